Source: an optimization exercise on an open RTL-to-GDS flow (aim: small area, a short achievable clock period and few clock cycles per item). Production flows keep margins and buffers that such runs may drop. RTL that was checked went through simulation tests only; none was proved equivalent to the original. Runs are listed by start time; runs that overlapped did not see each other's results, and the first one shown may already differ from the original design. Some runs may be left out. An edit can pass the tests and still lose a function that they never use. No functional check of the RTL was part of run 2.

## design/flow/run.sh

```bash
#!/bin/bash
# synth_recipe.tcl (not shown) runs the flow's synth.tcl, then flattens the netlist and writes it again
# the make line also repeats each setting of config.mk as NAME=value (left out here)
make -C /OpenROAD-flow-scripts/flow DESIGN_CONFIG=/design/flow/config.mk WORK_HOME=/design/flow/orfs CLKGATE_MAP_FILE= SYNTH_SCRIPT=/design/flow/synth_recipe.tcl finish
```

## design/flow/config.mk

```make
export PLATFORM = sky130hd
export DESIGN_NAME = double_ended_queue_unit
export DESIGN_NICKNAME = double_ended_queue_unit
export VERILOG_FILES = /design/flow/design.v
export SDC_FILE = /design/flow/constraint.sdc
export NUM_CORES = 4
export LEC_CHECK = 0
export CAP_MARGIN = 20
export CORE_MARGIN = 2
export CORE_UTILIZATION = 40
export SLEW_MARGIN = 20
```

## design/flow/constraint.sdc

```tcl
create_clock -name core_clock -period 4.0 [get_ports {i_clk}]
set_input_delay 0.8000 -clock core_clock [delete_from_list [all_inputs] [get_ports {i_clk}]]
set_output_delay 0.8000 -clock core_clock [all_outputs]
set_load 0.01 [all_outputs]
```

## design/flow/design.v

```verilog
`default_nettype none
package deq_pkg;
    localparam int DEPTH      = 64;
    localparam int WORD_WIDTH = 32;
    localparam int IDX_W      = $clog2(DEPTH);
    localparam int CNT_W      = $clog2(DEPTH + 1);
    typedef enum logic [2:0] {
        OP_PUSH_FRONT = 3'd0,
        OP_PUSH_BACK  = 3'd1,
        OP_POP_FRONT  = 3'd2,
        OP_POP_BACK   = 3'd3,
        OP_PEEK_FRONT = 3'd4,
        OP_PEEK_BACK  = 3'd5
    } t_op;
    typedef enum logic [1:0] {
        ST_OK    = 2'd0,
        ST_EMPTY = 2'd1,
        ST_FULL  = 2'd2
    } t_status;
endpackage
`default_nettype wire
`default_nettype none
import deq_pkg::*;
module double_ended_queue_unit
(
    input  wire logic                         i_clk,
    input  wire logic                         i_rst_n,
    input  wire logic                         start,
    output logic                              busy,
    input  wire logic        [2:0]            i_operation,
    input  wire logic signed [WORD_WIDTH-1:0] i_push_value,
    output logic                              o_valid,
    output logic             [1:0]            o_status,
    output logic signed      [WORD_WIDTH-1:0] o_peek_value,
    output logic             [CNT_W-1:0]      o_element_count
);
    logic                  c_valid;
    logic [2:0]            c_op;
    logic [WORD_WIDTH-1:0] c_value;
    always_ff @(posedge i_clk) begin
        if (!i_rst_n) c_valid <= 1'b0;
        else          c_valid <= start;
        c_op    <= i_operation;
        c_value <= i_push_value;
    end
    logic [IDX_W-1:0] r_head;    
    logic [IDX_W-1:0] r_tail;    
    logic [CNT_W-1:0] r_count;
    logic w_empty, w_full;
    assign w_empty = (r_count == '0);
    assign w_full  = r_count[IDX_W];
    logic w_pf, w_pb, w_qf, w_qb, w_kf, w_kb;
    assign w_pf = c_valid && (c_op == 3'd0) && !w_full;    
    assign w_pb = c_valid && (c_op == 3'd1) && !w_full;    
    assign w_qf = c_valid && (c_op == 3'd2) && !w_empty;   
    assign w_qb = c_valid && (c_op == 3'd3) && !w_empty;   
    assign w_kf = (c_op == 3'd4) && !w_empty;              
    assign w_kb = (c_op == 3'd5) && !w_empty;              
    logic [IDX_W-1:0] w_head_m1, w_head_p1, w_tail_m1, w_tail_p1;
    assign w_head_m1 = r_head - IDX_W'(1);
    assign w_head_p1 = r_head + IDX_W'(1);
    assign w_tail_m1 = r_tail - IDX_W'(1);
    assign w_tail_p1 = r_tail + IDX_W'(1);
    always_ff @(posedge i_clk) begin
        if (!i_rst_n) begin
            r_head  <= '0;
            r_tail  <= '0;
            r_count <= '0;
        end else begin
            if (w_pf)      r_head <= w_head_m1;
            else if (w_qf) r_head <= w_head_p1;
            if (w_pb)      r_tail <= w_tail_p1;
            else if (w_qb) r_tail <= w_tail_m1;
            if (w_pf || w_pb)      r_count <= r_count + CNT_W'(1);
            else if (w_qf || w_qb) r_count <= r_count - CNT_W'(1);
        end
    end
    logic [IDX_W-1:0]      w_waddr;
    logic                  w_wen;
    assign w_waddr = w_pf ? w_head_m1 : r_tail;
    assign w_wen   = w_pf || w_pb;
    logic [WORD_WIDTH-1:0] r_ring [DEPTH];
    for (genvar g = 0; g < DEPTH; g++) begin : g_word
        always_ff @(posedge i_clk) begin
            if (w_wen && (w_waddr == IDX_W'(g))) r_ring[g] <= c_value;
        end
    end
    logic                  s_valid;
    logic [1:0]            s_status;
    logic [CNT_W-1:0]      s_count;
    logic                  s_peek;
    logic [IDX_W-1:0]      s_raddr;
    always_ff @(posedge i_clk) begin
        if (!i_rst_n) s_valid <= 1'b0;
        else          s_valid <= c_valid;
        s_peek  <= c_valid && (w_kf || w_kb);
        s_raddr <= w_kb ? w_tail_m1 : r_head;
        if ((c_op == 3'd0 || c_op == 3'd1) && w_full) begin
            s_status <= ST_FULL;
            s_count  <= r_count;
        end else if (c_op[2:1] != 2'b11 && c_op != 3'd0 && c_op != 3'd1 && w_empty) begin
            s_status <= ST_EMPTY;
            s_count  <= r_count;
        end else begin
            s_status <= ST_OK;
            if (c_op == 3'd0 || c_op == 3'd1)      s_count <= r_count + CNT_W'(1);
            else if (c_op == 3'd2 || c_op == 3'd3) s_count <= r_count - CNT_W'(1);
            else                                   s_count <= r_count;
        end
    end
    logic [WORD_WIDTH-1:0] w_rdata;
    always_comb begin
        w_rdata = '0;
        for (int i = 0; i < DEPTH; i++) begin
            if (s_raddr == IDX_W'(i)) w_rdata = w_rdata | r_ring[i];
        end
    end
    logic                  r_valid;
    logic [1:0]            r_status;
    logic [WORD_WIDTH-1:0] r_value;
    logic [CNT_W-1:0]      r_ocount;
    always_ff @(posedge i_clk) begin
        if (!i_rst_n) r_valid <= 1'b0;
        else          r_valid <= s_valid;
        r_status <= s_status;
        r_ocount <= s_count;
        r_value  <= s_peek ? w_rdata : '0;
    end
    assign busy            = 1'b0;
    assign o_valid         = r_valid;
    assign o_status        = r_status;
    assign o_peek_value    = r_value;
    assign o_element_count = r_ocount;
endmodule
`default_nettype wire
```

==> results_dict.tcl, run 1 <==
set metrics [dict create \
    status "timing/DRC/antenna clean" \
    overflow 0 \
    cts_resized 0 \
    nets 4797 \
    synth_cell_types 69 \
    dpl_cell_area_um2 86400 \
    io_pins 81 \
    die_h_um 447 \
    cap_violations 0 \
    maxSlewViolCount 0 \
    gp_congestion 0.966 \
    routed_wl_um 347000 \
    cp-start-kind "register" \
    routedWlPerCell_um 45.8 \
    clkTransAtPathRegs_ns 0.06 \
    ant_nets 0 \
    cpMostUsedCell "buf_4" \
    start_util_pct 40.2 \
    grt_max_degree 65 \
    endpoint_kind "register" \
    drc 0 \
    cts_tree "built" \
    postLayoutCoreUtil_pct 47.9 \
    cts_root_buffer "clkbuf_16" \
    syn_inst 4335 \
    worst_path_max_delay_cell "dfxtp_2" \
    synth_flop_cell "edfxtp_1" \
    async_flop_share_pct 0 \
    vias 53100 \
    path_class "reg -> reg" \
    hold_violations 0 \
    area_growth_pct 19.1 \
    grt_pass1_wl_um 450000 \
    final_cell_mix "edfxtp_1, a22oi_1, buf_4" \
    ys_seq_area_share_pct 81.4 \
    crit_required_ns 4.78 \
    dp_hpwl_um 201000 \
    dieArea_um2 199000 \
    skew_ns 0.0980 \
    cts_made_buffers 211 \
    final_area_um2 93400 \
    cp.arrival_ns 4.62 \
    max_freq_mhz 260 \
    synth_edf_count 2048 \
    clkSinkCount 2162 \
    synth_nets 4382 \
    synth-seq-cells 2162 \
    fin_crit_ns 3.84 \
    drive_gt1_share_pct 18.5 \
    rsz0062_at_grt "no" \
    rows 162 \
    period_share_pct 96.1 \
    tightest_slew_ns 1.23 \
    h-tree-depth 4 \
    antenna_found_initial 21 \
    cts_buffer_depth 3 \
    grt_usage_pct 34.2 \
    grt_pass1_vias 48100 \
    cp_num_buf_inv 2 \
    netlist_area_um2 78400 \
    yosysWarnings 2 \
    drtIter0Drc 12000 \
    core_area_um2 195000 \
    relSlewSlack_pct 17.4 \
    setup_viol_count_final 0 \
    io_buffers 79 \
    max_stage_delay_ns 0.68 \
    postCtsSetupBuffers 0 \
    hold_class "reg -> reg" \
    crit_fanout 20 \
    clk_latency_ns 0.90 \
    crit_family "compound AO/OA/AOI/OAI gates" \
    path_cells "buf_4 > or2_2 > nor3_2 > buf_4 > a22oi_1 > o211ai_1 > or4_1 > o41a_1" \
    drt_pass1_iterations 10 \
    syn_area_per_cell_um2 18.1 \
    fin_tns_setup_ns 0 \
    postCtsHoldBufs 0 \
    vias_per_cell 7.01 \
    final_common_cell "edfxtp_1" \
    fp.dieW_um 447 \
]
[kinds of logic after synthesis]
| logic type | Yosys count | share of synthesized area [%] |
|---|---|---|
| simple gates | 746 | 5.30 |
| flops | 2162 | 81.4 |
| buf+inv | 261 | 1.39 |
| fa+ha+maj | 9 | 0.144 |
| other cells | 1 | 0.00479 |
| compound gates | 1050 | 10.4 |
| xor+xnor | 24 | 0.268 |
| mux | 82 | 1.10 |
[final timing paths]
path,slack (ns),start,cells after the start,endpoint
worst min register to register,0.33,s_count[4],0,r_ocount[4]
worst max register to register,0.16,s_raddr[2],8,r_value[26]
worst max-delay path,0.16,s_raddr[2],8,r_value[26]
worst min-delay path,0.33,s_count[4],0,r_ocount[4]
[state kept, by name, indices dropped and copies added (netlist names)]
signal and count:
r_ring 2048, c_value 32, r_value 32, r_count 7
r_ocount 7, s_count 7, r_head 6, r_tail 6
s_raddr 6, c_op 3, r_status 2, s_status 2
c_valid 1, r_valid 1, s_peek 1, s_valid 1
[metal layers]
metal / up-vias / routed length (µm) / track usage (%) / share of wire, %
met1: 26900 / 114000 / 43.5 / 33
met3: 1352 / 57500 / 11.9 / 17
met5: - / 237 / 0.464 / 0.068
li1: 19000 / - / - / -
met2: 5780 / 146000 / 49.1 / 42
met4: 22 / 29600 / 23.7 / 8.5
[metrics by stage]
stage,worst slack (ns),hold WS [ns],cells
floorplan,0.00624,0.310,4335
global placement,0.359,0.319,7157
detailed placement,0.357,0.315,7160
CTS,0.331,0.297,7562
global route,0.0907,0.331,7564
finish,0.156,0.328,7577
[area by class of cell]
class                           instances  area [µm²]
Antenna cell                           14        35.0
Fill cell                           16100      101000
Clock buffer                          259        5630
Sequential cell                      2162       63900
Tap cell                             2624        3280
Inverter                               13        48.8
Multi-Input combinational cell       1912       14400
Clock inverter                        143        1230
Timing Repair Buffer                  450        4910
[cell usage after synthesis, types with 10 or more instances]
cell	count	share of area (%)
a2111oi_0	25	0.28
a21oi_1	39	0.25
a221oi_1	63	0.70
a222oi_1	20	0.26
a22o_1	82	0.92
a22oi_1	709	6.8
and2_1	19	0.15
and3_1	111	0.89
and4_1	20	0.22
buf_1	25	0.12
buf_2	78	0.50
clkbuf_1	142	0.68
dfxtp_1	114	2.9
edfxtp_1	2048	78
inv_1	13	0.062
mux2_2	31	0.45
mux2i_1	51	0.65
nand2_1	68	0.33
nand2b_1	10	0.080
nand3_1	119	0.76
nand4_1	134	1.1
nor2_1	126	0.60
nor3_1	46	0.29
nor4_1	20	0.16
o21ai_0	20	0.13
o2bb2ai_1	14	0.16
o41a_1	27	0.39
or4_1	29	0.28
xnor2_1	14	0.16
xor2_1	10	0.11
Testbench counts, summed over its fixed seeds: cycles 24,024, ops 24,000.
Power of run 1 is not shown: the default activity estimate is doubtful for this run.
==> run 2: changes to the inputs <==
==> design/flow/design.v (replaced) <==
`default_nettype none
package deq_pkg;
    localparam int DEPTH      = 64;
    localparam int WORD_WIDTH = 32;
    localparam int IDX_W      = $clog2(DEPTH);
    localparam int CNT_W      = $clog2(DEPTH + 1);
    typedef enum logic [2:0] {
        OP_PUSH_FRONT = 3'd0,
        OP_PUSH_BACK  = 3'd1,
        OP_POP_FRONT  = 3'd2,
        OP_POP_BACK   = 3'd3,
        OP_PEEK_FRONT = 3'd4,
        OP_PEEK_BACK  = 3'd5
    } t_op;
    typedef enum logic [1:0] {
        ST_OK    = 2'd0,
        ST_EMPTY = 2'd1,
        ST_FULL  = 2'd2
    } t_status;
endpackage
`default_nettype wire
`default_nettype none
import deq_pkg::*;
module double_ended_queue_unit
(
    input  wire logic                         i_clk,
    input  wire logic                         i_rst_n,
    input  wire logic                         start,
    output logic                              busy,
    input  wire logic        [2:0]            i_operation,
    input  wire logic signed [WORD_WIDTH-1:0] i_push_value,
    output logic                              o_valid,
    output logic             [1:0]            o_status,
    output logic signed      [WORD_WIDTH-1:0] o_peek_value,
    output logic             [CNT_W-1:0]      o_element_count
);
    logic                  c_valid;
    logic                  c_push_f, c_push_b, c_pop_f, c_pop_b, c_peek_f, c_peek_b;
    logic [WORD_WIDTH-1:0] c_value;
    always_ff @(posedge i_clk) begin
        if (!i_rst_n) begin
            c_valid  <= 1'b0;
            c_push_f <= 1'b0;
            c_push_b <= 1'b0;
            c_pop_f  <= 1'b0;
            c_pop_b  <= 1'b0;
            c_peek_f <= 1'b0;
            c_peek_b <= 1'b0;
        end else begin
            c_valid  <= start;
            c_push_f <= start && (i_operation == 3'd0);
            c_push_b <= start && (i_operation == 3'd1);
            c_pop_f  <= start && (i_operation == 3'd2);
            c_pop_b  <= start && (i_operation == 3'd3);
            c_peek_f <= start && (i_operation == 3'd4);
            c_peek_b <= start && (i_operation == 3'd5);
        end
        c_value <= i_push_value;
    end
    logic [IDX_W-1:0] r_head;      
    logic [IDX_W-1:0] r_head_m1;   
    logic [IDX_W-1:0] r_tail;      
    logic [IDX_W-1:0] r_tail_m1;   
    logic [CNT_W-1:0] r_count;
    logic             r_empty;     
    logic             r_full;      
    logic             r_one;       
    logic             r_almost;    
    logic w_pf, w_pb, w_qf, w_qb, w_push, w_pop;
    assign w_pf   = c_push_f && !r_full;
    assign w_pb   = c_push_b && !r_full;
    assign w_qf   = c_pop_f  && !r_empty;
    assign w_qb   = c_pop_b  && !r_empty;
    assign w_push = w_pf || w_pb;
    assign w_pop  = w_qf || w_qb;
    always_ff @(posedge i_clk) begin
        if (!i_rst_n) begin
            r_head    <= '0;
            r_head_m1 <= '1;
            r_tail    <= '0;
            r_tail_m1 <= '1;
            r_count   <= '0;
            r_empty   <= 1'b1;
            r_full    <= 1'b0;
            r_one     <= 1'b0;
            r_almost  <= 1'b0;
        end else begin
            if (w_pf) begin
                r_head    <= r_head_m1;
                r_head_m1 <= r_head_m1 - IDX_W'(1);
            end else if (w_qf) begin
                r_head    <= r_head + IDX_W'(1);
                r_head_m1 <= r_head;
            end
            if (w_pb) begin
                r_tail    <= r_tail + IDX_W'(1);
                r_tail_m1 <= r_tail;
            end else if (w_qb) begin
                r_tail    <= r_tail_m1;
                r_tail_m1 <= r_tail_m1 - IDX_W'(1);
            end
            if (w_push) begin
                r_count  <= r_count + CNT_W'(1);
                r_empty  <= 1'b0;
                r_full   <= r_almost;
                r_one    <= r_empty;
                r_almost <= (r_count == CNT_W'(DEPTH - 2));
            end else if (w_pop) begin
                r_count  <= r_count - CNT_W'(1);
                r_empty  <= r_one;
                r_full   <= 1'b0;
                r_one    <= (r_count == CNT_W'(2));
                r_almost <= r_full;
            end
        end
    end
    logic [WORD_WIDTH-1:0] r_ring [DEPTH];
    for (genvar g = 0; g < DEPTH; g++) begin : g_word
        logic w_we;
        assign w_we = (w_pf && (r_head_m1 == IDX_W'(g))) || (w_pb && (r_tail == IDX_W'(g)));
        always_ff @(posedge i_clk) begin
            if (w_we) r_ring[g] <= c_value;
        end
    end
    logic                  s_valid;
    logic [1:0]            s_status;
    logic [CNT_W-1:0]      s_count;
    logic                  s_peek;
    logic [IDX_W-1:0]      s_raddr;
    always_ff @(posedge i_clk) begin
        if (!i_rst_n) s_valid <= 1'b0;
        else          s_valid <= c_valid;
        s_peek  <= (c_peek_f || c_peek_b) && !r_empty;
        s_raddr <= c_peek_b ? r_tail_m1 : r_head;
        if ((c_push_f || c_push_b) && r_full) begin
            s_status <= ST_FULL;
        end else if ((c_pop_f || c_pop_b || c_peek_f || c_peek_b) && r_empty) begin
            s_status <= ST_EMPTY;
        end else begin
            s_status <= ST_OK;
        end
        if (w_push)     s_count <= r_count + CNT_W'(1);
        else if (w_pop) s_count <= r_count - CNT_W'(1);
        else            s_count <= r_count;
    end
    logic [WORD_WIDTH-1:0] w_rdata;
    always_comb begin
        w_rdata = '0;
        for (int i = 0; i < DEPTH; i++) begin
            if (s_raddr == IDX_W'(i)) w_rdata = w_rdata | r_ring[i];
        end
    end
    logic                  r_valid;
    logic [1:0]            r_status;
    logic [WORD_WIDTH-1:0] r_value;
    logic [CNT_W-1:0]      r_ocount;
    always_ff @(posedge i_clk) begin
        if (!i_rst_n) r_valid <= 1'b0;
        else          r_valid <= s_valid;
        r_status <= s_status;
        r_ocount <= s_count;
        r_value  <= s_peek ? w_rdata : '0;
    end
    assign busy            = 1'b0;
    assign o_valid         = r_valid;
    assign o_status        = r_status;
    assign o_peek_value    = r_value;
    assign o_element_count = r_ocount;
endmodule
`default_nettype wire
--- a/design/flow/config.mk
+++ b/design/flow/config.mk
@@ -8,4 +8,5 @@
 export CAP_MARGIN = 20
 export CORE_MARGIN = 2
 export CORE_UTILIZATION = 40
+export SETUP_SLACK_MARGIN = 1.6
 export SLEW_MARGIN = 20
==> results_dict.tcl, run 2 <==
set metrics [dict create \
    vias_per_cell 6.98 \
    synth_area_leaders "edfxtp_1, a22oi_1, dfxtp_1, nand4_1, nand2_1" \
    yosysWarnings 2 \
    period_share_pct 71.6 \
    synth_comb_area_leader "compound AO/OA/AOI/OAI gates" \
    path_class "reg -> reg" \
    grt_usage_pct 35.2 \
    path_cells "buf_12 > buf_4 > nor2b_1 > a22oi_1 > nor3_1 > a31oi_1 > or3_1 > a41oi_2" \
    grt_max_degree 65 \
    synth_simple_gate_area_share_pct 5.10 \
    nets 5257 \
    reg.largest.list "r_ring: 2048 flops, c_value: 32 flops, r_value: 32 flops" \
    cap_violations 0 \
    overflow 0 \
    cts_made_buffers 208 \
    synth-seq-cells 2181 \
    fillers 15500 \
    clk_latency_ns 0.93 \
    yosys.area.top_type_share_pct 77.9 \
    clkSinkCount 2181 \
    holdPathStages 0 \
    cts_tree "built" \
    fin_tns_setup_ns 0 \
    fp.dieW_um 448 \
    regMostFlops "r_ring" \
    synth_compound_area_share_pct 10.7 \
    crit_required_ns 4.78 \
    synth_flop_cell "edfxtp_1" \
    skew_ns 0.104 \
    h-tree-depth 4 \
    clkTransAtPathRegs_ns 0.06 \
    maxSlewViolCount 0 \
    worst_path_max_delay_cell "nor2b_1" \
    io_buffers 79 \
    drt_pass1_iterations 9 \
    cts_buffer_depth 3 \
    io_pins 81 \
    synth_xor_area_share_pct 0.155 \
    r2r_cells 8 \
    rows 163 \
    start_util_pct 40.1 \
    synth_nets 4487 \
    gp_congestion 0.938 \
    endpoint_kind "register" \
    regArea_um2 64300 \
    final_common_cell "edfxtp_1" \
    cp.arrival_ns 3.64 \
    ant_nets 0 \
    max_stage_delay_ns 0.91 \
    setup_viol_count_final 0 \
    multi_input_comb_area_um2 16600 \
    routed_wl_um 363000 \
    yosysTopAreaCell "edfxtp_1" \
    crit_fanout 6 \
    routedWlPerCell_um 45.1 \
    synth_edf_count 2048 \
    vias 56200 \
    die_h_um 448 \
    synth_adder_area_share_pct 0.222 \
    drive_gt1_share_pct 27.9 \
    synthMuxAreaShare_pct 1.03 \
    dp_hpwl_um 191000 \
    cp-start-kind "register" \
    netlist_area_um2 78900 \
    antenna_found_initial 22 \
    dieArea_um2 201000 \
    yosysMostFrequentCell "edfxtp_1" \
    drc 0 \
    rsz0062_at_grt "yes" \
    final_cell_mix "edfxtp_1, a22oi_1, buf_4" \
    async_flop_share_pct 0 \
    drtIter0Drc 12800 \
    relSlewSlack_pct 20.1 \
    hold_class "reg -> reg" \
    core_area_um2 197000 \
    ys_seq_area_share_pct 81.3 \
    ys_top_cells_by_count "edfxtp_1, a22oi_1, nand2_1" \
    area_growth_pct 27.9 \
    synth_cell_types 75 \
    tightest_slew_ns 1.20 \
    largest_register_ffs 2048 \
    max_freq_mhz 349 \
    cts_root_buffer "clkbuf_16" \
    syn_area_per_cell_um2 17.8 \
    syn_inst 4435 \
    grt_pass1_vias 50400 \
    status "timing/DRC/antenna clean" \
    fin_crit_ns 2.87 \
    grt_pass1_wl_um 467000 \
    hold_violations 0 \
]
## run 2: cell count changes after synthesis, sizes merged, moves of 34 or more
cell    delta
a22oi    +133
nand2    +106
o22ai     +64
nand3     -55
a221oi    -53
and3      -49
a22o      -47
nor4      +34
## run 2: worst paths after layout
| check | endpoint | slack (ns) | from |
|---|---|---|---|
| setup / recovery | r_value[17] | 1.13 | s_raddr[0] |
| hold / removal | r_ocount[6] | 0.32 | s_count[6] |
| setup reg to reg | r_value[17] | 1.13 | s_raddr[0] |
| hold reg to reg | r_ocount[6] | 0.32 | s_count[6] |
## run 2: metrics by stage
| step | cells | hold WS, ns | setup slack (ns) | instance area (µm²) | utilization (%) |
|---|---|---|---|---|---|
| after floorplan | 4435 | 0.310 | 0.942 | 79600 | - |
| after global placement | 7214 | 0.312 | 0.300 | 86700 | 44.1 |
| after detailed placement | 7221 | 0.315 | 0.326 | 86900 | 44.2 |
| after CTS | 7937 | 0.312 | 1.27 | 98800 | 50.2 |
| after global routing | 8031 | 0.324 | 1.27 | 101000 | 51.3 |
| final | 8048 | 0.324 | 1.13 | 101000 | 51.3 |
## run 2: critical path, delay by kind of cell, from the launching register on
| family | cells | cell delay (ns) |
|---|---|---|
| DFF | 1 | 0.38 |
| buffers and inverters | 2 | 0.31 |
| AOI/OAI and AO/OA | 3 | 0.50 |
| and+or+nand+nor | 3 | 1.58 |
## run 2: timing repair
item                       in CTS  in global routing
setup buffers                 303                 85
resized for setup             406                208
hold buffers                    0                  0
pin swaps                     178                122
setup endpoints to repair    1782               1054
cloned                         18                  6
## run 2: per-layer routing
metal,vias to the layer above,wire length [µm],track usage (%)
li1,20100,-,-
met1,27900,115000,44.3
met2,6468,151000,49.8
met3,1659,66200,14.4
met4,24,31000,23.7
met5,-,162,0
## run 2: cell families (layout without fill, tap and decap cells)
family,Yosys count,after routing
flip-flops,2181,2181
AO/OA/AOI/OAI,1133,1133
AND/OR/NAND/NOR,759,765
buffers and inverters,257,1206
multiplexers,76,76
adder cells (fa/ha/maj),14,14
XOR/XNOR,14,14
other,1,19
## run 2: final cells by class
cell class,count,area share (%)
Antenna cell,18,0.0446
Clock buffer,287,5.72
Clock inverter,108,1.15
Inverter,16,0.0632
Multi-Input combinational cell,2003,16.5
Sequential cell,2181,63.7
Tap cell,2640,3.27
Timing Repair Buffer,795,9.53
Power of run 2 is not shown: the default activity estimate is doubtful for this run.
==> run 3: changes to the inputs <==
--- a/design/flow/design.v
+++ b/design/flow/design.v
@@ -34,29 +34,6 @@
     output logic signed      [WORD_WIDTH-1:0] o_peek_value,
     output logic             [CNT_W-1:0]      o_element_count
 );
-    logic                  c_valid;
-    logic                  c_push_f, c_push_b, c_pop_f, c_pop_b, c_peek_f, c_peek_b;
-    logic [WORD_WIDTH-1:0] c_value;
-    always_ff @(posedge i_clk) begin
-        if (!i_rst_n) begin
-            c_valid  <= 1'b0;
-            c_push_f <= 1'b0;
-            c_push_b <= 1'b0;
-            c_pop_f  <= 1'b0;
-            c_pop_b  <= 1'b0;
-            c_peek_f <= 1'b0;
-            c_peek_b <= 1'b0;
-        end else begin
-            c_valid  <= start;
-            c_push_f <= start && (i_operation == 3'd0);
-            c_push_b <= start && (i_operation == 3'd1);
-            c_pop_f  <= start && (i_operation == 3'd2);
-            c_pop_b  <= start && (i_operation == 3'd3);
-            c_peek_f <= start && (i_operation == 3'd4);
-            c_peek_b <= start && (i_operation == 3'd5);
-        end
-        c_value <= i_push_value;
-    end
     logic [IDX_W-1:0] r_head;      
     logic [IDX_W-1:0] r_head_m1;   
     logic [IDX_W-1:0] r_tail;      
@@ -66,11 +43,22 @@
     logic             r_full;      
     logic             r_one;       
     logic             r_almost;    
-    logic w_pf, w_pb, w_qf, w_qb, w_push, w_pop;
-    assign w_pf   = c_push_f && !r_full;
-    assign w_pb   = c_push_b && !r_full;
-    assign w_qf   = c_pop_f  && !r_empty;
-    assign w_qb   = c_pop_b  && !r_empty;
+    logic w_take;
+    logic w_is_pf, w_is_pb, w_is_qf, w_is_qb, w_is_kf, w_is_kb;
+    logic w_pf, w_pb, w_qf, w_qb, w_kf, w_kb, w_push, w_pop;
+    assign w_take  = i_rst_n && start;
+    assign w_is_pf = (i_operation == 3'd0);
+    assign w_is_pb = (i_operation == 3'd1);
+    assign w_is_qf = (i_operation == 3'd2);
+    assign w_is_qb = (i_operation == 3'd3);
+    assign w_is_kf = (i_operation == 3'd4);
+    assign w_is_kb = (i_operation == 3'd5);
+    assign w_pf   = w_take && w_is_pf && !r_full;
+    assign w_pb   = w_take && w_is_pb && !r_full;
+    assign w_qf   = w_take && w_is_qf && !r_empty;
+    assign w_qb   = w_take && w_is_qb && !r_empty;
+    assign w_kf   = w_take && w_is_kf && !r_empty;
+    assign w_kb   = w_take && w_is_kb && !r_empty;
     assign w_push = w_pf || w_pb;
     assign w_pop  = w_qf || w_qb;
     always_ff @(posedge i_clk) begin
@@ -114,27 +102,24 @@
             end
         end
     end
-    logic [WORD_WIDTH-1:0] r_ring [DEPTH];
-    for (genvar g = 0; g < DEPTH; g++) begin : g_word
-        logic w_we;
-        assign w_we = (w_pf && (r_head_m1 == IDX_W'(g))) || (w_pb && (r_tail == IDX_W'(g)));
-        always_ff @(posedge i_clk) begin
-            if (w_we) r_ring[g] <= c_value;
-        end
-    end
+    logic [DEPTH-1:0]      s_we;       
+    logic [WORD_WIDTH-1:0] s_wdata;
+    logic [DEPTH-1:0]      s_rsel;     
     logic                  s_valid;
     logic [1:0]            s_status;
     logic [CNT_W-1:0]      s_count;
-    logic                  s_peek;
-    logic [IDX_W-1:0]      s_raddr;
     always_ff @(posedge i_clk) begin
-        if (!i_rst_n) s_valid <= 1'b0;
-        else          s_valid <= c_valid;
-        s_peek  <= (c_peek_f || c_peek_b) && !r_empty;
-        s_raddr <= c_peek_b ? r_tail_m1 : r_head;
-        if ((c_push_f || c_push_b) && r_full) begin
+        for (int i = 0; i < DEPTH; i++) begin
+            s_we[i]   <= (w_pf && (r_head_m1 == IDX_W'(i))) ||
+                         (w_pb && (r_tail    == IDX_W'(i)));
+            s_rsel[i] <= (w_kf && (r_head    == IDX_W'(i))) ||
+                         (w_kb && (r_tail_m1 == IDX_W'(i)));
+        end
+        s_wdata <= i_push_value;
+        s_valid <= w_take;
+        if ((w_is_pf || w_is_pb) && r_full) begin
             s_status <= ST_FULL;
-        end else if ((c_pop_f || c_pop_b || c_peek_f || c_peek_b) && r_empty) begin
+        end else if ((w_is_qf || w_is_qb || w_is_kf || w_is_kb) && r_empty) begin
             s_status <= ST_EMPTY;
         end else begin
             s_status <= ST_OK;
@@ -143,11 +128,17 @@
         else if (w_pop) s_count <= r_count - CNT_W'(1);
         else            s_count <= r_count;
     end
+    logic [WORD_WIDTH-1:0] r_ring [DEPTH];
+    for (genvar g = 0; g < DEPTH; g++) begin : g_word
+        always_ff @(posedge i_clk) begin
+            if (s_we[g]) r_ring[g] <= s_wdata;
+        end
+    end
     logic [WORD_WIDTH-1:0] w_rdata;
     always_comb begin
         w_rdata = '0;
         for (int i = 0; i < DEPTH; i++) begin
-            if (s_raddr == IDX_W'(i)) w_rdata = w_rdata | r_ring[i];
+            w_rdata = w_rdata | ({WORD_WIDTH{s_rsel[i]}} & r_ring[i]);
         end
     end
     logic                  r_valid;
@@ -159,7 +150,7 @@
         else          r_valid <= s_valid;
         r_status <= s_status;
         r_ocount <= s_count;
-        r_value  <= s_peek ? w_rdata : '0;
+        r_value  <= w_rdata;
     end
     assign busy            = 1'b0;
     assign o_valid         = r_valid;
--- a/design/flow/config.mk
+++ b/design/flow/config.mk
@@ -7,6 +7,6 @@
 export LEC_CHECK = 0
 export CAP_MARGIN = 20
 export CORE_MARGIN = 2
-export CORE_UTILIZATION = 40
-export SETUP_SLACK_MARGIN = 1.6
+export CORE_UTILIZATION = 60
+export SETUP_SLACK_MARGIN = 2.0
 export SLEW_MARGIN = 20
==> results_dict.tcl, run 3 <==
set metrics [dict create \
    clk_latency_ns 0.87 \
    cts_root_buffer "clkbuf_16" \
    drtIter0Drc 12800 \
    max_freq_mhz 451 \
    cp.arrival_ns 2.94 \
    path_class "reg -> reg" \
    core_area_um2 133000 \
    regMostFlops "r_ring" \
    hold_violations 0 \
    syn_inst 4166 \
    yosysTopAreaCell "edfxtp_1" \
    dpl_cell_area_um2 83500 \
    gp_congestion 0.900 \
    fin_tns_setup_ns 0 \
    cts_buffer_depth 3 \
    fin_cells 6583 \
    overflow 0 \
    path_cells "buf_12 > a22o_1 > a221oi_1 > nand4_1 > or4_4" \
    start_util_pct 60.2 \
    cp-start-kind "register" \
    cap_violations 0 \
    drt_pass1_iterations 8 \
    dp_hpwl_um 157000 \
    yosysWarnings 2 \
    maxSlewViolCount 0 \
    vias_per_cell 8.18 \
    fin_ws_ns 1.78 \
    crit_fanout 32 \
    grt_max_degree 65 \
    max_stage_delay_ns 0.60 \
    yosysMostFrequentCell "edfxtp_1" \
    netlist_area_um2 80200 \
    h-tree-depth 4 \
    synth-seq-cells 2295 \
    rows 134 \
    period_share_pct 55.5 \
    die_h_um 370 \
    skew_ns 0.0356 \
    final_cell_mix "edfxtp_1, a22o_1, a221oi_1" \
    antenna_found_initial 18 \
    endpoint_kind "register" \
    grt_pass1_wl_um 443000 \
    final_common_cell "edfxtp_1" \
    drc 0 \
    nets 4668 \
    synth_cell_types 63 \
    synth_edf_count 2048 \
    vias 53800 \
    worst_path_max_delay_cell "or4_4" \
    io_pins 81 \
    synth_nets 4225 \
    rsz0062_at_grt "yes" \
    dp_slack_ns 0.761 \
    fin_crit_ns 2.22 \
    tightest_slew_ns 1.36 \
    setup_viol_count_final 0 \
    area_growth_pct 20.8 \
    dp.cells 5886 \
    clkTransAtPathRegs_ns 0.06 \
    relSlewSlack_pct 9.49 \
    cts_tree "built" \
    dieArea_um2 137000 \
    drive_gt1_share_pct 24.5 \
    ys_seq_area_share_pct 82.9 \
    grt_usage_pct 50.3 \
    grt_pass1_vias 47200 \
    status "timing/DRC/antenna clean" \
    clkSinkCount 2295 \
    final_area_um2 96800 \
    fp.dieW_um 370 \
    async_flop_share_pct 0 \
    largest_register_ffs 2048 \
    hold_class "reg -> reg" \
    syn_area_per_cell_um2 19.2 \
    ant_nets 0 \
    cts_made_buffers 218 \
    routedWlPerCell_um 53.6 \
    routed_wl_um 353000 \
    ys_top_cells_by_count "edfxtp_1, a221oi_1, a22o_1" \
    yosys.area.top_type_share_pct 76.7 \
    synth_area_leaders "edfxtp_1, dfxtp_1, a221oi_1, a22o_1, nand4_1" \
    fillers 7997 \
    crit_required_ns 4.72 \
    reg.largest.list "r_ring: 2048 flops, s_rsel: 64 flops, s_we: 64 flops" \
    io_buffers 79 \
    synth_flop_cell "edfxtp_1" \
]
-- run 3: cell count changes after synthesis, sizes merged, moves of 42 or more --
cell	previous run	this run
a22oi	842	6
a221oi	10	513
a22o	35	512
dfxtp	133	247
nand2	175	64
nor2	122	19
buf	104	20
clkbuf	137	220
o22ai	66	127
and3	62	4
nor4	54	3
nor3	54	12
-- run 3: stage by stage --
step                      util [%]  hold WS (ns)
after global placement        62.7         0.312
after floorplan                  -         0.310
after detailed placement      62.7         0.312
after CTS                     70.9         0.326
after global routing          72.7         0.328
final                         72.7         0.325
-- run 3: layout make-up --
cell class              count  area [µm²]  share of cell area [%]
repair buffers            463        6210                    6.41
well taps                1768        2210                    2.28
flip-flops and latches   2295       67000                    69.2
clock inverters            64         410                   0.424
clock buffers             348        6360                    6.56
inverters                  18        67.6                  0.0698
diodes                     14        35.0                  0.0362
multi-input cells        1613       14600                    15.0
-- run 3: cells by family after synthesis --
kind of cell / share of synthesized area, %
compound gates: 12.7
xor+xnor: 0.0874
fa+ha+maj: 0.328
buf+inv: 1.24
flops: 82.9
mux: 0.0640
other cells: 0.00468
simple gates: 2.65
-- run 3: metal layers --
layer / up-vias / wire, µm / share of wire [%] / track usage (%)
li1: 19000 / - / - / -
met1: 26900 / 109000 / 31 / 66.0
met2: 6253 / 143000 / 41 / 69.6
met3: 1628 / 68100 / 19 / 19.7
met4: 18 / 31900 / 9.0 / 33.7
met5: - / 194 / 0.055 / 0.463
-- run 3: worst paths after layout --
path	slack [ns]	cells past startpoint	start	end
setup / recovery	1.78	5	s_rsel[62]	r_value[2]
hold / removal	0.32	0	s_count[2]	r_ocount[2]
setup reg to reg	1.78	5	s_rsel[62]	r_value[2]
hold reg to reg	0.32	0	s_count[2]	r_ocount[2]
-- run 3: critical path, delay by kind of cell (launching register included) --
kind            cells  cell delay, ns
simple gates        2            0.73
flops               1            0.33
compound gates      2            0.62
buf+inv             1            0.17
-- run 3: timing repair --
item,in CTS,in global routing
cloned,18,15
resized for setup,621,229
pin swaps,47,86
setup endpoints to repair,204,119
hold buffers,0,0
hold endpoints to repair,0,0
setup buffers,157,80
Testbench counts for the RTL of run 3, summed over its fixed seeds: cycles 24,016, ops 24,000.
Power of run 3 is not shown: the default activity estimate is doubtful for this run.
==> run 4: changes to the inputs <==
--- a/design/flow/design.v
+++ b/design/flow/design.v
@@ -35,14 +35,16 @@
     output logic             [CNT_W-1:0]      o_element_count
 );
     logic [IDX_W-1:0] r_head;      
-    logic [IDX_W-1:0] r_head_m1;   
     logic [IDX_W-1:0] r_tail;      
-    logic [IDX_W-1:0] r_tail_m1;   
     logic [CNT_W-1:0] r_count;
     logic             r_empty;     
     logic             r_full;      
     logic             r_one;       
     logic             r_almost;    
+    logic [IDX_W-1:0] w_head_m1;   
+    logic [IDX_W-1:0] w_tail_m1;   
+    assign w_head_m1 = r_head - IDX_W'(1);
+    assign w_tail_m1 = r_tail - IDX_W'(1);
     logic w_take;
     logic w_is_pf, w_is_pb, w_is_qf, w_is_qb, w_is_kf, w_is_kb;
     logic w_pf, w_pb, w_qf, w_qb, w_kf, w_kb, w_push, w_pop;
@@ -64,29 +66,17 @@
     always_ff @(posedge i_clk) begin
         if (!i_rst_n) begin
             r_head    <= '0;
-            r_head_m1 <= '1;
             r_tail    <= '0;
-            r_tail_m1 <= '1;
             r_count   <= '0;
             r_empty   <= 1'b1;
             r_full    <= 1'b0;
             r_one     <= 1'b0;
             r_almost  <= 1'b0;
         end else begin
-            if (w_pf) begin
-                r_head    <= r_head_m1;
-                r_head_m1 <= r_head_m1 - IDX_W'(1);
-            end else if (w_qf) begin
-                r_head    <= r_head + IDX_W'(1);
-                r_head_m1 <= r_head;
-            end
-            if (w_pb) begin
-                r_tail    <= r_tail + IDX_W'(1);
-                r_tail_m1 <= r_tail;
-            end else if (w_qb) begin
-                r_tail    <= r_tail_m1;
-                r_tail_m1 <= r_tail_m1 - IDX_W'(1);
-            end
+            if (w_pf)      r_head <= w_head_m1;
+            else if (w_qf) r_head <= r_head + IDX_W'(1);
+            if (w_pb)      r_tail <= r_tail + IDX_W'(1);
+            else if (w_qb) r_tail <= w_tail_m1;
             if (w_push) begin
                 r_count  <= r_count + CNT_W'(1);
                 r_empty  <= 1'b0;
@@ -107,13 +97,12 @@
     logic [DEPTH-1:0]      s_rsel;     
     logic                  s_valid;
     logic [1:0]            s_status;
-    logic [CNT_W-1:0]      s_count;
     always_ff @(posedge i_clk) begin
         for (int i = 0; i < DEPTH; i++) begin
-            s_we[i]   <= (w_pf && (r_head_m1 == IDX_W'(i))) ||
+            s_we[i]   <= (w_pf && (w_head_m1 == IDX_W'(i))) ||
                          (w_pb && (r_tail    == IDX_W'(i)));
             s_rsel[i] <= (w_kf && (r_head    == IDX_W'(i))) ||
-                         (w_kb && (r_tail_m1 == IDX_W'(i)));
+                         (w_kb && (w_tail_m1 == IDX_W'(i)));
         end
         s_wdata <= i_push_value;
         s_valid <= w_take;
@@ -124,9 +113,6 @@
         end else begin
             s_status <= ST_OK;
         end
-        if (w_push)     s_count <= r_count + CNT_W'(1);
-        else if (w_pop) s_count <= r_count - CNT_W'(1);
-        else            s_count <= r_count;
     end
     logic [WORD_WIDTH-1:0] r_ring [DEPTH];
     for (genvar g = 0; g < DEPTH; g++) begin : g_word
@@ -149,7 +135,7 @@
         if (!i_rst_n) r_valid <= 1'b0;
         else          r_valid <= s_valid;
         r_status <= s_status;
-        r_ocount <= s_count;
+        r_ocount <= r_count;    
         r_value  <= w_rdata;
     end
     assign busy            = 1'b0;
==> design/flow/flow/run.sh (new file) <==
#!/bin/bash
set -euo pipefail
bash standard.sh MATCH_CELL_FOOTPRINT=0 "BUFFER_PORTS_ARGS=-buffer_cell sky130_fd_sc_hd__buf_4" finish > flow_make.log 2>&1
==> design/flow/standard.sh (new file) <==
#!/bin/bash
# synth_recipe.tcl (not shown) runs the flow's synth.tcl, then flattens the netlist and writes it again
# the make line also repeats each setting of config.mk as NAME=value (left out here)
make -C /OpenROAD-flow-scripts/flow DESIGN_CONFIG=/design/flow/config.mk WORK_HOME=/design/flow/orfs CLKGATE_MAP_FILE= SYNTH_SCRIPT=/design/flow/synth_recipe.tcl "${@:-finish}"
--- a/design/flow/config.mk
+++ b/design/flow/config.mk
@@ -8,5 +8,5 @@
 export CAP_MARGIN = 20
 export CORE_MARGIN = 2
 export CORE_UTILIZATION = 60
-export SETUP_SLACK_MARGIN = 2.0
+export SETUP_SLACK_MARGIN = 1.8
 export SLEW_MARGIN = 20
removed: design/flow/run.sh
==> results_dict.tcl, run 4 <==
set metrics [dict create \
    r2r_cells 5 \
    largest_register_ffs 2048 \
    yosysTopAreaCell "edfxtp_1" \
    synth_flop_cell "edfxtp_1" \
    io_pins 81 \
    crit_required_ns 4.70 \
    path_class "reg -> reg" \
    dp_hpwl_um 159000 \
    area_growth_pct 15.4 \
    status "timing/DRC/antenna clean" \
    synth_edf_count 2048 \
    hold_violations 0 \
    cap_violations 0 \
    die_h_um 369 \
    grt_pass1_vias 47900 \
    drt_pass1_iterations 7 \
    routedWlPerCell_um 52.0 \
    drtIter0Drc 12800 \
    clkTransAtPathRegs_ns 0.06 \
    synth-seq-cells 2276 \
    hold_class "in -> reg" \
    cp-start-kind "register" \
    max_freq_mhz 441 \
    tightest_slew_ns 1.37 \
    drc 0 \
    core_area_um2 132000 \
    postLayoutCoreUtil_pct 70.0 \
    crit_fanout 14 \
    ant_nets 0 \
    yosysWarnings 2 \
    final_common_cell "edfxtp_1" \
    grt_pass1_wl_um 429000 \
    start_util_pct 60.6 \
    overflow 0 \
    cts_tree "built" \
    endpoint_kind "register" \
    synth_cell_types 70 \
    cts_root_buffer "clkbuf_16" \
    vias 52600 \
    skew_ns 0.0334 \
    synth_nets 4207 \
    cts_made_buffers 213 \
    async_flop_share_pct 0 \
    yosysMostFrequentCell "edfxtp_1" \
    vias_per_cell 8.27 \
    maxSlewViolCount 0 \
    routed_wl_um 331000 \
    holdPathStages 1 \
    synth_area_leaders "edfxtp_1, dfxtp_1, a221oi_1, a22o_1, nand4_1" \
    period_share_pct 56.6 \
    reg.largest.list "r_ring: 2048 flops, s_rsel: 64 flops, s_we: 64 flops" \
    fillers 8117 \
    grt_usage_pct 48.2 \
    clkSinkCount 2276 \
    fin_crit_ns 2.27 \
    rsz0062_at_grt "yes" \
    drive_gt1_share_pct 19.0 \
    netlist_area_um2 80000 \
    final_cell_mix "edfxtp_1, a22o_1, a221oi_1" \
    io_buffers 79 \
    nets 4460 \
    grt_max_degree 65 \
    relSlewSlack_pct 8.56 \
    syn_inst 4151 \
    cp.arrival_ns 2.97 \
    syn_area_per_cell_um2 19.3 \
    antenna_found_initial 19 \
    clk_latency_ns 0.86 \
    dieArea_um2 136000 \
    fp.dieW_um 369 \
    ys_top_cells_by_count "edfxtp_1, a221oi_1, a22o_1" \
    fin_tns_setup_ns 0 \
    ys_seq_area_share_pct 82.6 \
    h-tree-depth 4 \
    cts_buffer_depth 3 \
    gp_congestion 0.879 \
    yosys.area.top_type_share_pct 76.9 \
    setup_viol_count_final 0 \
    rows 133 \
    regMostFlops "r_ring" \
]
[run 4: cell types whose count changed in the layout (fill, tap and decap cells not counted), moves of 29 or more]
cell / change
a221oi_1: +218
a221oi_2: -213
buf_12: -62
o22ai_1: -44
o32ai_1: +39
clkbuf_1: -38
clkdlybuf4s50_1: -33
dfxtp_4: -31
buf_16: -29
[run 4: routing by layer]
metal  vias to the layer above  global-route usage (%)  share of wire (%)
li1                      18600                       -                  -
met1                     26300                    64.1                 31
met2                      6246                    67.6                 42
met3                      1473                    17.9                 19
met4                        12                    30.6                8.3
met5                         -                       0              0.026
[run 4: final cells by class]
cell class	count	area (µm²)	area share, %
timing repair buffer	282	3030	3.28
inverter	15	58.8	0.0637
clock inverter	78	787	0.852
antenna	12	30.0	0.0325
multi-input combinational	1616	13400	14.5
tap	1755	2200	2.38
clock buffer	328	6350	6.87
sequential	2276	66500	72.0
[run 4: logic make-up (layout without fill, tap and decap cells)]
kind of cell / Yosys count / count (layout) / share of synthesized area, %
compound gates: 1223 / 1223 / 13.0
xor+xnor: 9 / 9 / 0.0985
fa+ha+maj: 18 / 18 / 0.291
buf+inv: 260 / 703 / 1.29
flops: 2276 / 2276 / 82.6
mux: 8 / 8 / 0.102
other cells: 1 / 13 / 0.00469
simple gates: 356 / 357 / 2.62
[run 4: final timing paths]
| path | slack [ns] | startpoint | end |
|---|---|---|---|
| setup / recovery | 1.73 | s_rsel[4] | r_value[8] |
| hold / removal | 0.05 | i_push_value[23] | s_wdata[23] |
| setup reg to reg | 1.73 | s_rsel[4] | r_value[8] |
| hold reg to reg | 0.34 | s_status[0] | r_status[0] |
[run 4: worst max-delay path: stages (launching register included)]
cell and delay (ns):
dfxtp_4 0.46, buf_16 0.27, a22o_1 0.24, a221oi_1 0.30, nand4_1 0.27, or4_4 0.57
[run 4: repair_timing]
action                                  CTS  global route
pin swaps                                11             9
resized for setup                       220            58
setup buffers                            38            20
cloned                                    5             5
endpoints found under the setup margin  170           157
hold buffers                              0             0
[run 4: through the flow]
step	instance area, µm²	instances	setup slack [ns]	hold WS, ns
2_1_floorplan	80100	4151	1.60	0.310
3_3_place_gp	83300	5871	0.916	0.324
3_5_place_dp	83300	5872	0.977	0.325
4_1_cts	91600	6321	1.69	0.0154
5_1_grt	92300	6350	1.73	0.0328
6_report	92400	6362	1.73	0.0504
Testbench counts for the RTL of run 4, summed over its fixed seeds: cycles 24,016, ops 24,000.
Power of run 4 is not shown: the default activity estimate is doubtful for this run.
==> run 5: changes to the inputs <==
--- a/design/flow/config.mk
+++ b/design/flow/config.mk
@@ -8,5 +8,7 @@
 export CAP_MARGIN = 20
 export CORE_MARGIN = 2
 export CORE_UTILIZATION = 60
+export CTS_CLUSTER_DIAMETER = 60
+export CTS_CLUSTER_SIZE = 30
 export SETUP_SLACK_MARGIN = 1.8
 export SLEW_MARGIN = 20
==> results_dict.tcl, run 5 <==
set metrics [dict create \
    yosys.area.top_type_share_pct 76.9 \
    max_freq_mhz 438 \
    io_pins 81 \
    synth_cell_types 70 \
    maxSlewViolCount 0 \
    rsz0062_at_grt "yes" \
    status "timing/DRC/antenna clean" \
    skew_ns 0.0476 \
    fp.dieW_um 369 \
    path_class "reg -> reg" \
    overflow 0 \
    start_util_pct 60.6 \
    crit_required_ns 4.68 \
    synth_edf_count 2048 \
    cap_violations 0 \
    grt_usage_pct 47.5 \
    period_share_pct 57.1 \
    drtIter0Drc 12200 \
    gp_congestion 0.879 \
    reg.largest.list "r_ring: 2048 flops, s_rsel: 64 flops, s_we: 64 flops" \
    fin_crit_ns 2.29 \
    yosysTopAreaCell "edfxtp_1" \
    postCtsHoldBufs 0 \
    dp.cells 5872 \
    final_common_cell "edfxtp_1" \
    clkSinkCount 2276 \
    drive_gt1_share_pct 17.5 \
    routed_wl_um 325000 \
    grt_pass1_vias 47000 \
    async_flop_share_pct 0 \
    cts_made_buffers 142 \
    yosysMostFrequentCell "edfxtp_1" \
    setup_viol_count_final 0 \
    worst_path_max_delay_cell "or4_4" \
    antenna_found_initial 16 \
    yosysWarnings 2 \
    relSlewSlack_pct 9.25 \
    largest_register_ffs 2048 \
    cp.arrival_ns 2.97 \
    dieArea_um2 136000 \
    vias 51700 \
    endpoint_kind "register" \
    tightest_slew_ns 1.36 \
    fin_cells 6210 \
    vias_per_cell 8.33 \
    synth_flop_cell "edfxtp_1" \
    final_cell_mix "edfxtp_1, a22o_1, a221oi_1" \
    h-tree-depth 4 \
    routedWlPerCell_um 52.4 \
    cts_tree "built" \
    grt_pass1_wl_um 423000 \
    clkTransAtPathRegs_ns 0.09 \
    io_buffers 79 \
    cts_root_buffer "clkbuf_16" \
    synth_area_leaders "edfxtp_1, dfxtp_1, a221oi_1, a22o_1, nand4_1" \
    regMostFlops "r_ring" \
    path_cells "buf_4 > a22o_1 > a221oi_1 > nand4_1 > or4_4" \
    max_stage_delay_ns 0.60 \
    die_h_um 369 \
    clk_latency_ns 0.82 \
    hold_class "in -> reg" \
    fin_tns_setup_ns 0 \
    cts_buffer_depth 3 \
    cp-start-kind "register" \
    grt_max_degree 65 \
    rows 133 \
    drt_pass1_iterations 6 \
    hold_violations 0 \
    nets 4378 \
    syn_inst 4151 \
    syn_area_per_cell_um2 19.3 \
    ys_top_cells_by_count "edfxtp_1, a221oi_1, a22o_1" \
    ys_seq_area_share_pct 82.6 \
    synth-seq-cells 2276 \
    dp_hpwl_um 159000 \
    netlist_area_um2 80000 \
    ant_nets 0 \
    area_growth_pct 12.3 \
    drc 0 \
    core_area_um2 132000 \
    crit_fanout 14 \
    synth_nets 4207 \
]
[run 5: cell count changes in the layout (fill, tap and decap cells not counted), sizes merged]
cell | previous run | this run
clkbuf | 337 | 166
inv | 20 | 58
clkinv | 57 | 34
clkinvlp | 3 | 16
bufinv | 13 | 8
buf | 273 | 269
diode | 12 | 13
nand3 | 31 | 30
[run 5: final cells by class]
| class | count | area, µm² |
|---|---|---|
| Antenna cell | 13 | 32.5 |
| Timing Repair Buffer | 272 | 2760 |
| Sequential cell | 2276 | 66500 |
| Clock inverter | 101 | 1090 |
| Multi-Input combinational cell | 1615 | 13400 |
| Fill cell | 8370 | 42100 |
| Tap cell | 1755 | 2200 |
| Clock buffer | 163 | 3890 |
| Inverter | 15 | 58.8 |
[run 5: logic make-up (layout without fill, tap and decap cells)]
kind of cell / Yosys count / in the layout / synth area share [%]
flops: 2276 / 2276 / 82.6
compound gates: 1223 / 1223 / 13.0
simple gates: 356 / 356 / 2.62
buf+inv: 260 / 551 / 1.29
fa+ha+maj: 18 / 18 / 0.291
xor+xnor: 9 / 9 / 0.0985
mux: 8 / 8 / 0.102
other cells: 1 / 14 / 0.00469
[run 5: layer usage]
| metal | global-route usage [%] | part of all wire (%) |
|---|---|---|
| met1 | 63.6 | 32 |
| met2 | 67.2 | 42 |
| met3 | 16.8 | 18 |
| met4 | 29.2 | 7.8 |
| met5 | 0.570 | 0.020 |
[run 5: repair_timing]
action                                 CTS  global route
setup endpoints to repair              168           153
gates resized for setup                205            48
cloned                                   1             2
pin swaps                               10             8
endpoints found under the hold margin    0             0
setup buffers                           29            25
[run 5: through the flow]
| step | hold slack (ns) | util [%] | area (µm²) | setup slack [ns] |
|---|---|---|---|---|
| floorplan | 0.310 | - | 80100 | 1.60 |
| global placement | 0.324 | 63.1 | 83300 | 0.916 |
| detailed placement | 0.325 | 63.1 | 83300 | 0.977 |
| CTS | 0.0516 | 67.6 | 89300 | 1.72 |
| global route | 0.0650 | 68.1 | 89800 | 1.68 |
| finish | 0.0793 | 68.1 | 89900 | 1.71 |
[run 5: final timing paths]
check | from | to | slack [ns] | depth (start not counted)
setup reg to reg | s_rsel[55] | r_value[5] | 1.71 | 5
hold / removal | i_push_value[12] | s_wdata[12] | 0.08 | 1
setup / recovery | s_rsel[55] | r_value[5] | 1.71 | 5
hold reg to reg | s_status[0] | r_status[0] | 0.33 | 0
[run 5: critical path, delay by kind of cell (launching register included)]
| family | cells | cell delay, ns |
|---|---|---|
| AO/OA/AOI/OAI | 2 | 0.49 |
| buffers and inverters | 1 | 0.32 |
| flip-flops | 1 | 0.50 |
| AND/OR/NAND/NOR | 2 | 0.81 |
Power of run 5 is not shown: the default activity estimate is doubtful for this run.
==> run 6: changes to the inputs <==
--- a/design/flow/design.v
+++ b/design/flow/design.v
@@ -120,12 +120,27 @@
             if (s_we[g]) r_ring[g] <= s_wdata;
         end
     end
-    logic [WORD_WIDTH-1:0] w_rdata;
+    localparam int HALF = DEPTH / 2;
+    logic [WORD_WIDTH-1:0] w_part_lo, w_part_hi;
+    logic [WORD_WIDTH-1:0] m_part_lo, m_part_hi;
+    logic                  m_valid;
+    logic [1:0]            m_status;
+    logic [CNT_W-1:0]      m_count;
     always_comb begin
-        w_rdata = '0;
-        for (int i = 0; i < DEPTH; i++) begin
-            w_rdata = w_rdata | ({WORD_WIDTH{s_rsel[i]}} & r_ring[i]);
+        w_part_lo = '0;
+        w_part_hi = '0;
+        for (int i = 0; i < HALF; i++) begin
+            w_part_lo = w_part_lo | ({WORD_WIDTH{s_rsel[i]}}        & r_ring[i]);
+            w_part_hi = w_part_hi | ({WORD_WIDTH{s_rsel[HALF + i]}} & r_ring[HALF + i]);
         end
+    end
+    always_ff @(posedge i_clk) begin
+        if (!i_rst_n) m_valid <= 1'b0;
+        else          m_valid <= s_valid;
+        m_status  <= s_status;
+        m_count   <= r_count;    
+        m_part_lo <= w_part_lo;
+        m_part_hi <= w_part_hi;
     end
     logic                  r_valid;
     logic [1:0]            r_status;
@@ -133,10 +148,10 @@
     logic [CNT_W-1:0]      r_ocount;
     always_ff @(posedge i_clk) begin
         if (!i_rst_n) r_valid <= 1'b0;
-        else          r_valid <= s_valid;
-        r_status <= s_status;
-        r_ocount <= r_count;    
-        r_value  <= w_rdata;
+        else          r_valid <= m_valid;
+        r_status <= m_status;
+        r_ocount <= m_count;
+        r_value  <= m_part_lo | m_part_hi;
     end
     assign busy            = 1'b0;
     assign o_valid         = r_valid;
--- a/design/flow/config.mk
+++ b/design/flow/config.mk
@@ -10,5 +10,5 @@
 export CORE_UTILIZATION = 60
 export CTS_CLUSTER_DIAMETER = 60
 export CTS_CLUSTER_SIZE = 30
-export SETUP_SLACK_MARGIN = 1.8
+export SETUP_SLACK_MARGIN = 1.9
 export SLEW_MARGIN = 20
==> results_dict.tcl, run 6 <==
set metrics [dict create \
    status "timing/DRC/antenna clean" \
    grt_max_degree 65 \
    final_common_cell "edfxtp_1" \
    synth_edf_count 2048 \
    drc 0 \
    yosysMostFrequentCell "edfxtp_1" \
    io_buffers 79 \
    synth_nets 4475 \
    relSlewSlack_pct 12.8 \
    crit_required_ns 4.70 \
    r2r-end "s_rsel[60]" \
    max_stage_delay_ns 0.50 \
    start_util_pct 60.3 \
    holdPathStages 1 \
    yosysTopAreaCell "edfxtp_1" \
    ys_top_cells_by_count "edfxtp_1, a22oi_1, dfxtp_1" \
    fin_cells 6465 \
    clk_latency_ns 0.82 \
    nets 4616 \
    dp_hpwl_um 148000 \
    ant_nets 0 \
    grt_usage_pct 40.1 \
    ys_seq_area_share_pct 82.9 \
    path_class "reg -> reg" \
    yosys.area.top_type_share_pct 75.5 \
    overflow 0 \
    path_cells "buf_12 > or4_4 > or3_4 > a21o_4 > o32ai_1" \
    largest_register_ffs 2048 \
    netlist_area_um2 81400 \
    cts_buffer_depth 3 \
    cap_violations 0 \
    fin_crit_ns 2.11 \
    area_growth_pct 11.2 \
    clkSinkCount 2350 \
    skew_ns 0.0466 \
    min_to "s_wdata[31]" \
    crit_fanout 23 \
    dieArea_um2 139000 \
    fp.dieW_um 372 \
    cp-start-kind "register" \
    vias 48700 \
    drive_gt1_share_pct 16.9 \
    regMostFlops "r_ring" \
    io_pins 81 \
    cts_made_buffers 144 \
    drtIter0Drc 9327 \
    final_cell_mix "edfxtp_1, a22oi_1, nand4_1" \
    r2r_cells 5 \
    fin_tns_setup_ns 0 \
    synth_area_leaders "edfxtp_1, a22oi_1, dfxtp_1, nand4_1, clkbuf_1" \
    grt_pass1_wl_um 373000 \
    cp.arrival_ns 2.80 \
    reg.largest.list "r_ring: 2048 flops, s_rsel: 64 flops, s_we: 64 flops" \
    final_area_um2 90600 \
    worst_path_max_delay_cell "or4_4" \
    hold_violations 0 \
    async_flop_share_pct 0 \
    period_share_pct 52.7 \
    worstHoldStart "i_push_value[31]" \
    yosysWarnings 2 \
    die_h_um 372 \
    tightest_slew_ns 1.31 \
    core_area_um2 135000 \
    drt_pass1_iterations 6 \
    cts_root_buffer "clkbuf_16" \
    synth_cell_types 66 \
    routed_wl_um 279000 \
    syn_inst 4419 \
    vias_per_cell 7.54 \
    max_freq_mhz 475 \
    dpl_cell_area_um2 84700 \
    r2r_slack_ns 1.89 \
    rsz0062_at_grt "yes" \
    endpoint_kind "register" \
    gp_congestion 0.845 \
    grt_pass1_vias 44600 \
    antenna_found_initial 13 \
    cts_tree "built" \
    maxSlewViolCount 0 \
    h-tree-depth 4 \
    hold_class "in -> reg" \
    fillers 9035 \
    routedWlPerCell_um 43.1 \
    synth_flop_cell "edfxtp_1" \
    rows 135 \
    reg2reg_from "r_tail[2]" \
    syn_area_per_cell_um2 18.4 \
    clkTransAtPathRegs_ns 0.10 \
    synth-seq-cells 2350 \
    setup_viol_count_final 0 \
    dp.cells 6178 \
]
==> run 6: worst max-delay path, delay by kind of cell (launching register included) <==
family                 cells  cell delay, ns
buffers and inverters      1            0.15
and+or+nand+nor            2            0.96
AOI/OAI and AO/OA          2            0.54
DFF                        1            0.33
==> run 6: worst max-delay path by stage <==
| stage | from | end | slack (ns) | depth (start not counted) |
|---|---|---|---|---|
| after floorplan | i_operation[2] | r_count[4] | 1.57 | 8 |
| after global placement | i_rst_n | s_we[9] | 1.14 | 5 |
| after detailed placement | i_rst_n | s_we[13] | 1.10 | 5 |
| after CTS | r_tail[2] | s_rsel[47] | 1.84 | 5 |
| after global routing | r_tail[2] | s_rsel[60] | 1.83 | 5 |
| final | r_tail[2] | s_rsel[60] | 1.89 | 5 |
==> run 6: kinds of logic (layout without fill, tap and decap cells) <==
logic type | after synthesis | after routing | synth area share [%]
and+or+nand+nor | 541 | 543 | 4.03
muxes | 9 | 9 | 0.112
buffers and inverters | 259 | 518 | 1.25
other | 1 | 3 | 0.00460
DFF | 2350 | 2350 | 82.9
adders and majority gates | 18 | 18 | 0.286
AOI/OAI and AO/OA | 1232 | 1234 | 11.3
xor gates and xnor gates | 9 | 9 | 0.0968
==> run 6: cell type report <==
type	count	area, µm²	area share (%)
sequential	2350	67900	75.0
tap	1781	2230	2.46
timing repair inverter	1	5.00	0.00553
multi-input combinational	1814	13400	14.8
clock buffer	170	3990	4.40
inverter	16	65.1	0.0718
timing repair buffer	233	1840	2.03
clock inverter	98	1090	1.21
antenna	2	5.00	0.00553
==> run 6: stage by stage <==
| step | hold slack (ns) | utilization [%] | worst slack, ns |
|---|---|---|---|
| floorplan | 0.310 | - | 1.57 |
| global route | 0.0675 | 67.0 | 1.83 |
| finish | 0.0858 | 67.0 | 1.89 |
| CTS | 0.0563 | 66.7 | 1.84 |
| detailed placement | 0.314 | 62.7 | 1.10 |
| global placement | 0.315 | 62.7 | 1.14 |
==> run 6: repair_timing <==
item / CTS / global route
cloned: 1 / 4
setup buffers: 4 / 8
hold buffers: 0 / 0
pin swaps: 4 / 8
resized for setup: 84 / 60
setup endpoints to repair: 164 / 143
hold endpoints to repair: 0 / 0
==> run 6: layer usage <==
metal	up-vias	GRT usage (%)	part of all wire, %
met2	3977	63.1	46
met5	-	0	0.022
met4	10	14.0	4.4
met3	708	8.24	13
met1	25100	56.4	36
li1	18900	-	-
Testbench counts for the RTL of run 6, summed over its fixed seeds: cycles 24,024, ops 24,000.
Power of run 6 is not shown: the default activity estimate is doubtful for this run.
==> run 7: changes to the inputs <==
--- a/design/flow/design.v
+++ b/design/flow/design.v
@@ -35,16 +35,14 @@
     output logic             [CNT_W-1:0]      o_element_count
 );
     logic [IDX_W-1:0] r_head;      
+    logic [IDX_W-1:0] r_head_m1;   
     logic [IDX_W-1:0] r_tail;      
+    logic [IDX_W-1:0] r_tail_m1;   
     logic [CNT_W-1:0] r_count;
     logic             r_empty;     
     logic             r_full;      
     logic             r_one;       
     logic             r_almost;    
-    logic [IDX_W-1:0] w_head_m1;   
-    logic [IDX_W-1:0] w_tail_m1;   
-    assign w_head_m1 = r_head - IDX_W'(1);
-    assign w_tail_m1 = r_tail - IDX_W'(1);
     logic w_take;
     logic w_is_pf, w_is_pb, w_is_qf, w_is_qb, w_is_kf, w_is_kb;
     logic w_pf, w_pb, w_qf, w_qb, w_kf, w_kb, w_push, w_pop;
@@ -66,17 +64,29 @@
     always_ff @(posedge i_clk) begin
         if (!i_rst_n) begin
             r_head    <= '0;
+            r_head_m1 <= '1;
             r_tail    <= '0;
+            r_tail_m1 <= '1;
             r_count   <= '0;
             r_empty   <= 1'b1;
             r_full    <= 1'b0;
             r_one     <= 1'b0;
             r_almost  <= 1'b0;
         end else begin
-            if (w_pf)      r_head <= w_head_m1;
-            else if (w_qf) r_head <= r_head + IDX_W'(1);
-            if (w_pb)      r_tail <= r_tail + IDX_W'(1);
-            else if (w_qb) r_tail <= w_tail_m1;
+            if (w_pf) begin
+                r_head    <= r_head_m1;
+                r_head_m1 <= r_head_m1 - IDX_W'(1);
+            end else if (w_qf) begin
+                r_head    <= r_head + IDX_W'(1);
+                r_head_m1 <= r_head;
+            end
+            if (w_pb) begin
+                r_tail    <= r_tail + IDX_W'(1);
+                r_tail_m1 <= r_tail;
+            end else if (w_qb) begin
+                r_tail    <= r_tail_m1;
+                r_tail_m1 <= r_tail_m1 - IDX_W'(1);
+            end
             if (w_push) begin
                 r_count  <= r_count + CNT_W'(1);
                 r_empty  <= 1'b0;
@@ -99,10 +109,10 @@
     logic [1:0]            s_status;
     always_ff @(posedge i_clk) begin
         for (int i = 0; i < DEPTH; i++) begin
-            s_we[i]   <= (w_pf && (w_head_m1 == IDX_W'(i))) ||
+            s_we[i]   <= (w_pf && (r_head_m1 == IDX_W'(i))) ||
                          (w_pb && (r_tail    == IDX_W'(i)));
             s_rsel[i] <= (w_kf && (r_head    == IDX_W'(i))) ||
-                         (w_kb && (w_tail_m1 == IDX_W'(i)));
+                         (w_kb && (r_tail_m1 == IDX_W'(i)));
         end
         s_wdata <= i_push_value;
         s_valid <= w_take;
==> results_dict.tcl, run 7 <==
set metrics [dict create \
    vias_per_cell 7.51 \
    tightest_slew_ns 1.23 \
    drt_pass1_iterations 6 \
    hold_class "in -> reg" \
    antenna_found_initial 17 \
    max_freq_mhz 463 \
    relSlewSlack_pct 17.7 \
    cts_root_buffer "clkbuf_16" \
    fillers 9160 \
    synth_area_leaders "edfxtp_1, a22oi_1, dfxtp_1, nand4_1, clkbuf_1" \
    largest_register_ffs 2048 \
    grt_pass1_vias 44900 \
    grt_max_degree 65 \
    skew_ns 0.0344 \
    routedWlPerCell_um 42.9 \
    ant_nets 0 \
    overflow 0 \
    regArea_um2 68200 \
    yosysTopAreaCell "edfxtp_1" \
    dieArea_um2 139000 \
    max_stage_delay_ns 0.60 \
    async_flop_share_pct 0 \
    cts_made_buffers 144 \
    multi_input_comb_area_um2 12900 \
    ys_top_cells_by_count "edfxtp_1, a22oi_1, dfxtp_1" \
    grt_pass1_wl_um 374000 \
    start_util_pct 60.3 \
    core_area_um2 135000 \
    dp_hpwl_um 147000 \
    clkSinkCount 2362 \
    regMostFlops "r_ring" \
    cts_tree "built" \
    hold_violations 0 \
    cts_buffer_depth 3 \
    die_h_um 373 \
    path_class "reg -> reg" \
    grt_usage_pct 39.6 \
    io_buffers 79 \
    crit_fanout 19 \
    crit_required_ns 4.64 \
    synth-seq-cells 2362 \
    cp.arrival_ns 2.80 \
    cp-start-kind "register" \
    cp_num_buf_inv 1 \
    period_share_pct 54.0 \
    clk_latency_ns 0.81 \
    fin_crit_ns 2.16 \
    yosys.area.top_type_share_pct 75.3 \
    synth_flop_cell "edfxtp_1" \
    gp_congestion 0.854 \
    drtIter0Drc 8651 \
    rsz0062_at_grt "yes" \
    r2r_slack_ns 1.84 \
    holdWs_ns 0.0786 \
    fp.dieW_um 373 \
    final_cell_mix "edfxtp_1, a22oi_1, nand4_1" \
    endpoint_kind "register" \
    area_growth_pct 10.7 \
    crit_family "simple AND/OR/NAND/NOR gates" \
    drive_gt1_share_pct 15.3 \
    syn_area_per_cell_um2 18.4 \
    synth_edf_count 2048 \
    h-tree-depth 4 \
    reg.largest.list "r_ring: 2048 flops, s_rsel: 64 flops, s_we: 64 flops" \
    setup_viol_count_final 0 \
    ys_seq_area_share_pct 83.0 \
    drc 0 \
    io_pins 81 \
    netlist_area_um2 81600 \
    vias 48700 \
    nets 4644 \
    status "timing/DRC/antenna clean" \
    yosysMostFrequentCell "edfxtp_1" \
    fin_tns_setup_ns 0 \
    synth_nets 4506 \
    clkTransAtPathRegs_ns 0.10 \
    path_cells "buf_4 > a22oi_1 > nand4_1 > or4_1" \
    final_common_cell "edfxtp_1" \
    synth_cell_types 70 \
    worst_path_max_delay_cell "dfxtp_2" \
    rows 135 \
    routed_wl_um 278000 \
    yosysWarnings 2 \
    maxSlewViolCount 0 \
    cap_violations 0 \
    syn_inst 4444 \
]
[run 7: path summary, 6_finish.rpt]
check | endpoint | depth (start not counted) | from
worst max-delay path | m_part_hi[16] | 4 | s_rsel[48]
worst min-delay path | s_wdata[0] | 1 | i_push_value[0]
worst max register to register | m_part_hi[16] | 4 | s_rsel[48]
worst min register to register | r_ocount[1] | 0 | m_count[1]
[run 7: layer usage]
metal,GRT usage [%],vias up,wire [µm]
li1,-,18900,-
met1,55.2,25300,99600
met2,62.7,3847,130000
met3,7.90,650,35900
met4,14.8,6,12100
met5,0,-,49
[run 7: cells by family (layout without fill, tap and decap cells)]
logic type               count (synthesis)  count (layout)  share of synthesized area (%)
AO/OA/AOI/OAI                         1241            1241                           11.1
XOR/XNOR                                 3               3                         0.0322
adder cells (fa/ha/maj)                 24              24                          0.377
buffers and inverters                  266             514                           1.31
flip-flops                            2362            2362                           83.0
multiplexers                             5               5                         0.0690
other                                    1               5                        0.00459
AND/OR/NAND/NOR                        542             542                           4.05
[run 7: area by class of cell]
type,count,share of cell area [%]
antenna,4,0.0111
clock buffer,161,4.21
clock inverter,95,1.48
inverter,24,0.105
multi-input combinational,1816,14.3
sequential,2362,75.4
tap,1781,2.47
timing repair buffer,234,2.06
[run 7: what timing repair did]
action                                  CTS  global route
gates resized for setup                  48            17
endpoints found under the setup margin   28            30
hold buffers                              0             0
pin swaps                                 2             4
setup buffers                             4             6
[run 7: per-stage QoR]
stage / utilization [%] / worst slack (ns) / cell area, µm² / instances
after floorplan: - / 1.50 / 81800 / 4444
after global placement: 62.7 / 1.03 / 84900 / 6205
after detailed placement: 62.8 / 1.03 / 84900 / 6207
after CTS: 66.7 / 1.84 / 90200 / 6467
after global routing: 66.8 / 1.86 / 90400 / 6473
final: 66.8 / 1.84 / 90400 / 6477
[run 7: worst reg2reg max path, cell delays in order (launching register included)]
cell and delay, ns:
dfxtp_2 0.60, buf_4 0.43, a22oi_1 0.21, nand4_1 0.20
or4_1 0.55
Testbench counts for the RTL of run 7, summed over its fixed seeds: cycles 24,024, ops 24,000.
Power of run 7 is not shown: the default activity estimate is doubtful for this run.
==> run 8: changes to the inputs <==
==> design/flow/design.v: back to that of run 6 <==
--- a/design/flow/config.mk
+++ b/design/flow/config.mk
@@ -7,8 +7,9 @@
 export LEC_CHECK = 0
 export CAP_MARGIN = 20
 export CORE_MARGIN = 2
-export CORE_UTILIZATION = 60
+export CORE_UTILIZATION = 70
 export CTS_CLUSTER_DIAMETER = 60
 export CTS_CLUSTER_SIZE = 30
+export PLACE_DENSITY = 0.72
 export SETUP_SLACK_MARGIN = 1.9
 export SLEW_MARGIN = 20
==> results_dict.tcl, run 8 <==
set metrics [dict create \
    yosys.area.top_type_share_pct 75.5 \
    r2r_slack_ns 1.83 \
    drtIter0Drc 10200 \
    cp-start-kind "register" \
    io_pins 81 \
    clkTransAtPathRegs_ns 0.10 \
    crit_family "simple AND/OR/NAND/NOR gates" \
    area_growth_pct 10.4 \
    synth_flop_cell "edfxtp_1" \
    dp.cells 5912 \
    grt_pass1_wl_um 355000 \
    routedWlPerCell_um 42.3 \
    core_area_um2 116000 \
    clkSinkCount 2350 \
    period_share_pct 54.3 \
    fillers 6299 \
    tightest_slew_ns 1.34 \
    synth-seq-cells 2350 \
    syn_area_per_cell_um2 18.4 \
    ant_nets 0 \
    ys_top_cells_by_count "edfxtp_1, a22oi_1, dfxtp_1" \
    dp_hpwl_um 139000 \
    cp.arrival_ns 2.79 \
    synth_cell_types 66 \
    ys_seq_area_share_pct 82.9 \
    fp.dieW_um 345 \
    grt_pass1_vias 45900 \
    drive_gt1_share_pct 16.0 \
    rsz0062_at_grt "yes" \
    hold_violations 0 \
    fin_crit_ns 2.17 \
    min_to "s_wdata[8]" \
    regMostFlops "r_ring" \
    cts_root_buffer "clkbuf_16" \
    cts_buffer_depth 3 \
    relSlewSlack_pct 10.4 \
    vias 49300 \
    max_freq_mhz 460 \
    routed_wl_um 262000 \
    crit_required_ns 4.61 \
    yosysMostFrequentCell "edfxtp_1" \
    status "timing/DRC/antenna clean" \
    vias_per_cell 7.96 \
    final_common_cell "edfxtp_1" \
    cp_num_buf_inv 1 \
    cap_violations 0 \
    cts_tree "built" \
    worstHoldStart "i_push_value[8]" \
    postCtsHoldBufs 0 \
    skew_ns 0.0320 \
    synth_edf_count 2048 \
    path_cells "buf_4 > a22oi_1 > nand4_1 > or4_1" \
    h-tree-depth 4 \
    maxSlewViolCount 0 \
    grt_max_degree 65 \
    die_h_um 345 \
    holdPathStages 1 \
    worst_path_max_delay_cell "or4_1" \
    drc 0 \
    yosysTopAreaCell "edfxtp_1" \
    reg.largest.list "r_ring: 2048 flops, s_rsel: 64 flops, s_we: 64 flops" \
    fin_tns_setup_ns 0 \
    r2r_cells 4 \
    gp_congestion 0.880 \
    io_buffers 79 \
    fin_cells 6199 \
    start_util_pct 70.4 \
    r2r-end "m_part_hi[12]" \
    dieArea_um2 119000 \
    nets 4610 \
    max_stage_delay_ns 0.66 \
    clk_latency_ns 0.80 \
    cp.depth 4 \
    overflow 0 \
    synth_area_leaders "edfxtp_1, a22oi_1, dfxtp_1, nand4_1, clkbuf_1" \
    syn_inst 4419 \
    setup_viol_count_final 0 \
    async_flop_share_pct 0 \
    cts_made_buffers 140 \
    yosysWarnings 2 \
    final_cell_mix "edfxtp_1, a22oi_1, nand4_1" \
    grt_usage_pct 43.7 \
    crit_fanout 17 \
    synth_nets 4475 \
    hold_class "in -> reg" \
    postLayoutCoreUtil_pct 77.7 \
    rows 125 \
    drt_pass1_iterations 6 \
    endpoint_kind "register" \
    largest_register_ffs 2048 \
    netlist_area_um2 81400 \
    path_class "reg -> reg" \
    antenna_found_initial 8 \
    reg2reg_from "s_rsel[34]" \
]
-- run 8: layout make-up --
type / count / area (µm²) / area share (%)
diodes: 11 / 27.5 / 0.0306
clock buffers: 170 / 3840 / 4.27
clock inverters: 82 / 1020 / 1.13
inverters: 16 / 65.1 / 0.0724
multi-input cells: 1811 / 13200 / 14.7
flip-flops and latches: 2350 / 67900 / 75.5
well taps: 1524 / 1910 / 2.12
repair buffers: 235 / 1900 / 2.11
-- run 8: how the worst max path moves through the flow --
stage,startpoint,end,slack (ns)
final,s_rsel[34],m_part_hi[12],1.83
after CTS,r_value[27],o_peek_value[27],1.85
after detailed placement,i_rst_n,s_rsel[36],1.17
after global routing,r_value[27],o_peek_value[27],1.83
after global placement,i_rst_n,r_count[5],1.17
after floorplan,i_operation[2],r_count[4],1.57
-- run 8: through the flow --
step           hold WS (ns)  setup slack, ns  cell area, µm²
2_1_floorplan         0.310             1.57           81600
3_3_place_gp          0.312             1.17           84300
3_5_place_dp          0.315             1.17           84300
4_1_cts              0.0648             1.85           89500
5_1_grt              0.0825             1.83           89900
6_report              0.101             1.83           89900
-- run 8: kinds of logic after synthesis --
kind of cell,Yosys count,share of synthesized area (%)
muxes,9,0.112
adders and majority gates,18,0.286
AOI/OAI and AO/OA,1232,11.3
xor gates and xnor gates,9,0.0968
other,1,0.00460
buffers and inverters,259,1.25
DFF,2350,82.9
and+or+nand+nor,541,4.03
-- run 8: what timing repair did --
action                     in CTS  in global routing
gates resized for setup        92                 36
setup buffers                   3                 18
hold endpoints to repair        0                  0
setup endpoints to repair     166                135
cloned                          0                  1
pin swaps                       1                  8
-- run 8: metal layers --
metal  track usage (%)  part of all wire, %  vias up
met5                 0                0.010        -
met4              19.1                  5.4        4
met3              13.9                   18      884
met2              63.7                   44     5088
met1              62.0                   33    24500
li1                  -                    -    18800
Testbench counts for the RTL of run 8, summed over its fixed seeds: cycles 24,024, ops 24,000.
Power of run 8 is not shown: the default activity estimate is doubtful for this run.

[afterwards: timing with drivers on the ports]
Ports are ideal in the flow. The routed layouts listed here were re-timed in OpenROAD.
Step 1 assumes that a clkbuf_16 drives the clock port and a buf_2 every other input.
Step 2 times the ports against the registers' clock, not the clock port: input delays grow and output delays shrink by t, the midpoint of the rising clock arrivals with the driver on.
Three values: ideal ports, drivers, drivers and shift; two values: the first two.
run | shift t [ns] | setup slack, ns | worst hold slack (ns) | worst register clock-pin slew, ns
run 1 | 0.935 | 0.156 / 0.156 / 0.156 | 0.328 / 0.274 / 0.328 | 0.07 / 0.07
run 2 | 0.968 | 1.134 / 1.134 / 1.134 | 0.324 / 0.259 / 0.324 | 0.08 / 0.08
run 3 | 0.936 | 1.781 / 1.701 / 1.214 | 0.325 / 0.300 / 0.325 | 0.07 / 0.07
run 4 | 0.929 | 1.734 / 1.734 / 1.197 | 0.050 / -0.009 / 0.337 | 0.07 / 0.07
run 5 | 0.887 | 1.714 / 1.710 / 1.061 | 0.079 / 0.020 / 0.335 | 0.10 / 0.10
run 6 | 0.875 | 1.893 / 1.812 / 1.214 | 0.086 / 0.029 / 0.338 | 0.10 / 0.10
run 7 | 0.885 | 1.840 / 1.802 / 1.172 | 0.079 / 0.015 / 0.335 | 0.11 / 0.11
run 8 | 0.860 | 1.827 / 1.773 / 1.240 | 0.101 / 0.050 / 0.318 | 0.11 / 0.11
After both steps setup and hold are still met in every run listed. The setup slack of run 6, which loses most, moves by -0.081 ns with the drivers and by -0.679 ns with both steps.
